Background: an optimization exercise with open tools, aiming at small area. Do not read the settings as production practice. Only simulation tests tie the RTL to the original design; equivalence was not proved. Order is by start time. A run may have started before the one above it ended, and the first run may already hold edits. Not every run is shown, and edits may drop behaviour that the tests do not exercise. Power figures rest on the tool's default switching activity, not on a simulated workload.

==> flow/design.v <==
module instr_decode (
    input  logic        clk,
    input  logic        reset,
    input  logic        if_valid,
    input  logic [31:0] if_instr,
    input  logic [31:0] if_pc,
    input  logic        stall,
    input  logic        flush,
    input  logic        wb_en,
    input  logic [4:0]  wb_addr,
    input  logic [31:0] wb_data,
    output logic        id_valid,
    output logic [31:0] id_pc,
    output logic [31:0] id_rs_data,
    output logic [31:0] id_rt_data,
    output logic [4:0]  id_rs,
    output logic [4:0]  id_rt,
    output logic [4:0]  id_dest,
    output logic [31:0] id_imm,
    output logic [4:0]  id_shamt,
    output logic [31:0] id_jtarget,
    output logic [3:0]  id_alu_op,
    output logic        id_alu_src,
    output logic        id_reg_write,
    output logic        id_mem_read,
    output logic        id_mem_write,
    output logic        id_mem_to_reg,
    output logic        id_beq,
    output logic        id_bne,
    output logic        id_jump,
    output logic        id_jump_reg,
    output logic        id_link,
    output logic        id_illegal
);
    localparam logic [3:0] ALU_ADD  = 4'd0;
    localparam logic [3:0] ALU_SUB  = 4'd1;
    localparam logic [3:0] ALU_AND  = 4'd2;
    localparam logic [3:0] ALU_OR   = 4'd3;
    localparam logic [3:0] ALU_XOR  = 4'd4;
    localparam logic [3:0] ALU_NOR  = 4'd5;
    localparam logic [3:0] ALU_SLT  = 4'd6;
    localparam logic [3:0] ALU_SLTU = 4'd7;
    localparam logic [3:0] ALU_SLL  = 4'd8;
    localparam logic [3:0] ALU_SRL  = 4'd9;
    localparam logic [3:0] ALU_SRA  = 4'd10;
    localparam logic [3:0] ALU_LUI  = 4'd11;
    logic [5:0]  f_opcode;
    logic [5:0]  f_funct;
    logic [4:0]  f_rs;
    logic [4:0]  f_rt;
    logic [4:0]  f_rd;
    assign f_opcode = if_instr[31:26];
    assign f_funct  = if_instr[5:0];
    assign f_rs     = if_instr[25:21];
    assign f_rt     = if_instr[20:16];
    assign f_rd     = if_instr[15:11];
    logic [31:0] regs [32];
    logic [31:0] rs_val;
    logic [31:0] rt_val;
    logic [3:0]  dec_alu_op;
    logic        dec_alu_src;
    logic        dec_reg_write;
    logic        dec_mem_read;
    logic        dec_mem_write;
    logic        dec_mem_to_reg;
    logic        dec_beq;
    logic        dec_bne;
    logic        dec_jump;
    logic        dec_jump_reg;
    logic        dec_link;
    logic        dec_illegal;
    logic        dec_zero_ext;
    logic        dec_lui;
    logic [4:0]  dec_dest;
    logic [31:0] dec_imm;
    logic [31:0] dec_jtarget;
    always_ff @(posedge clk) begin
        if (reset) begin
            for (int i = 0; i < 32; i++) begin
                regs[i] <= '0;
            end
        end else if (wb_en && (wb_addr != 5'd0)) begin
            regs[wb_addr] <= wb_data;
        end
    end
    always_comb begin
        rs_val = regs[f_rs];
        if (f_rs == 5'd0) begin
            rs_val = '0;
        end else if (wb_en && (wb_addr == f_rs)) begin
            rs_val = wb_data;
        end
        rt_val = regs[f_rt];
        if (f_rt == 5'd0) begin
            rt_val = '0;
        end else if (wb_en && (wb_addr == f_rt)) begin
            rt_val = wb_data;
        end
    end
    always_comb begin
        dec_alu_op     = ALU_ADD;
        dec_alu_src    = 1'b0;
        dec_reg_write  = 1'b0;
        dec_mem_read   = 1'b0;
        dec_mem_write  = 1'b0;
        dec_mem_to_reg = 1'b0;
        dec_beq        = 1'b0;
        dec_bne        = 1'b0;
        dec_jump       = 1'b0;
        dec_jump_reg   = 1'b0;
        dec_link       = 1'b0;
        dec_illegal    = 1'b0;
        dec_zero_ext   = 1'b0;
        dec_lui        = 1'b0;
        dec_dest       = f_rt;
        case (f_opcode)
            6'h00: begin
                dec_dest      = f_rd;
                dec_reg_write = 1'b1;
                case (f_funct)
                    6'h20, 6'h21: dec_alu_op = ALU_ADD;
                    6'h22, 6'h23: dec_alu_op = ALU_SUB;
                    6'h24:        dec_alu_op = ALU_AND;
                    6'h25:        dec_alu_op = ALU_OR;
                    6'h26:        dec_alu_op = ALU_XOR;
                    6'h27:        dec_alu_op = ALU_NOR;
                    6'h2A:        dec_alu_op = ALU_SLT;
                    6'h2B:        dec_alu_op = ALU_SLTU;
                    6'h00:        dec_alu_op = ALU_SLL;
                    6'h02:        dec_alu_op = ALU_SRL;
                    6'h03:        dec_alu_op = ALU_SRA;
                    6'h08: begin
                        dec_reg_write = 1'b0;
                        dec_jump_reg  = 1'b1;
                    end
                    default: begin
                        dec_reg_write = 1'b0;
                        dec_illegal   = 1'b1;
                    end
                endcase
            end
            6'h08, 6'h09: begin
                dec_alu_op    = ALU_ADD;
                dec_alu_src   = 1'b1;
                dec_reg_write = 1'b1;
            end
            6'h0A: begin
                dec_alu_op    = ALU_SLT;
                dec_alu_src   = 1'b1;
                dec_reg_write = 1'b1;
            end
            6'h0B: begin
                dec_alu_op    = ALU_SLTU;
                dec_alu_src   = 1'b1;
                dec_reg_write = 1'b1;
            end
            6'h0C: begin
                dec_alu_op    = ALU_AND;
                dec_alu_src   = 1'b1;
                dec_reg_write = 1'b1;
                dec_zero_ext  = 1'b1;
            end
            6'h0D: begin
                dec_alu_op    = ALU_OR;
                dec_alu_src   = 1'b1;
                dec_reg_write = 1'b1;
                dec_zero_ext  = 1'b1;
            end
            6'h0E: begin
                dec_alu_op    = ALU_XOR;
                dec_alu_src   = 1'b1;
                dec_reg_write = 1'b1;
                dec_zero_ext  = 1'b1;
            end
            6'h0F: begin
                dec_alu_op    = ALU_LUI;
                dec_alu_src   = 1'b1;
                dec_reg_write = 1'b1;
                dec_lui       = 1'b1;
            end
            6'h23: begin
                dec_alu_src    = 1'b1;
                dec_reg_write  = 1'b1;
                dec_mem_read   = 1'b1;
                dec_mem_to_reg = 1'b1;
            end
            6'h2B: begin
                dec_alu_src   = 1'b1;
                dec_mem_write = 1'b1;
            end
            6'h04: begin
                dec_alu_op = ALU_SUB;
                dec_beq    = 1'b1;
            end
            6'h05: begin
                dec_alu_op = ALU_SUB;
                dec_bne    = 1'b1;
            end
            6'h02: begin
                dec_jump = 1'b1;
            end
            6'h03: begin
                dec_jump      = 1'b1;
                dec_link      = 1'b1;
                dec_reg_write = 1'b1;
                dec_dest      = 5'd31;
            end
            default: begin
                dec_illegal = 1'b1;
            end
        endcase
    end
    always_comb begin
        if (dec_lui) begin
            dec_imm = {if_instr[15:0], 16'h0000};
        end else if (dec_zero_ext) begin
            dec_imm = {16'h0000, if_instr[15:0]};
        end else begin
            dec_imm = {{16{if_instr[15]}}, if_instr[15:0]};
        end
        dec_jtarget = ((if_pc + 32'd4) & 32'hF000_0000) |
                      {4'b0000, if_instr[25:0], 2'b00};
    end
    always_ff @(posedge clk) begin
        if (reset) begin
            id_valid      <= 1'b0;
            id_pc         <= '0;
            id_rs_data    <= '0;
            id_rt_data    <= '0;
            id_rs         <= '0;
            id_rt         <= '0;
            id_dest       <= '0;
            id_imm        <= '0;
            id_shamt      <= '0;
            id_jtarget    <= '0;
            id_alu_op     <= '0;
            id_alu_src    <= 1'b0;
            id_reg_write  <= 1'b0;
            id_mem_read   <= 1'b0;
            id_mem_write  <= 1'b0;
            id_mem_to_reg <= 1'b0;
            id_beq        <= 1'b0;
            id_bne        <= 1'b0;
            id_jump       <= 1'b0;
            id_jump_reg   <= 1'b0;
            id_link       <= 1'b0;
            id_illegal    <= 1'b0;
        end else if (flush) begin
            id_valid      <= 1'b0;
            id_alu_op     <= '0;
            id_alu_src    <= 1'b0;
            id_reg_write  <= 1'b0;
            id_mem_read   <= 1'b0;
            id_mem_write  <= 1'b0;
            id_mem_to_reg <= 1'b0;
            id_beq        <= 1'b0;
            id_bne        <= 1'b0;
            id_jump       <= 1'b0;
            id_jump_reg   <= 1'b0;
            id_link       <= 1'b0;
            id_illegal    <= 1'b0;
        end else if (stall) begin
            if (wb_en && (wb_addr != 5'd0) && (wb_addr == id_rs)) begin
                id_rs_data <= wb_data;
            end
            if (wb_en && (wb_addr != 5'd0) && (wb_addr == id_rt)) begin
                id_rt_data <= wb_data;
            end
        end else begin
            id_valid      <= if_valid;
            id_pc         <= if_pc;
            id_rs_data    <= rs_val;
            id_rt_data    <= rt_val;
            id_rs         <= f_rs;
            id_rt         <= f_rt;
            id_dest       <= dec_dest;
            id_imm        <= dec_imm;
            id_shamt      <= if_instr[10:6];
            id_jtarget    <= dec_jtarget;
            id_alu_op     <= if_valid ? dec_alu_op : 4'd0;
            id_alu_src    <= if_valid & dec_alu_src;
            id_reg_write  <= if_valid & dec_reg_write;
            id_mem_read   <= if_valid & dec_mem_read;
            id_mem_write  <= if_valid & dec_mem_write;
            id_mem_to_reg <= if_valid & dec_mem_to_reg;
            id_beq        <= if_valid & dec_beq;
            id_bne        <= if_valid & dec_bne;
            id_jump       <= if_valid & dec_jump;
            id_jump_reg   <= if_valid & dec_jump_reg;
            id_link       <= if_valid & dec_link;
            id_illegal    <= if_valid & dec_illegal;
        end
    end
endmodule
==> flow/run.sh <==
#!/bin/bash
# synth_recipe.tcl (not shown) runs the flow's synth.tcl, then flattens the netlist and writes it again
# the make line also repeats each setting of config.mk as NAME=value (left out here)
make -C /OpenROAD-flow-scripts/flow DESIGN_CONFIG=/design/flow/config.mk WORK_HOME=/design/flow/orfs CLKGATE_MAP_FILE= SYNTH_SCRIPT=/design/flow/synth_recipe.tcl finish
==> flow/config.mk <==
export PLATFORM = sky130hd
export DESIGN_NAME = instr_decode
export DESIGN_NICKNAME = instr_decode
export VERILOG_FILES = /design/flow/design.v
export SDC_FILE = /design/flow/constraint.sdc
export NUM_CORES = 4
export LEC_CHECK = 0
export CAP_MARGIN = 20
export CORE_MARGIN = 2
export CORE_UTILIZATION = 40
export SLEW_MARGIN = 20
==> flow/constraint.sdc <==
create_clock -name core_clock -period 5.0 [get_ports {clk}]
set_input_delay 1.0000 -clock core_clock [delete_from_list [all_inputs] [get_ports {clk}]]
set_output_delay 1.0000 -clock core_clock [all_outputs]
set_load 0.01 [all_outputs]
==> results.json, run 1 <==
{
  "worstPathCellList": "clkdlybuf4s50_1 > buf_4 > or3_1 > o31ai_1 > or4_1 > nor2_4 > or2_2",
  "drive_gt1_frac": 0.217,
  "dr.first_iter.drc_count": 5013,
  "cpPeakStageDelay_ns": 0.88,
  "synth-edff-count": 1024,
  "dpl_cell_area_um2": 67500,
  "setup_violations": 0,
  "yosys_warnings": 1,
  "io_pins": 303,
  "die_h_um": 397,
  "track_usage": 0.264,
  "cts_setup_buffers": 0,
  "p_int_mw": 18.4,
  "cpMaxStageDelayCell": "or2_2",
  "largest_register_ffs": 1024,
  "layout_common_cells": "edfxtp_1 (1024), and2_1 (1021), mux4_2 (542)",
  "syn_area_um2": 61900,
  "fin_nets": 4687,
  "timing.hold.ws_ns": 0.448,
  "synth_flop_cell": "edfxtp_1",
  "dp_cells": 6486,
  "post-route-period-util": 0.722,
  "area_growth_syn_to_layout_pct": 16.0,
  "clock_latency_ns": 0.78,
  "grt_antenna_before_repair": 7,
  "cts_tree": "done",
  "die_area_um2": 158000,
  "postRouteAntennaNets": 0,
  "ys_ff_latch": 1202,
  "worst_ep_arrival_time_ns": 3.99,
  "cts-resized-gates": 0,
  "viasPerCell": 6.09,
  "drc": 0,
  "finClkSkew_ns": 0.0265,
  "ir_drop_mv": 0.348,
  "core-area_um2": 154000,
  "hold_path_class": "reg -> reg",
  "place_ws_ns": 0.638,
  "rows": 144,
  "wirelength_um": 210000,
  "fmax_mhz": 277,
  "grt_max_degree": 96,
  "cp_top_family": "simple AND/OR/NAND/NOR gates",
  "status": "complete, no violations",
  "io_buffers": 300,
  "critPathCaptureType": "flop",
  "clkPwrFrac": 0.401,
  "final_core_util": 0.466,
  "power.density_nw_per_um2": 342,
  "crit_buf_inv": 2,
  "fin_area_um2": 71800,
  "clkTransAtPathRegs_ns": 0.06,
  "largest-register": "regs",
  "combPwrFrac": 0.120,
  "slew_violations": 0,
  "root_buffer": "clkbuf_16",
  "p_seq_frac": 0.480,
  "tightest_slew_ns": 1.19,
  "seq_area_frac_synth": 0.554,
  "tns_ns": 0,
  "netlist_instances": 4428,
  "dp_hpwl_um": 132000,
  "reg2reg_slack_ns": 2.51,
  "synth-async-reset-ratio": 0,
  "instances_no_fill": 6737,
  "cts_sinks": 1202,
  "hold_violations": 0,
  "power_switching_mw": 6.15,
  "grt_pass1_vias": 41000,
  "start_kind": "primary input",
  "cts_htree_levels": 4,
  "relSlewSlack": 0.209,
  "die_w_um": 397,
  "final_common_cell": "edfxtp_1",
  "yosysUniqueCellTypes": 56,
  "fin_crit_ns": 3.61,
  "setup_ws_ns": 1.39,
  "worstSetupPathType": "in -> reg",
  "grt_pass1_wl_um": 299000,
  "gp_congestion": 0.871,
  "sw_frac_of_total": 0.251,
  "start_util": 0.402,
  "cp_max_fo": 32,
  "cts_buffers": 136,
  "p_leak_nw": 24.2,
  "via_count": 41000,
  "clock_path_buffers": 3,
  "total_power_mw": 24.5,
  "firstDrtPassIters": 5,
  "hold_buffers": 0,
  "grt_setup_unrepaired": "no",
  "syn_avg_cell_area_um2": 14.0,
  "grt-ovfl-total": 0,
  "crit_required_ns": 5.38,
  "maxCapViolCount": 0,
  "post_drt_wl_per_cell_um": 31.2
}
==> path summary, 6_finish.rpt <==
check / startpoint / end / cells after the start
min: id_imm[9] / id_imm[9] / 2
min reg2reg: id_imm[9] / id_imm[9] / 2
max reg2reg: id_rt[2] / id_rt_data[6] / 6
max: wb_addr[4] / regs[20][7] / 7
==> power groups by stage <==
stage	clock (mW)	combinational, mW	sequential [mW]
after global placement	0	2.92	11.9
after global routing	10.3	3.07	11.8
after detailed placement	0	2.93	11.9
final	9.82	2.94	11.8
after CTS	9.91	2.94	11.7
after floorplan	0	1.73	11.8
==> layout make-up <==
cell class,count,area [um^2]
Tap cell,2044,2560
Sequential cell,1202,34300
Fill cell,13400,82100
Antenna cell,5,12.5
Clock buffer,191,3820
Timing Repair Buffer,468,4740
Clock inverter,55,465
Multi-Input combinational cell,2758,25800
Inverter,14,52.6
==> per-layer routing <==
layer / part of all wire / vias up / global-route usage
met2: 0.46 / 2364 / 0.410
met1: 0.39 / 21200 / 0.355
met5: 0.00018 / - / 0
met3: 0.10 / 379 / 0.0643
met4: 0.042 / 6 / 0.112
li1: - / 17100 / -
==> cell families (layout without fill, tap and decap cells) <==
logic type	count (synthesis)	count (layout)	synth area share
AOI/OAI and AO/OA	474	474	0.0545
xor gates and xnor gates	24	24	0.00340
buffers and inverters	501	728	0.0343
DFF	1202	1202	0.554
muxes	612	612	0.209
other	1	39	0.0000606
and+or+nand+nor	1614	1614	0.144
==> worst reg2reg max path, delay by kind of cell (launching register included) <==
kind / cells / cell delay [ns]
compound gates: 3 / 1.01
flops: 1 / 0.68
simple gates: 2 / 0.48
xor+xnor: 1 / 0.18
==> synthesized netlist by cell type, drive strengths merged, types with 5 or more instances <==
library cell / instances / area, um^2
a22oi: 71 / 533
mux2: 32 / 360
o22ai: 33 / 206
edfxtp: 1024 / 30700
a2111oi: 31 / 272
a221o: 32 / 320
nor3: 8 / 40.0
a211oi: 35 / 263
nand3: 43 / 215
xor2: 10 / 87.6
a21oi: 130 / 651
o21ai: 9 / 45.0
o311a: 30 / 300
nand2: 233 / 875
dfxtp: 178 / 3560
a31oi: 48 / 300
nor4: 5 / 31.3
mux2i: 38 / 380
buf: 151 / 810
nor2: 221 / 830
or2: 36 / 225
xnor2: 14 / 123
clkbuf: 336 / 1260
nand3b: 7 / 52.6
or3: 6 / 37.5
and2: 1024 / 6410
inv: 13 / 48.8
o221ai: 36 / 315
nand4: 13 / 81.3
mux4: 542 / 12200
nand2b: 6 / 37.5
==> run 2, diff against run 1 <==
==> flow/design.v (replaced) <==
module instr_decode (
    input  logic        clk,
    input  logic        reset,
    input  logic        if_valid,
    input  logic [31:0] if_instr,
    input  logic [31:0] if_pc,
    input  logic        stall,
    input  logic        flush,
    input  logic        wb_en,
    input  logic [4:0]  wb_addr,
    input  logic [31:0] wb_data,
    output logic        id_valid,
    output logic [31:0] id_pc,
    output logic [31:0] id_rs_data,
    output logic [31:0] id_rt_data,
    output logic [4:0]  id_rs,
    output logic [4:0]  id_rt,
    output logic [4:0]  id_dest,
    output logic [31:0] id_imm,
    output logic [4:0]  id_shamt,
    output logic [31:0] id_jtarget,
    output logic [3:0]  id_alu_op,
    output logic        id_alu_src,
    output logic        id_reg_write,
    output logic        id_mem_read,
    output logic        id_mem_write,
    output logic        id_mem_to_reg,
    output logic        id_beq,
    output logic        id_bne,
    output logic        id_jump,
    output logic        id_jump_reg,
    output logic        id_link,
    output logic        id_illegal
);
    localparam logic [3:0] ALU_ADD  = 4'd0;
    localparam logic [3:0] ALU_SUB  = 4'd1;
    localparam logic [3:0] ALU_AND  = 4'd2;
    localparam logic [3:0] ALU_OR   = 4'd3;
    localparam logic [3:0] ALU_XOR  = 4'd4;
    localparam logic [3:0] ALU_NOR  = 4'd5;
    localparam logic [3:0] ALU_SLT  = 4'd6;
    localparam logic [3:0] ALU_SLTU = 4'd7;
    localparam logic [3:0] ALU_SLL  = 4'd8;
    localparam logic [3:0] ALU_SRL  = 4'd9;
    localparam logic [3:0] ALU_SRA  = 4'd10;
    localparam logic [3:0] ALU_LUI  = 4'd11;
    logic [5:0]  f_opcode;
    logic [5:0]  f_funct;
    assign f_opcode = if_instr[31:26];
    assign f_funct  = if_instr[5:0];
    logic [31:0] regs [1:31];
    logic [31:0] regs_d [1:31];
    logic [31:0] wr_data;
    logic [31:1] wr_en, wr_hold;
    assign wr_data = reset ? 32'd0 : wb_data;
    always_comb begin
        for (int i = 1; i < 32; i++) begin
            wr_en[i]   = reset | (wb_en & (wb_addr == 5'(i)));
            wr_hold[i] = ~wr_en[i];
        end
    end
    for (genvar i = 1; i < 32; i++) begin : g_row
        id_hold32 u_hold (
            .q   (regs[i]),
            .d   (wr_data),
            .en  (wr_en[i]),
            .hold(wr_hold[i]),
            .y   (regs_d[i])
        );
    end
    always_ff @(posedge clk) begin
        for (int i = 1; i < 32; i++) begin
            regs[i] <= regs_d[i];
        end
    end
    logic [3:0]  dec_alu_op;
    logic        dec_alu_src;
    logic        dec_reg_write;
    logic        dec_mem_read;
    logic        dec_mem_write;
    logic        dec_beq;
    logic        dec_bne;
    logic        dec_jump;
    logic        dec_jump_reg;
    logic        dec_link;
    logic        dec_illegal;
    always_comb begin
        dec_alu_op     = ALU_ADD;
        dec_alu_src    = 1'b0;
        dec_reg_write  = 1'b0;
        dec_mem_read   = 1'b0;
        dec_mem_write  = 1'b0;
        dec_beq        = 1'b0;
        dec_bne        = 1'b0;
        dec_jump       = 1'b0;
        dec_jump_reg   = 1'b0;
        dec_link       = 1'b0;
        dec_illegal    = 1'b0;
        case (f_opcode)
            6'h00: begin
                dec_reg_write = 1'b1;
                case (f_funct)
                    6'h20, 6'h21: dec_alu_op = ALU_ADD;
                    6'h22, 6'h23: dec_alu_op = ALU_SUB;
                    6'h24:        dec_alu_op = ALU_AND;
                    6'h25:        dec_alu_op = ALU_OR;
                    6'h26:        dec_alu_op = ALU_XOR;
                    6'h27:        dec_alu_op = ALU_NOR;
                    6'h2A:        dec_alu_op = ALU_SLT;
                    6'h2B:        dec_alu_op = ALU_SLTU;
                    6'h00:        dec_alu_op = ALU_SLL;
                    6'h02:        dec_alu_op = ALU_SRL;
                    6'h03:        dec_alu_op = ALU_SRA;
                    6'h08: begin
                        dec_reg_write = 1'b0;
                        dec_jump_reg  = 1'b1;
                    end
                    default: begin
                        dec_reg_write = 1'b0;
                        dec_illegal   = 1'b1;
                    end
                endcase
            end
            6'h08, 6'h09: begin
                dec_alu_op    = ALU_ADD;
                dec_alu_src   = 1'b1;
                dec_reg_write = 1'b1;
            end
            6'h0A: begin
                dec_alu_op    = ALU_SLT;
                dec_alu_src   = 1'b1;
                dec_reg_write = 1'b1;
            end
            6'h0B: begin
                dec_alu_op    = ALU_SLTU;
                dec_alu_src   = 1'b1;
                dec_reg_write = 1'b1;
            end
            6'h0C: begin
                dec_alu_op    = ALU_AND;
                dec_alu_src   = 1'b1;
                dec_reg_write = 1'b1;
            end
            6'h0D: begin
                dec_alu_op    = ALU_OR;
                dec_alu_src   = 1'b1;
                dec_reg_write = 1'b1;
            end
            6'h0E: begin
                dec_alu_op    = ALU_XOR;
                dec_alu_src   = 1'b1;
                dec_reg_write = 1'b1;
            end
            6'h0F: begin
                dec_alu_op    = ALU_LUI;
                dec_alu_src   = 1'b1;
                dec_reg_write = 1'b1;
            end
            6'h23: begin
                dec_alu_src    = 1'b1;
                dec_reg_write  = 1'b1;
                dec_mem_read   = 1'b1;
            end
            6'h2B: begin
                dec_alu_src   = 1'b1;
                dec_mem_write = 1'b1;
            end
            6'h04: begin
                dec_alu_op = ALU_SUB;
                dec_beq    = 1'b1;
            end
            6'h05: begin
                dec_alu_op = ALU_SUB;
                dec_bne    = 1'b1;
            end
            6'h02: begin
                dec_jump = 1'b1;
            end
            6'h03: begin
                dec_jump      = 1'b1;
                dec_link      = 1'b1;
                dec_reg_write = 1'b1;
            end
            default: begin
                dec_illegal = 1'b1;
            end
        endcase
    end
    logic [3:0]  c_alu_op;
    logic        c_alu_src, c_reg_write, c_mem_read, c_mem_write;
    logic        c_beq, c_bne, c_jump, c_jump_reg, c_link, c_illegal;
    always_ff @(posedge clk) begin
        if (reset || flush) begin
            c_alu_op    <= '0;
            c_alu_src   <= 1'b0;
            c_reg_write <= 1'b0;
            c_mem_read  <= 1'b0;
            c_mem_write <= 1'b0;
            c_beq       <= 1'b0;
            c_bne       <= 1'b0;
            c_jump      <= 1'b0;
            c_jump_reg  <= 1'b0;
            c_link      <= 1'b0;
            c_illegal   <= 1'b0;
        end else if (!stall) begin
            c_alu_op    <= if_valid ? dec_alu_op : 4'd0;
            c_alu_src   <= if_valid & dec_alu_src;
            c_reg_write <= if_valid & dec_reg_write;
            c_mem_read  <= if_valid & dec_mem_read;
            c_mem_write <= if_valid & dec_mem_write;
            c_beq       <= if_valid & dec_beq;
            c_bne       <= if_valid & dec_bne;
            c_jump      <= if_valid & dec_jump;
            c_jump_reg  <= if_valid & dec_jump_reg;
            c_link      <= if_valid & dec_link;
            c_illegal   <= if_valid & dec_illegal;
        end
    end
    logic [31:0] r_pc;
    logic [4:0]  r_rs, r_rt;
    logic [15:0] r_low;      
    logic        r_rtype;    
    always_ff @(posedge clk) begin
        if (!stall) begin
            r_pc    <= if_pc;
            r_rs    <= if_instr[25:21];
            r_rt    <= if_instr[20:16];
            r_low   <= if_instr[15:0];
            r_rtype <= (f_opcode == 6'h00);
        end
    end
    logic is_lui, is_zext;
    assign is_lui  = (c_alu_op == ALU_LUI);
    assign is_zext = c_alu_src & ((c_alu_op == ALU_AND) | (c_alu_op == ALU_OR) |
                                  (c_alu_op == ALU_XOR));
    assign id_valid      = c_reg_write | c_mem_write | c_beq | c_bne | c_jump |
                           c_jump_reg | c_illegal;
    assign id_alu_op     = c_alu_op;
    assign id_alu_src    = c_alu_src;
    assign id_reg_write  = c_reg_write;
    assign id_mem_read   = c_mem_read;
    assign id_mem_write  = c_mem_write;
    assign id_mem_to_reg = c_mem_read;
    assign id_beq        = c_beq;
    assign id_bne        = c_bne;
    assign id_jump       = c_jump;
    assign id_jump_reg   = c_jump_reg;
    assign id_link       = c_link;
    assign id_illegal    = c_illegal;
    assign id_pc    = r_pc;
    assign id_rs    = r_rs;
    assign id_rt    = r_rt;
    assign id_shamt = r_low[10:6];
    assign id_dest  = c_link ? 5'd31 : (r_rtype ? r_low[15:11] : r_rt);
    always_comb begin
        if (is_lui) begin
            id_imm = {r_low, 16'h0000};
        end else if (is_zext) begin
            id_imm = {16'h0000, r_low};
        end else begin
            id_imm = {{16{r_low[15]}}, r_low};
        end
    end
    logic [3:0] pc_hi;
    assign pc_hi      = r_pc[31:28] + {3'b000, &r_pc[27:2]};
    assign id_jtarget = {pc_hi, r_rs, r_rt, r_low, 2'b00};
    logic [31:1] sel_rs, sel_rt;
    always_comb begin
        for (int i = 1; i < 32; i++) begin
            sel_rs[i] = (r_rs == 5'(i));
            sel_rt[i] = (r_rt == 5'(i));
        end
    end
    logic [31:1] col [32];
    always_comb begin
        for (int b = 0; b < 32; b++) begin
            for (int i = 1; i < 32; i++) begin
                col[b][i] = regs[i][b];
            end
        end
    end
    for (genvar b = 0; b < 32; b++) begin : g_rd
        id_rd31 u_rs (.sel(sel_rs), .d(col[b]), .y(id_rs_data[b]));
        id_rd31 u_rt (.sel(sel_rt), .d(col[b]), .y(id_rt_data[b]));
    end
endmodule
module id_hold32 (
    input  logic [31:0] q,
    input  logic [31:0] d,
    input  logic        en,
    input  logic        hold,
    output logic [31:0] y
);
    for (genvar b = 0; b < 32; b++) begin : g_bit
        id_hold1 u_bit (.q(q[b]), .d(d[b]), .en(en), .hold(hold), .y(y[b]));
    end
endmodule
module id_hold1 (
    input  logic q,
    input  logic d,
    input  logic en,
    input  logic hold,
    output logic y
);
    assign y = (q & hold) | (d & en);
endmodule
module id_rd31 (
    input  logic [31:1] sel,
    input  logic [31:1] d,
    output logic        y
);
    logic [10:0] n;     
    for (genvar g = 0; g < 10; g++) begin : g_grp
        id_aoi222 u_aoi (.a(sel[3*g+3:3*g+1]), .b(d[3*g+3:3*g+1]), .y(n[g]));
    end
    assign n[10] = ~(sel[31] & d[31]);
    assign y = ~(&n);
endmodule
module id_aoi222 (
    input  logic [2:0] a,
    input  logic [2:0] b,
    output logic       y
);
    assign y = ~|(a & b);
endmodule
--- a/flow/config.mk
+++ b/flow/config.mk
@@ -9,3 +9,4 @@
 export CORE_MARGIN = 2
 export CORE_UTILIZATION = 40
 export SLEW_MARGIN = 20
+export SYNTH_HIERARCHICAL = 1
==> run 2 against run 1 <==
Now fails the layout checks on negative setup slack. Register-to-register slack better by 1.6 ns. Total power down 12%. Worst hold slack better by 0.038 ns. Sequential share of layout area down 6.2 points. Die area down 33%. Design area down 27%. Via count up 1.6%. Routed wire length down 0.84%. Count of clock-buffer cells in the layout down 18. Combinational power up 4%. Sequential power down 16%. Critical endpoint is now id_rs_data[27]. Largest cell class unchanged.
==> results.json, run 2 <==
{
  "die_h_um": 325,
  "total_power_mw": 21.5,
  "ys_ff_latch": 1065,
  "hold_violations": 0,
  "fmax_mhz": 197,
  "critPathMostFrequentCell": "buf_4",
  "crit_required_ns": 4.00,
  "fin_crit_ns": 5.08,
  "root_buffer": "clkbuf_16",
  "io_pins": 303,
  "synth-async-reset-ratio": 0,
  "grt_setup_unrepaired": "yes",
  "combPwrFrac": 0.142,
  "power_switching_mw": 6.07,
  "die_w_um": 325,
  "power.density_nw_per_um2": 409,
  "wirelength_um": 208000,
  "maxCapViolCount": 0,
  "syn_avg_cell_area_um2": 12.1,
  "via_count": 41700,
  "post-route-period-util": 1.02,
  "worst_ep_arrival_time_ns": 4.08,
  "drive_gt1_frac": 0.143,
  "clock_latency_ns": 0.71,
  "firstDrtPassIters": 13,
  "final_common_cell": "dfxtp_1",
  "r2r-end": "c_link",
  "reg2regPathDepth": 2,
  "cp_top_family": "simple AND/OR/NAND/NOR gates",
  "finClkSkew_ns": 0,
  "yosysUniqueCellTypes": 52,
  "syn_area_um2": 41100,
  "reg2reg_slack_ns": 4.09,
  "setup_violations": 13,
  "sw_frac_of_total": 0.282,
  "area_growth_syn_to_layout_pct": 27.9,
  "largest-register": "regs",
  "critPathCaptureType": "primary output",
  "p_int_mw": 15.4,
  "track_usage": 0.373,
  "tightest_slew_ns": 1.22,
  "relSlewSlack": 0.186,
  "dp_hpwl_um": 122000,
  "worstSetupPathType": "reg -> out",
  "viasPerCell": 7.58,
  "worstPathCellList": "buf_4 > nand3_4 > buf_4 > nor2_2 > a222oi_1 > nand4_1 > a2111o_1 > clkdlybuf4s50_1",
  "seq_area_frac_synth": 0.533,
  "post_drt_wl_per_cell_um": 37.9,
  "postRouteAntennaNets": 0,
  "r2r-start": "c_link",
  "cts_tree": "done",
  "cts_htree_levels": 3,
  "synth_top_area_share": 0.490,
  "timing.hold.ws_ns": 0.485,
  "drc": 0,
  "largest_register_ffs": 992,
  "grt_pass1_vias": 38200,
  "clock_path_buffers": 3,
  "synth.area.top_cells": "dfxtp_1 (49%), a22o_1 (21%), a222oi_1 (16%)",
  "start_util": 0.404,
  "synth-edff-count": 59,
  "crit_cells": 8,
  "cts_buffers": 112,
  "netlist_instances": 3387,
  "rows": 117,
  "synth.most_common_cell": "dfxtp_1",
  "crit_end": "id_rs_data[27]",
  "cts_sinks": 1065,
  "synth_flop_cell": "dfxtp_1",
  "slew_violations": 0,
  "cp_max_fo": 16,
  "yosys_warnings": 12,
  "setup_ws_ns": -0.0817,
  "p_seq_frac": 0.459,
  "grt_max_degree": 58,
  "synth_top_area_cell": "dfxtp_1",
  "ir_drop_mv": 0.362,
  "clkPwrFrac": 0.399,
  "synth_commonest_cells": "dfxtp_1 (1006), a22o_1 (992), a222oi_1 (640)",
  "p_leak_nw": 20.7,
  "gp_congestion": 0.933,
  "cpMaxStageDelayCell": "nor2_2",
  "cpPeakStageDelay_ns": 0.87,
  "dr.first_iter.drc_count": 10500,
  "status": "finished with violations",
  "critPathLaunch": "r_rs[0]",
  "core-area_um2": 102000,
  "crit_buf_inv": 3,
  "clkTransAtPathRegs_ns": 0.06,
  "tns_ns": -0.463,
  "start_kind": "flop",
  "so_faults": "negative setup slack",
  "io_buffers": 300,
  "fin_nets": 4146,
  "grt-ovfl-total": 0,
  "layout_common_cells": "dfxtp_1 (1006), a22o_1 (992), a222oi_1 (640)",
  "die_area_um2": 105000,
  "grt_antenna_before_repair": 10,
  "hold_path_class": "reg -> reg",
  "grt_pass1_wl_um": 290000
}
-- run 2: modules after synthesis, one instance, submodules excluded, a selection --
module | times used | area, um^2 | flops+latches | cells
instr_decode | 1 | 24300 | 1065 | 1499
id_aoi222 | 640 | 10.0 | 0 | 1
id_hold1 | 992 | 8.76 | 0 | 1
id_rd31 | 64 | 27.5 | 0 | 4
-- run 2: kinds of logic (layout without fill, tap and decap cells) --
group                      after synthesis  count (layout)  synth area share
muxes                                    1               1          0.000274
AOI/OAI and AO/OA                     1770            1770             0.398
adders and majority gates                2               2          0.000608
xor gates and xnor gates                 3               3          0.000639
buffers and inverters                   87             807           0.00980
and+or+nand+nor                        458             477            0.0583
other                                    1               5         0.0000912
DFF                                   1065            1065             0.533
-- run 2: worst min-delay path by stage --
stage / start / end / slack, ns / cells after the start
2_1_floorplan: regs[10][0] / regs[10][0] / 0.48 / 1
3_3_place_gp: c_beq / c_beq / 0.48 / 2
3_5_place_dp: c_beq / c_beq / 0.48 / 2
4_1_cts: c_beq / c_beq / 0.49 / 2
5_1_grt: regs[8][15] / regs[8][15] / 0.52 / 1
6_report: c_beq / c_beq / 0.49 / 2
-- run 2: timing repair --
| item | 4_1_cts | 5_1_grt |
|---|---|---|
| setup buffers | 52 | 42 |
| hold buffers | 0 | 0 |
| setup endpoints to repair | 64 | 58 |
| pin swaps | 30 | 49 |
| gates resized for setup | 43 | 26 |
| gates cloned | 18 | 1 |
-- run 2: layout make-up --
cell class,instances,area [um^2]
fillers,9093,49300
repair buffers,567,5430
clock inverters,31,383
clock buffers,173,3350
inverters,36,135
well taps,1368,1710
flip-flops and latches,1065,21900
multi-input cells,2255,19700
diodes,3,7.51
-- run 2: stage by stage --
stage	instance area [um^2]	worst slack, ns	utilization	cells
CTS	52100	-0.0425	0.511	5452
detailed placement	47500	0.399	0.466	5178
global placement	47500	0.405	0.466	5178
global route	52600	-0.0318	0.516	5496
floorplan	41100	0.869	-	3388
finish	52600	-0.0817	0.516	5498
-- run 2: layer usage --
metal	vias to the layer above	GRT usage	wire, um
li1	16900	-	-
met5	-	0	53
met4	2	0.211	14800
met3	768	0.137	31500
met2	3622	0.527	84300
met1	20400	0.489	77800
-- run 2: power groups by stage --
stage	registers [mW]	clock network [mW]	logic [mW]
after detailed placement	10.0	0	2.75
final	9.87	8.58	3.05
after global routing	9.95	8.94	3.10
after floorplan	9.88	0	1.38
after CTS	9.84	8.59	2.87
after global placement	10.0	0	2.72
-- run 2: worst min-delay path, delay by kind of cell, from the launching register on --
family / cells / cell delay [ns]
AO/OA/AOI/OAI: 1 / 0.05
flip-flops: 1 / 0.32
AND/OR/NAND/NOR: 1 / 0.07
==> run 3, diff against run 2 <==
==> flow/design.v (replaced) <==
module instr_decode (
    input  logic        clk,
    input  logic        reset,
    input  logic        if_valid,
    input  logic [31:0] if_instr,
    input  logic [31:0] if_pc,
    input  logic        stall,
    input  logic        flush,
    input  logic        wb_en,
    input  logic [4:0]  wb_addr,
    input  logic [31:0] wb_data,
    output logic        id_valid,
    output logic [31:0] id_pc,
    output logic [31:0] id_rs_data,
    output logic [31:0] id_rt_data,
    output logic [4:0]  id_rs,
    output logic [4:0]  id_rt,
    output logic [4:0]  id_dest,
    output logic [31:0] id_imm,
    output logic [4:0]  id_shamt,
    output logic [31:0] id_jtarget,
    output logic [3:0]  id_alu_op,
    output logic        id_alu_src,
    output logic        id_reg_write,
    output logic        id_mem_read,
    output logic        id_mem_write,
    output logic        id_mem_to_reg,
    output logic        id_beq,
    output logic        id_bne,
    output logic        id_jump,
    output logic        id_jump_reg,
    output logic        id_link,
    output logic        id_illegal
);
    logic [5:0]  f_opcode;
    logic [5:0]  f_funct;
    logic [31:0] regs [1:31];
    logic [31:0] regs_d [1:31];
    logic [31:1] wr_sel, wr_en, wr_hold;
    always_comb begin
        for (int i = 1; i < 32; i++) begin
            wr_sel[i]  = wb_en & (wb_addr == 5'(i));
            wr_en[i]   = wr_sel[i] & ~reset;
            wr_hold[i] = ~(wr_sel[i] | reset);
        end
    end
    for (genvar i = 1; i < 32; i++) begin : g_row
        id_hold #(.W(32)) u_hold (
            .q   (regs[i]),
            .d   (wb_data),
            .en  (wr_en[i]),
            .hold(wr_hold[i]),
            .y   (regs_d[i])
        );
    end
    always_ff @(posedge clk) begin
        for (int i = 1; i < 32; i++) begin
            regs[i] <= regs_d[i];
        end
    end
    logic        r_valid;
    logic [31:0] r_pc;
    logic [4:0]  r_rs, r_rt;
    logic [15:0] r_low;      
    logic [5:0]  r_op;       
    always_ff @(posedge clk) begin
        if (reset || flush) begin
            r_valid <= 1'b0;
        end else if (!stall) begin
            r_valid <= if_valid;
        end
    end
    logic [63:0] id_q, id_d;
    assign id_q = {r_op, r_low, r_rt, r_rs, r_pc};
    id_hold #(.W(64)) u_id_hold (
        .q   (id_q),
        .d   ({if_instr[31:26], if_instr[15:0], if_instr[20:16], if_instr[25:21], if_pc}),
        .en  (~stall),
        .hold(stall),
        .y   (id_d)
    );
    always_ff @(posedge clk) begin
        {r_op, r_low, r_rt, r_rs, r_pc} <= id_d;
    end
    assign f_opcode = r_op;
    assign f_funct  = r_low[5:0];
    logic [3:0]  dec_alu_op;
    logic        dec_alu_src;
    logic        dec_reg_write;
    logic        dec_mem_read;
    logic        dec_mem_write;
    logic        dec_beq;
    logic        dec_bne;
    logic        dec_jump;
    logic        dec_jump_reg;
    logic        dec_link;
    logic        dec_illegal;
    logic op_r, op_addi, op_slti, op_sltiu, op_andi, op_ori, op_xori, op_lui;
    logic op_lw, op_sw, op_beq, op_bne, op_j, op_jal;
    logic fn_add, fn_sub, fn_and, fn_or, fn_xor, fn_nor, fn_slt, fn_sltu;
    logic fn_sll, fn_srl, fn_sra, fn_jr, r_alu, i_alu;
    assign op_r     = (f_opcode == 6'h00);
    assign op_addi  = (f_opcode == 6'h08) | (f_opcode == 6'h09);
    assign op_slti  = (f_opcode == 6'h0A);
    assign op_sltiu = (f_opcode == 6'h0B);
    assign op_andi  = (f_opcode == 6'h0C);
    assign op_ori   = (f_opcode == 6'h0D);
    assign op_xori  = (f_opcode == 6'h0E);
    assign op_lui   = (f_opcode == 6'h0F);
    assign op_lw    = (f_opcode == 6'h23);
    assign op_sw    = (f_opcode == 6'h2B);
    assign op_beq   = (f_opcode == 6'h04);
    assign op_bne   = (f_opcode == 6'h05);
    assign op_j     = (f_opcode == 6'h02);
    assign op_jal   = (f_opcode == 6'h03);
    assign fn_add  = op_r & ((f_funct == 6'h20) | (f_funct == 6'h21));
    assign fn_sub  = op_r & ((f_funct == 6'h22) | (f_funct == 6'h23));
    assign fn_and  = op_r & (f_funct == 6'h24);
    assign fn_or   = op_r & (f_funct == 6'h25);
    assign fn_xor  = op_r & (f_funct == 6'h26);
    assign fn_nor  = op_r & (f_funct == 6'h27);
    assign fn_slt  = op_r & (f_funct == 6'h2A);
    assign fn_sltu = op_r & (f_funct == 6'h2B);
    assign fn_sll  = op_r & (f_funct == 6'h00);
    assign fn_srl  = op_r & (f_funct == 6'h02);
    assign fn_sra  = op_r & (f_funct == 6'h03);
    assign fn_jr   = op_r & (f_funct == 6'h08);
    assign r_alu = fn_add | fn_sub | fn_and | fn_or | fn_xor | fn_nor | fn_slt |
                   fn_sltu | fn_sll | fn_srl | fn_sra;
    assign i_alu = op_addi | op_slti | op_sltiu | op_andi | op_ori | op_xori | op_lui;
    logic alu_sub, alu_and, alu_or, alu_xor, alu_nor, alu_slt, alu_sltu;
    assign alu_sub  = fn_sub | op_beq | op_bne;
    assign alu_and  = fn_and | op_andi;
    assign alu_or   = fn_or | op_ori;
    assign alu_xor  = fn_xor | op_xori;
    assign alu_nor  = fn_nor;
    assign alu_slt  = fn_slt | op_slti;
    assign alu_sltu = fn_sltu | op_sltiu;
    assign dec_alu_op[0] = alu_sub | alu_or | alu_nor | alu_sltu | fn_srl | op_lui;
    assign dec_alu_op[1] = alu_and | alu_or | alu_slt | alu_sltu | fn_sra | op_lui;
    assign dec_alu_op[2] = alu_xor | alu_nor | alu_slt | alu_sltu;
    assign dec_alu_op[3] = fn_sll | fn_srl | fn_sra | op_lui;
    assign dec_alu_src   = i_alu | op_lw | op_sw;
    assign dec_reg_write = r_alu | i_alu | op_lw | op_jal;
    assign dec_mem_read  = op_lw;
    assign dec_mem_write = op_sw;
    assign dec_beq       = op_beq;
    assign dec_bne       = op_bne;
    assign dec_jump      = op_j | op_jal;
    assign dec_jump_reg  = fn_jr;
    assign dec_link      = op_jal;
    assign dec_illegal   = ~(r_alu | fn_jr | i_alu | op_lw | op_sw | op_beq | op_bne |
                             op_j | op_jal);
    logic is_lui, is_zext;
    assign is_lui  = op_lui;
    assign is_zext = op_andi | op_ori | op_xori;
    assign id_valid      = r_valid;
    assign id_alu_op     = r_valid ? dec_alu_op : 4'd0;
    assign id_alu_src    = r_valid & dec_alu_src;
    assign id_reg_write  = r_valid & dec_reg_write;
    assign id_mem_read   = r_valid & dec_mem_read;
    assign id_mem_write  = r_valid & dec_mem_write;
    assign id_mem_to_reg = r_valid & dec_mem_read;
    assign id_beq        = r_valid & dec_beq;
    assign id_bne        = r_valid & dec_bne;
    assign id_jump       = r_valid & dec_jump;
    assign id_jump_reg   = r_valid & dec_jump_reg;
    assign id_link       = r_valid & dec_link;
    assign id_illegal    = r_valid & dec_illegal;
    assign id_pc    = r_pc;
    assign id_rs    = r_rs;
    assign id_rt    = r_rt;
    assign id_shamt = r_low[10:6];
    assign id_dest  = op_jal ? 5'd31 : (op_r ? r_low[15:11] : r_rt);
    always_comb begin
        if (is_lui) begin
            id_imm = {r_low, 16'h0000};
        end else if (is_zext) begin
            id_imm = {16'h0000, r_low};
        end else begin
            id_imm = {{16{r_low[15]}}, r_low};
        end
    end
    logic [3:0] pc_hi;
    assign pc_hi      = r_pc[31:28] + {3'b000, &r_pc[27:2]};
    assign id_jtarget = {pc_hi, r_rs, r_rt, r_low, 2'b00};
    logic [31:1] sel_rs, sel_rt;
    always_comb begin
        for (int i = 1; i < 32; i++) begin
            sel_rs[i] = (r_rs == 5'(i));
            sel_rt[i] = (r_rt == 5'(i));
        end
    end
    logic [31:1] col [32];
    always_comb begin
        for (int b = 0; b < 32; b++) begin
            for (int i = 1; i < 32; i++) begin
                col[b][i] = regs[i][b];
            end
        end
    end
    for (genvar b = 0; b < 32; b++) begin : g_rd
        id_rd31 u_rs (.sel(sel_rs), .d(col[b]), .y(id_rs_data[b]));
        id_rd31 u_rt (.sel(sel_rt), .d(col[b]), .y(id_rt_data[b]));
    end
endmodule
module id_hold #(
    parameter int W = 32
) (
    input  logic [W-1:0] q,
    input  logic [W-1:0] d,
    input  logic         en,
    input  logic         hold,
    output logic [W-1:0] y
);
    for (genvar b = 0; b < W; b++) begin : g_bit
        id_hold1 u_bit (.q(q[b]), .d(d[b]), .en(en), .hold(hold), .y(y[b]));
    end
endmodule
module id_hold1 (
    input  logic q,
    input  logic d,
    input  logic en,
    input  logic hold,
    output logic y
);
    assign y = (q & hold) | (d & en);
endmodule
module id_rd31 (
    input  logic [31:1] sel,
    input  logic [31:1] d,
    output logic        y
);
    logic [10:0] n;     
    for (genvar g = 0; g < 10; g++) begin : g_grp
        id_aoi222 u_aoi (.a(sel[3*g+3:3*g+1]), .b(d[3*g+3:3*g+1]), .y(n[g]));
    end
    assign n[10] = ~(sel[31] & d[31]);
    assign y = ~(&n);
endmodule
module id_aoi222 (
    input  logic [2:0] a,
    input  logic [2:0] b,
    output logic       y
);
    assign y = ~|(a & b);
endmodule
==> flow/flow/run.sh (new file) <==
#!/bin/bash
# The standard layout (standard.sh, unchanged synthesis and steps), with the
# input and output port buffers made from the plain sky130 buffer instead of the
# delay-cell buffer that buffer_ports picks by default.
set -euo pipefail
bash standard.sh finish \
  "BUFFER_PORTS_ARGS=-buffer_cell sky130_fd_sc_hd__buf_1" \
  > standard_make.log 2>&1
==> flow/standard.sh (new file) <==
#!/bin/bash
# synth_recipe.tcl (not shown) runs the flow's synth.tcl, then flattens the netlist and writes it again
# the make line also repeats each setting of config.mk as NAME=value (left out here)
make -C /OpenROAD-flow-scripts/flow DESIGN_CONFIG=/design/flow/config.mk WORK_HOME=/design/flow/orfs CLKGATE_MAP_FILE= SYNTH_SCRIPT=/design/flow/synth_recipe.tcl "${@:-finish}"
--- a/flow/config.mk
+++ b/flow/config.mk
@@ -8,5 +8,7 @@
 export CAP_MARGIN = 20
 export CORE_MARGIN = 2
 export CORE_UTILIZATION = 40
+export CTS_CLUSTER_DIAMETER = 150
+export CTS_CLUSTER_SIZE = 25
 export SLEW_MARGIN = 20
 export SYNTH_HIERARCHICAL = 1
removed: flow/run.sh
==> run 3 against run 2 <==
Now clean on timing, DRC and antenna. Clock power fell by 47%. Global-route usage fell by 3.5 points. Design area fell by 11%. Routed wire length fell by 11%. Count of clock-buffer cells in the layout fell by 124. Fmax rose by 4.7%. Utilization fell by 4.8 points. Via count fell by 4.1%. Highest routed layer unchanged. Combinational power fell by 58%. Worst setup slack improved by 0.23 ns. Worst hold slack improved by 0.019 ns.
==> results.json, run 3 <==
{
  "cts_tree": "done",
  "finClkSkew_ns": 0,
  "ys_ff_latch": 1057,
  "setup_violations": 0,
  "diodes": 0,
  "top_usage_layer": "met2",
  "synth-async-reset-ratio": 0,
  "fin_crit_ns": 4.86,
  "largest_register_ffs": 992,
  "fmax_mhz": 206,
  "cpPeakStageDelay_ns": 0.57,
  "relSlewSlack": 0.198,
  "post-route-period-util": 0.971,
  "postRouteAntennaNets": 0,
  "track_usage": 0.339,
  "firstDrtPassIters": 14,
  "fill_cells": 9207,
  "syn_avg_cell_area_um2": 12.0,
  "cp_top_family": "compound AO/OA/AOI/OAI gates",
  "synth_top_area_share": 0.522,
  "die_h_um": 322,
  "final_common_cell": "dfxtp_1",
  "worstSetupPathType": "reg -> out",
  "synth_top_area_cell": "dfxtp_1",
  "rows": 116,
  "critPathMostFrequentCell": "buf_4",
  "tns_ns": 0,
  "slew_violations": 0,
  "instances_no_fill": 5228,
  "netlist_instances": 3378,
  "ir_drop_mv": 0.266,
  "clkTransAtPathRegs_ns": 0.10,
  "crit_buf_inv": 3,
  "grt-ovfl-total": 0,
  "post_drt_wl_per_cell_um": 35.5,
  "die_w_um": 322,
  "grt_antenna_before_repair": 4,
  "maxCapViolCount": 0,
  "hold_violations": 0,
  "yosysUniqueCellTypes": 49,
  "wirelength_um": 186000,
  "fin_nets": 3980,
  "power.density_nw_per_um2": 308,
  "io_buffers": 300,
  "worst_ep_arrival_time_ns": 3.86,
  "cts_htree_levels": 2,
  "status": "complete, no violations",
  "largest-register": "regs",
  "drive_gt1_frac": 0.0995,
  "grt_max_degree": 66,
  "io_pins": 303,
  "start_kind": "flop",
  "synth_commonest_cells": "dfxtp_1 (1057), a22o_1 (1056), a222oi_1 (640)",
  "cts-resized-gates": 0,
  "area_growth_syn_to_layout_pct": 15.8,
  "cts_setup_buffers": 0,
  "cpMaxStageDelayCell": "dfxtp_1",
  "synth-edff-count": 0,
  "hold_path_class": "reg -> reg",
  "synth.area.top_cells": "dfxtp_1 (52%), a22o_1 (23%), a222oi_1 (16%)",
  "clock_path_buffers": 3,
  "grt_setup_unrepaired": "no",
  "seq_area_frac_synth": 0.522,
  "yosys_warnings": 12,
  "syn_area_um2": 40500,
  "total_power_mw": 14.5,
  "gp_congestion": 0.930,
  "core-area_um2": 100000,
  "grt_pass1_wl_um": 263000,
  "layout_common_cells": "dfxtp_1 (1057), a22o_1 (1056), a222oi_1 (640)",
  "drc": 0,
  "grt.met3_usage": 0.0915,
  "synth.most_common_cell": "dfxtp_1",
  "dp_cells": 5176,
  "via_count": 39900,
  "root_buffer": "clkbuf_16",
  "grt_pass1_vias": 37200,
  "cp_max_fo": 32,
  "p_leak_nw": 17.0,
  "worstPathCellList": "buf_4 > or3_1 > nor2_4 > buf_4 > a222oi_1 > nand4_1 > a2111o_1 > buf_1",
  "clock_latency_ns": 0.65,
  "viasPerCell": 7.64,
  "cts_buffers": 48,
  "synth_flop_cell": "dfxtp_1",
  "crit_required_ns": 4.00,
  "die_area_um2": 104000,
  "critPathCaptureType": "primary output",
  "start_util": 0.404,
  "dr.first_iter.drc_count": 8883,
  "grt_util_met2": 0.503,
  "cts_sinks": 1057,
  "dp_hpwl_um": 113000,
  "hold_buffers": 0,
  "tightest_slew_ns": 1.20,
  "gr-usage-met1": 0.456
}
run 3: metal layers:
| layer | part of all wire | vias up |
|---|---|---|
| met5 | 0.00017 | - |
| met4 | 0.054 | 6 |
| met3 | 0.14 | 747 |
| met2 | 0.42 | 3235 |
| met1 | 0.39 | 19500 |
| li1 | - | 16400 |
run 3: final timing paths:
kind,cells past startpoint,from,endpoint,slack [ns]
min,1,r_pc[1],r_pc[1],0.50
max,8,r_rs[0],id_rs_data[1],0.14
max reg2reg,2,r_rs[1],r_rs[1],4.11
min reg2reg,1,r_pc[1],r_pc[1],0.50
run 3: area by class of cell:
| class | count | area, um^2 | share of cell area |
|---|---|---|---|
| Clock inverter | 1 | 20.0 | 0.000427 |
| Clock buffer | 49 | 1230 | 0.0261 |
| Inverter | 7 | 27.5 | 0.000587 |
| Timing Repair Buffer | 496 | 2720 | 0.0579 |
| Tap cell | 1357 | 1700 | 0.0362 |
| Multi-Input combinational cell | 2261 | 20100 | 0.428 |
| Sequential cell | 1057 | 21200 | 0.451 |
run 3: cells by family (layout without fill, tap and decap cells):
| logic type | count (synthesis) | in the layout | share of synthesized area |
|---|---|---|---|
| other | 1 | 2 | 0.0000925 |
| multiplexers | 6 | 6 | 0.00148 |
| XOR/XNOR | 3 | 3 | 0.000649 |
| adder cells (fa/ha/maj) | 2 | 2 | 0.000617 |
| AO/OA/AOI/OAI | 1829 | 1829 | 0.414 |
| AND/OR/NAND/NOR | 419 | 419 | 0.0527 |
| flip-flops | 1057 | 1057 | 0.522 |
| buffers and inverters | 61 | 553 | 0.00781 |
run 3: worst reg2reg max path: cells and delay by family (launching register included):
kind	cells	cell delay, ns
compound gates	1	0.27
flops	1	0.33
buf+inv	1	0.18
run 3: through the flow:
stage	area, um^2	setup slack [ns]	utilization	hold WS (ns)
after floorplan	40500	0.925	-	0.457
after global placement	45600	1.07	0.455	0.475
after detailed placement	45600	1.04	0.455	0.474
after CTS	46900	0.334	0.467	0.503
after global routing	46900	0.113	0.468	0.518
final	46900	0.145	0.468	0.504
run 3: power by group:
| part | internal, mW | leakage [nW] | switching (mW) |
|---|---|---|---|
| combinational | 0.297 | 7.86 | 0.981 |
| sequential | 8.52 | 8.54 | 0.133 |
| clock | 1.77 | 0.614 | 2.77 |
| total | 10.6 | 17.0 | 3.89 |
run 3: per-module statistics from Yosys, one instance, submodules excluded, excerpt:
| module | cells inside | times used |
|---|---|---|
| id_aoi222 | 1 | 640 |
| id_hold1 | 1 | 1056 |
| instr_decode | 1426 | 1 |
| id_rd31 | 4 | 64 |
==> run 4, diff against run 3 <==
--- a/flow/design.v
+++ b/flow/design.v
@@ -34,33 +34,40 @@
 );
     logic [5:0]  f_opcode;
     logic [5:0]  f_funct;
-    logic [31:0] regs [1:31];
-    logic [31:0] regs_d [1:31];
-    logic [31:1] wr_sel, wr_en, wr_hold;
+    logic [31:0] regs_s [1:31];
+    logic [31:0] regs_s_d [1:31];
+    logic        phase;
+    logic [31:0] wr_data_x;
+    logic [31:1] wr_en, wr_hold;
+    always_ff @(posedge clk) begin
+        phase <= ~phase & ~reset;
+    end
+    assign wr_data_x = wb_data ^ {32{phase}};
     always_comb begin
         for (int i = 1; i < 32; i++) begin
-            wr_sel[i]  = wb_en & (wb_addr == 5'(i));
-            wr_en[i]   = wr_sel[i] & ~reset;
-            wr_hold[i] = ~(wr_sel[i] | reset);
+            wr_en[i]   = reset | (wb_en & (wb_addr == 5'(i)));
+            wr_hold[i] = reset | ~(wb_en & (wb_addr == 5'(i)));
         end
     end
     for (genvar i = 1; i < 32; i++) begin : g_row
-        id_hold #(.W(32)) u_hold (
-            .q   (regs[i]),
-            .d   (wb_data),
+        id_hold_x #(.W(32)) u_hold (
+            .q   (regs_s[i]),
+            .d   (wr_data_x),
             .en  (wr_en[i]),
             .hold(wr_hold[i]),
-            .y   (regs_d[i])
+            .y   (regs_s_d[i])
         );
     end
     always_ff @(posedge clk) begin
         for (int i = 1; i < 32; i++) begin
-            regs[i] <= regs_d[i];
+            regs_s[i] <= regs_s_d[i];
         end
     end
     logic        r_valid;
     logic [31:0] r_pc;
-    logic [4:0]  r_rs, r_rt;
+    logic [4:0]  r_rs, r_rt;    
+    logic [3:0]  r_rs_hi, r_rt_hi;    
+    logic [7:0]  r_rs_lo, r_rt_lo;    
     logic [15:0] r_low;      
     logic [5:0]  r_op;       
     always_ff @(posedge clk) begin
@@ -70,18 +77,38 @@
             r_valid <= if_valid;
         end
     end
-    logic [63:0] id_q, id_d;
-    assign id_q = {r_op, r_low, r_rt, r_rs, r_pc};
-    id_hold #(.W(64)) u_id_hold (
+    logic [3:0]  f_rs_hi, f_rt_hi;
+    logic [7:0]  f_rs_lo, f_rt_lo;
+    always_comb begin
+        for (int k = 0; k < 4; k++) begin
+            f_rs_hi[k] = (if_instr[25:24] == 2'(k));
+            f_rt_hi[k] = (if_instr[20:19] == 2'(k));
+        end
+        for (int k = 0; k < 8; k++) begin
+            f_rs_lo[k] = (if_instr[23:21] == 3'(k));
+            f_rt_lo[k] = (if_instr[18:16] == 3'(k));
+        end
+    end
+    logic [77:0] id_q, id_d;
+    assign id_q = {r_op, r_low, r_rt_hi, r_rt_lo, r_rs_hi, r_rs_lo, r_pc};
+    id_hold #(.W(78)) u_id_hold (
         .q   (id_q),
-        .d   ({if_instr[31:26], if_instr[15:0], if_instr[20:16], if_instr[25:21], if_pc}),
+        .d   ({if_instr[31:26], if_instr[15:0], f_rt_hi, f_rt_lo, f_rs_hi, f_rs_lo, if_pc}),
         .en  (~stall),
         .hold(stall),
         .y   (id_d)
     );
     always_ff @(posedge clk) begin
-        {r_op, r_low, r_rt, r_rs, r_pc} <= id_d;
-    end
+        {r_op, r_low, r_rt_hi, r_rt_lo, r_rs_hi, r_rs_lo, r_pc} <= id_d;
+    end
+    assign r_rs = {r_rs_hi[3] | r_rs_hi[2], r_rs_hi[3] | r_rs_hi[1],
+                   r_rs_lo[7] | r_rs_lo[6] | r_rs_lo[5] | r_rs_lo[4],
+                   r_rs_lo[7] | r_rs_lo[6] | r_rs_lo[3] | r_rs_lo[2],
+                   r_rs_lo[7] | r_rs_lo[5] | r_rs_lo[3] | r_rs_lo[1]};
+    assign r_rt = {r_rt_hi[3] | r_rt_hi[2], r_rt_hi[3] | r_rt_hi[1],
+                   r_rt_lo[7] | r_rt_lo[6] | r_rt_lo[5] | r_rt_lo[4],
+                   r_rt_lo[7] | r_rt_lo[6] | r_rt_lo[3] | r_rt_lo[2],
+                   r_rt_lo[7] | r_rt_lo[5] | r_rt_lo[3] | r_rt_lo[1]};
     assign f_opcode = r_op;
     assign f_funct  = r_low[5:0];
     logic [3:0]  dec_alu_op;
@@ -187,22 +214,50 @@
     logic [31:1] sel_rs, sel_rt;
     always_comb begin
         for (int i = 1; i < 32; i++) begin
-            sel_rs[i] = (r_rs == 5'(i));
-            sel_rt[i] = (r_rt == 5'(i));
+            sel_rs[i] = r_rs_hi[i / 8] & r_rs_lo[i % 8];
+            sel_rt[i] = r_rt_hi[i / 8] & r_rt_lo[i % 8];
         end
     end
     logic [31:1] col [32];
     always_comb begin
         for (int b = 0; b < 32; b++) begin
             for (int i = 1; i < 32; i++) begin
-                col[b][i] = regs[i][b];
+                col[b][i] = regs_s[i][b];
             end
         end
     end
+    logic        ph_rs, ph_rt;
+    logic [31:0] rs_s, rt_s;
+    assign ph_rs = phase & ~(r_rs_hi[0] & r_rs_lo[0]);
+    assign ph_rt = phase & ~(r_rt_hi[0] & r_rt_lo[0]);
     for (genvar b = 0; b < 32; b++) begin : g_rd
-        id_rd31 u_rs (.sel(sel_rs), .d(col[b]), .y(id_rs_data[b]));
-        id_rd31 u_rt (.sel(sel_rt), .d(col[b]), .y(id_rt_data[b]));
-    end
+        id_rd31 u_rs (.sel(sel_rs), .d(col[b]), .y(rs_s[b]));
+        id_rd31 u_rt (.sel(sel_rt), .d(col[b]), .y(rt_s[b]));
+    end
+    assign id_rs_data = rs_s ^ {32{ph_rs}};
+    assign id_rt_data = rt_s ^ {32{ph_rt}};
+endmodule
+module id_hold_x #(
+    parameter int W = 32
+) (
+    input  logic [W-1:0] q,
+    input  logic [W-1:0] d,
+    input  logic         en,
+    input  logic         hold,
+    output logic [W-1:0] y
+);
+    for (genvar b = 0; b < W; b++) begin : g_bit
+        id_hold1_x u_bit (.q(q[b]), .d(d[b]), .en(en), .hold(hold), .y(y[b]));
+    end
+endmodule
+module id_hold1_x (
+    input  logic q,
+    input  logic d,
+    input  logic en,
+    input  logic hold,
+    output logic y
+);
+    assign y = ~((q | en) & (d | hold));
 endmodule
 module id_hold #(
     parameter int W = 32
--- a/flow/config.mk
+++ b/flow/config.mk
@@ -10,5 +10,6 @@
 export CORE_UTILIZATION = 40
 export CTS_CLUSTER_DIAMETER = 150
 export CTS_CLUSTER_SIZE = 25
+export SETUP_SLACK_MARGIN = 0.1
 export SLEW_MARGIN = 20
 export SYNTH_HIERARCHICAL = 1
==> run 4 against run 3 <==
Clock power up 1%. Synthesized cell count increased by 5.4%. Design area decreased by 4.4%. Total power grew 18%. Count of clock-buffer cells in the layout grew 2. Die area down 1.4%. Critical endpoint is now id_rt_data[15]. Worst hold slack got worse by 0.031 ns. Global-route usage is 0.92 points higher. Cell count up 0.17%. Clock skew is 0.030 ns higher. Non-clock buffer count decreased by 63.
==> results.json, run 4 <==
{
  "die_w_um": 320,
  "synthSimpleGateAreaFrac": 0.0598,
  "viasPerCell": 7.84,
  "netlist_instances": 3561,
  "layout_common_cells": "dfxtp_1 (1071), o22ai_1 (993), a222oi_1 (640)",
  "total_power_mw": 17.1,
  "core-area_um2": 98700,
  "fin_area_um2": 44800,
  "seq_area_frac_synth": 0.537,
  "dp_hpwl_um": 112000,
  "synth_top_area_cell": "dfxtp_1",
  "p_seq_frac": 0.574,
  "wirelength_um": 188000,
  "ys_ff_latch": 1072,
  "p_int_mw": 12.0,
  "synth_commonest_cells": "dfxtp_1 (1072), o22ai_1 (993), a222oi_1 (640)",
  "dp_cells": 5182,
  "synth_compound_area_frac": 0.364,
  "post-route-period-util": 0.950,
  "combPwrFrac": 0.159,
  "power_switching_mw": 5.16,
  "fin_nets": 4055,
  "gp_congestion": 0.945,
  "tns_ns": 0,
  "clkPwrFrac": 0.268,
  "synthAdderAreaFrac": 0.000626,
  "tightest_slew_ns": 1.29,
  "hold_buffers": 0,
  "grt-ovfl-total": 0,
  "instances_no_fill": 5237,
  "power.density_nw_per_um2": 382,
  "postRouteAntennaNets": 0,
  "post_drt_wl_per_cell_um": 36.0,
  "synth-xor-area-share": 0.0219,
  "track_usage": 0.348,
  "synth_comb_area_leader": "compound AO/OA/AOI/OAI gates",
  "multi_input_area_um2": 18300,
  "fmax_mhz": 210,
  "firstDrtPassIters": 14,
  "grt_max_degree": 80,
  "clkTransAtPathRegs_ns": 0.10,
  "crit_required_ns": 4.00,
  "synth-edff-count": 0,
  "synth_top_area_share": 0.537,
  "sw_frac_of_total": 0.301,
  "dr.first_iter.drc_count": 9231,
  "io_pins": 303,
  "fin_crit_ns": 4.75,
  "relSlewSlack": 0.137,
  "yosysUniqueCellTypes": 47,
  "drc": 0,
  "fill_cells": 9406,
  "grt_antenna_before_repair": 9,
  "final_common_cell": "dfxtp_1",
  "start_kind": "flop",
  "slew_violations": 0,
  "hold_path_class": "reg -> reg",
  "largest_register_ffs": 992,
  "yosys_warnings": 12,
  "ir_drop_mv": 0.265,
  "status": "complete, no violations",
  "cts_htree_levels": 2,
  "worst_ep_arrival_time_ns": 3.75,
  "grt_pass1_vias": 38000,
  "critPathCaptureType": "primary output",
  "syn_avg_cell_area_um2": 11.2,
  "clock_latency_ns": 0.68,
  "start_util": 0.405,
  "clock_path_buffers": 3,
  "drive_gt1_frac": 0.0737,
  "cts_buffers": 48,
  "io_buffers": 300,
  "p_leak_nw": 16.4,
  "cts_tree": "done",
  "cts-resized-gates": 0,
  "worstSetupPathType": "reg -> out",
  "synth-async-reset-ratio": 0,
  "die_area_um2": 102000,
  "die_h_um": 320,
  "finClkSkew_ns": 0.0304,
  "syn_area_um2": 40000,
  "dpl_cell_area_um2": 43500,
  "rows": 115,
  "synth_flop_cell": "dfxtp_1",
  "hold_violations": 0,
  "cts_sinks": 1072,
  "cts_setup_buffers": 0,
  "synth_mux_area_frac": 0.000251,
  "grt_pass1_wl_um": 267000,
  "regArea_um2": 21500,
  "synth.area.top_cells": "dfxtp_1 (54%), a222oi_1 (16%), o22ai_1 (16%)",
  "synth.most_common_cell": "dfxtp_1",
  "via_count": 41100,
  "grt_setup_unrepaired": "no",
  "maxCapViolCount": 0,
  "largest-register": "regs_s",
  "cp_max_fo": 17,
  "root_buffer": "clkbuf_16",
  "setup_violations": 0,
  "area_growth_syn_to_layout_pct": 12.2
}
[run 4: critical path, stage by stage, from the launching register on]
cell	delay, ns
dfxtp_1	0.41
and2_1	0.50
buf_4	0.39
a222oi_1	0.52
nand4_1	0.46
a2111o_1	0.46
xor2_1	0.16
buf_1	0.17
[run 4: per-module statistics from Yosys (local to each module, per instance), a selection]
module | cells | copies in the design | flops+latches | cell area (um^2)
id_hold1_x | 1 | 992 | 0 | 6.26
id_hold1 | 1 | 78 | 0 | 8.76
id_aoi222 | 1 | 640 | 0 | 10.0
id_rd31 | 4 | 64 | 0 | 27.5
instr_decode | 1595 | 1 | 1072 | 24900
[run 4: final timing paths]
kind                          to      startpoint  slack (ns)  depth (start not counted)
setup / recovery  id_rt_data[15]      r_rt_hi[0]        0.25                          7
hold / removal    regs_s[29][27]  regs_s[29][27]        0.47                          1
setup reg to reg  regs_s[25][22]           phase        2.77                          4
hold reg to reg   regs_s[29][27]  regs_s[29][27]        0.47                          1
[run 4: power groups by stage]
stage	clock (mW)	combinational [mW]	sequential, mW
after floorplan	0	1.60	9.83
after CTS	4.60	2.61	9.80
after global placement	0	2.58	9.98
final	4.59	2.72	9.84
after detailed placement	0	2.61	10.0
after global routing	4.90	2.81	9.92
[run 4: logic make-up (layout without fill, tap and decap cells)]
family / after synthesis / count (layout)
fa+ha+maj: 2 / 2
compound gates: 1847 / 1847
mux: 1 / 1
other cells: 1 / 3
flops: 1072 / 1072
xor+xnor: 100 / 100
simple gates: 433 / 433
buf+inv: 105 / 492
[run 4: cell type report]
class / count / area share
Timing Repair Buffer: 433 / 0.0479
Clock buffer: 51 / 0.0280
Sequential cell: 1072 / 0.479
Antenna cell: 1 / 0.0000558
Clock inverter: 2 / 0.000474
Inverter: 6 / 0.000502
Tap cell: 1287 / 0.0359
Multi-Input combinational cell: 2385 / 0.409
[run 4: metal layers]
metal | GRT usage | wire length, um | share of wire
met4 | 0.170 | 11200 | 0.060
met3 | 0.122 | 29300 | 0.16
met1 | 0.458 | 70100 | 0.37
met2 | 0.505 | 77500 | 0.41
met5 | 0.00284 | 122 | 0.00065
[run 4: through the flow]
stage / hold slack [ns] / utilization / setup WS [ns]
4_1_cts: 0.474 / 0.454 / 0.439
3_5_place_dp: 0.460 / 0.441 / 1.16
2_1_floorplan: 0.442 / - / 2.01
6_report: 0.474 / 0.454 / 0.248
3_3_place_gp: 0.450 / 0.441 / 1.19
5_1_grt: 0.485 / 0.454 / 0.211
==> run 5, diff against run 4 <==
--- a/flow/config.mk
+++ b/flow/config.mk
@@ -6,8 +6,10 @@
 export NUM_CORES = 4
 export LEC_CHECK = 0
 export CAP_MARGIN = 20
+export CELL_PAD_IN_SITES_DETAIL_PLACEMENT = 1
+export CELL_PAD_IN_SITES_GLOBAL_PLACEMENT = 1
 export CORE_MARGIN = 2
-export CORE_UTILIZATION = 40
+export CORE_UTILIZATION = 50
 export CTS_CLUSTER_DIAMETER = 150
 export CTS_CLUSTER_SIZE = 25
 export SETUP_SLACK_MARGIN = 0.1
==> run 5 against run 4 <==
Critical endpoint is now id_rs_data[25]. Cell count shrank 3.6%. Utilization grew 11 points. Global-route usage rose by 11 points. Design area up 0.22%. Routed wire length grew 6.1%. Still clean on timing, DRC and antenna. Flip-flop and latch count unchanged. Sequential share of layout area down 0.11 points.
==> results.json, run 5 <==
{
  "status": "complete, no violations",
  "drive_gt1_frac": 0.0758,
  "total_power_mw": 17.2,
  "grt-ovfl-total": 0,
  "synth_top_area_share": 0.537,
  "yosys_warnings": 12,
  "instances_no_fill": 5047,
  "gp_congestion": 1.01,
  "fin_crit_ns": 4.92,
  "fin_area_um2": 44900,
  "via_count": 42900,
  "cts_buffers": 48,
  "drc": 0,
  "ys_ff_latch": 1072,
  "io_pins": 303,
  "p_leak_nw": 16.6,
  "cts_tree": "done",
  "cts_setup_buffers": 0,
  "whs_path_depth": 1,
  "hold-path-endpoint": "regs_s[23][1]",
  "cts_sinks": 1072,
  "netlist_instances": 3561,
  "dp_cells": 4993,
  "r2r-end": "regs_s[19][16]",
  "start_kind": "flop",
  "largest-register": "regs_s",
  "cts_htree_levels": 2,
  "syn_avg_cell_area_um2": 11.2,
  "fin_nets": 4103,
  "cp_max_fo": 16,
  "viasPerCell": 8.50,
  "hold_violations": 0,
  "start_util": 0.506,
  "clkTransAtPathRegs_ns": 0.11,
  "clock_path_buffers": 3,
  "tns_ns": 0,
  "root_buffer": "clkbuf_16",
  "final_common_cell": "dfxtp_1",
  "grt_pass1_vias": 43000,
  "relSlewSlack": 0.147,
  "yosysUniqueCellTypes": 47,
  "syn_area_um2": 40000,
  "track_usage": 0.462,
  "critPathCaptureType": "primary output",
  "area_growth_syn_to_layout_pct": 12.5,
  "synth_top_area_cell": "dfxtp_1",
  "reg2regPathDepth": 4,
  "io_buffers": 300,
  "die_area_um2": 82200,
  "power.density_nw_per_um2": 384,
  "slew_violations": 0,
  "synth.most_common_cell": "dfxtp_1",
  "clock_latency_ns": 0.67,
  "place_ws_ns": 0.813,
  "dr.first_iter.drc_count": 9220,
  "setup_ws_ns": 0.0773,
  "layout_common_cells": "dfxtp_1 (1071), o22ai_1 (993), a222oi_1 (640)",
  "cpMaxStageDelayCell": "a222oi_1",
  "grt_setup_unrepaired": "no",
  "rows": 103,
  "synth.area.top_cells": "dfxtp_1 (54%), a222oi_1 (16%), o22ai_1 (16%)",
  "postRouteAntennaNets": 0,
  "dp_hpwl_um": 121000,
  "ir_drop_mv": 0.305,
  "grt_pass1_wl_um": 286000,
  "reg2reg_slack_ns": 2.76,
  "post_drt_wl_per_cell_um": 39.6,
  "finClkSkew_ns": 0.0303,
  "hold_path_class": "reg -> reg",
  "largest_register_ffs": 992,
  "synth-async-reset-ratio": 0,
  "synth-edff-count": 0,
  "wirelength_um": 200000,
  "grt_antenna_before_repair": 6,
  "hp-start": "regs_s[23][1]",
  "die_w_um": 287,
  "cpPeakStageDelay_ns": 0.84,
  "worstPathCellList": "and2_2 > buf_4 > a222oi_1 > nand4_1 > a2111o_1 > xor2_1 > buf_1",
  "tightest_slew_ns": 1.28,
  "worst_ep_arrival_time_ns": 3.92,
  "core-area_um2": 79000,
  "seq_area_frac_synth": 0.537,
  "maxCapViolCount": 0,
  "synth_flop_cell": "dfxtp_1",
  "die_h_um": 287,
  "grt_max_degree": 80,
  "setup_violations": 0,
  "post-route-period-util": 0.985,
  "synth_commonest_cells": "dfxtp_1 (1072), o22ai_1 (993), a222oi_1 (640)",
  "r2r-start": "phase",
  "firstDrtPassIters": 13,
  "crit_required_ns": 4.00,
  "dpl_cell_area_um2": 43700,
  "worstSetupPathType": "reg -> out",
  "fmax_mhz": 203
}
-- run 5: cell counts after synthesis --
Identical to the previous run, type by type.
-- run 5: Yosys stat by module, one instance, submodules excluded, excerpt --
module | cells | cell area (um^2)
instr_decode | 1595 | 24900
id_hold1_x | 1 | 6.26
id_hold1 | 1 | 8.76
id_aoi222 | 1 | 10.0
id_rd31 | 4 | 27.5
-- run 5: final cells by class --
class / count / area, um^2
multi-input cells: 2385 / 18300
well taps: 1050 / 1310
repair buffers: 481 / 2650
fillers: 8446 / 34100
clock buffers: 50 / 1230
clock inverters: 1 / 5.00
diodes: 2 / 5.00
inverters: 6 / 22.5
flip-flops and latches: 1072 / 21500
-- run 5: power by group --
| part | total [mW] | switching (mW) | internal [mW] |
|---|---|---|---|
| clock network | 4.54 | 2.77 | 1.76 |
| logic | 2.83 | 1.86 | 0.967 |
| registers | 9.89 | 0.643 | 9.24 |
-- run 5: kinds of logic after synthesis --
group,count (synthesis),share of synthesized area
AO/OA/AOI/OAI,1847,0.364
XOR/XNOR,100,0.0219
adder cells (fa/ha/maj),2,0.000626
buffers and inverters,105,0.0165
flip-flops,1072,0.537
multiplexers,1,0.000251
other,1,0.0000939
AND/OR/NAND/NOR,433,0.0598
-- run 5: how the worst max path moves through the flow --
stage | slack [ns] | cells after the start | end | from
floorplan | 2.01 | 5 | regs_s[28][10] | wb_en
global placement | 0.89 | 7 | id_rt_data[25] | r_rt_hi[3]
detailed placement | 0.81 | 7 | id_rt_data[25] | r_rt_hi[3]
CTS | 0.12 | 7 | id_rs_data[25] | r_rs_hi[3]
global route | 0.13 | 7 | id_rs_data[25] | r_rs_hi[3]
finish | 0.08 | 7 | id_rs_data[25] | r_rs_hi[3]
-- run 5: critical path: cells and delay by family, from the launching register on --
| family | cells | cell delay (ns) |
|---|---|---|
| flip-flops | 1 | 0.44 |
| buffers and inverters | 2 | 0.44 |
| XOR/XNOR | 1 | 0.16 |
| AO/OA/AOI/OAI | 2 | 1.31 |
| AND/OR/NAND/NOR | 2 | 0.89 |
-- run 5: through the flow --
stage	hold WS, ns	utilization
3_5_place_dp	0.461	0.553
3_3_place_gp	0.449	0.550
6_report	0.478	0.569
5_1_grt	0.489	0.569
4_1_cts	0.477	0.568
2_1_floorplan	0.442	-
-- run 5: routing by layer --
metal	wire length, um	vias up	track usage
met5	56	-	0
met4	14100	10	0.267
met3	29400	1031	0.157
met2	85500	3810	0.698
met1	70700	21100	0.575
li1	-	16900	-
-- run 5: timing repair --
item | in CTS | in global routing
hold buffers | 0 | 0
gates resized for setup | 1 | 7
pin swaps | 1 | 4
endpoints found under the setup margin | 1 | 8
==> run 6, diff against run 5 <==
--- a/flow/design.v
+++ b/flow/design.v
@@ -67,7 +67,8 @@
     logic [31:0] r_pc;
     logic [4:0]  r_rs, r_rt;    
     logic [3:0]  r_rs_hi, r_rt_hi;    
-    logic [7:0]  r_rs_lo, r_rt_lo;    
+    logic [3:0]  r_rs_md, r_rt_md;    
+    logic [1:0]  r_rs_lo, r_rt_lo;    
     logic [15:0] r_low;      
     logic [5:0]  r_op;       
     always_ff @(posedge clk) begin
@@ -77,38 +78,35 @@
             r_valid <= if_valid;
         end
     end
-    logic [3:0]  f_rs_hi, f_rt_hi;
-    logic [7:0]  f_rs_lo, f_rt_lo;
+    logic [3:0]  f_rs_hi, f_rt_hi, f_rs_md, f_rt_md;
+    logic [1:0]  f_rs_lo, f_rt_lo;
     always_comb begin
         for (int k = 0; k < 4; k++) begin
             f_rs_hi[k] = (if_instr[25:24] == 2'(k));
             f_rt_hi[k] = (if_instr[20:19] == 2'(k));
+            f_rs_md[k] = (if_instr[23:22] == 2'(k));
+            f_rt_md[k] = (if_instr[18:17] == 2'(k));
         end
-        for (int k = 0; k < 8; k++) begin
-            f_rs_lo[k] = (if_instr[23:21] == 3'(k));
-            f_rt_lo[k] = (if_instr[18:16] == 3'(k));
-        end
+        f_rs_lo = {if_instr[21], ~if_instr[21]};
+        f_rt_lo = {if_instr[16], ~if_instr[16]};
     end
-    logic [77:0] id_q, id_d;
-    assign id_q = {r_op, r_low, r_rt_hi, r_rt_lo, r_rs_hi, r_rs_lo, r_pc};
-    id_hold #(.W(78)) u_id_hold (
+    logic [73:0] id_q, id_d;
+    assign id_q = {r_op, r_low, r_rt_hi, r_rt_md, r_rt_lo, r_rs_hi, r_rs_md, r_rs_lo, r_pc};
+    id_hold #(.W(74)) u_id_hold (
         .q   (id_q),
-        .d   ({if_instr[31:26], if_instr[15:0], f_rt_hi, f_rt_lo, f_rs_hi, f_rs_lo, if_pc}),
+        .d   ({if_instr[31:26], if_instr[15:0], f_rt_hi, f_rt_md, f_rt_lo, f_rs_hi, f_rs_md,
+               f_rs_lo, if_pc}),
         .en  (~stall),
         .hold(stall),
         .y   (id_d)
     );
     always_ff @(posedge clk) begin
-        {r_op, r_low, r_rt_hi, r_rt_lo, r_rs_hi, r_rs_lo, r_pc} <= id_d;
+        {r_op, r_low, r_rt_hi, r_rt_md, r_rt_lo, r_rs_hi, r_rs_md, r_rs_lo, r_pc} <= id_d;
     end
     assign r_rs = {r_rs_hi[3] | r_rs_hi[2], r_rs_hi[3] | r_rs_hi[1],
-                   r_rs_lo[7] | r_rs_lo[6] | r_rs_lo[5] | r_rs_lo[4],
-                   r_rs_lo[7] | r_rs_lo[6] | r_rs_lo[3] | r_rs_lo[2],
-                   r_rs_lo[7] | r_rs_lo[5] | r_rs_lo[3] | r_rs_lo[1]};
+                   r_rs_md[3] | r_rs_md[2], r_rs_md[3] | r_rs_md[1], r_rs_lo[1]};
     assign r_rt = {r_rt_hi[3] | r_rt_hi[2], r_rt_hi[3] | r_rt_hi[1],
-                   r_rt_lo[7] | r_rt_lo[6] | r_rt_lo[5] | r_rt_lo[4],
-                   r_rt_lo[7] | r_rt_lo[6] | r_rt_lo[3] | r_rt_lo[2],
-                   r_rt_lo[7] | r_rt_lo[5] | r_rt_lo[3] | r_rt_lo[1]};
+                   r_rt_md[3] | r_rt_md[2], r_rt_md[3] | r_rt_md[1], r_rt_lo[1]};
     assign f_opcode = r_op;
     assign f_funct  = r_low[5:0];
     logic [3:0]  dec_alu_op;
@@ -214,8 +212,8 @@
     logic [31:1] sel_rs, sel_rt;
     always_comb begin
         for (int i = 1; i < 32; i++) begin
-            sel_rs[i] = r_rs_hi[i / 8] & r_rs_lo[i % 8];
-            sel_rt[i] = r_rt_hi[i / 8] & r_rt_lo[i % 8];
+            sel_rs[i] = r_rs_hi[i / 8] & r_rs_md[(i / 2) % 4] & r_rs_lo[i % 2];
+            sel_rt[i] = r_rt_hi[i / 8] & r_rt_md[(i / 2) % 4] & r_rt_lo[i % 2];
         end
     end
     logic [31:1] col [32];
@@ -228,8 +226,8 @@
     end
     logic        ph_rs, ph_rt;
     logic [31:0] rs_s, rt_s;
-    assign ph_rs = phase & ~(r_rs_hi[0] & r_rs_lo[0]);
-    assign ph_rt = phase & ~(r_rt_hi[0] & r_rt_lo[0]);
+    assign ph_rs = phase & ~(r_rs_hi[0] & r_rs_md[0] & r_rs_lo[0]);
+    assign ph_rt = phase & ~(r_rt_hi[0] & r_rt_md[0] & r_rt_lo[0]);
     for (genvar b = 0; b < 32; b++) begin : g_rd
         id_rd31 u_rs (.sel(sel_rs), .d(col[b]), .y(rs_s[b]));
         id_rd31 u_rt (.sel(sel_rt), .d(col[b]), .y(rt_s[b]));
==> flow/config.mk (replaced) <==
export PLATFORM = sky130hd
export DESIGN_NAME = instr_decode
export DESIGN_NICKNAME = instr_decode
export VERILOG_FILES = /design/flow/design.v
export SDC_FILE = /design/flow/constraint.sdc
export NUM_CORES = 4
export LEC_CHECK = 0
export CAP_MARGIN = 20
export CORE_MARGIN = 2
export CORE_UTILIZATION = 40
export CTS_CLUSTER_DIAMETER = 150
export CTS_CLUSTER_SIZE = 25
export SETUP_SLACK_MARGIN = 0.2
export SLEW_MARGIN = 20
export SYNTH_HIERARCHICAL = 1
==> run 6 against run 5 <==
Critical path depth down 1. Synthesized cell count down 0.14%. Count of clock-buffer cells in the layout unchanged. Largest cell class unchanged. Highest routed layer unchanged.
==> results.json, run 6 <==
{
  "hold-path-endpoint": "regs_s[23][26]",
  "cts_tree": "done",
  "root_buffer": "clkbuf_16",
  "grt_setup_unrepaired": "no",
  "drc": 0,
  "fin_nets": 4036,
  "p_leak_nw": 16.2,
  "wirelength_um": 184000,
  "clock_path_buffers": 3,
  "final_common_cell": "dfxtp_1",
  "grt_pass1_wl_um": 261000,
  "regArea_um2": 21400,
  "slew_violations": 0,
  "reg2reg_slack_ns": 2.57,
  "reg2regPathDepth": 3,
  "synth-async-reset-ratio": 0,
  "syn_area_um2": 40000,
  "track_usage": 0.338,
  "io_buffers": 300,
  "via_count": 41000,
  "grt-ovfl-total": 0,
  "relSlewSlack": 0.184,
  "hold_violations": 0,
  "yosysUniqueCellTypes": 59,
  "hold_buffers": 0,
  "core-area_um2": 98700,
  "die_area_um2": 102000,
  "fmax_mhz": 208,
  "syn_avg_cell_area_um2": 11.2,
  "clkTransAtPathRegs_ns": 0.10,
  "viasPerCell": 7.85,
  "status": "complete, no violations",
  "grt_pass1_vias": 37900,
  "ys_ff_latch": 1068,
  "netlist_instances": 3556,
  "synth.area.top_cells": "dfxtp_1 (54%), a222oi_1 (16%), o22ai_1 (16%)",
  "synth_flop_cell": "dfxtp_1",
  "die_w_um": 320,
  "io_pins": 303,
  "firstDrtPassIters": 13,
  "largest-register": "regs_s",
  "r2r-start": "phase",
  "place_ws_ns": 0.891,
  "tightest_slew_ns": 1.22,
  "hp-start": "regs_s[23][26]",
  "post-route-period-util": 0.959,
  "start_util": 0.405,
  "cp_max_fo": 32,
  "dr.first_iter.drc_count": 8699,
  "whs_path_depth": 1,
  "start_kind": "flop",
  "grt_max_degree": 76,
  "hold_path_class": "reg -> reg",
  "post_drt_wl_per_cell_um": 35.4,
  "area_growth_syn_to_layout_pct": 12.1,
  "gp_congestion": 0.925,
  "synth_top_area_cell": "dfxtp_1",
  "cts_buffers": 48,
  "cts_htree_levels": 2,
  "fin_crit_ns": 4.80,
  "r2r-end": "regs_s[29][25]",
  "dp_hpwl_um": 110000,
  "multi_input_area_um2": 18400,
  "power.density_nw_per_um2": 379,
  "maxCapViolCount": 0,
  "seq_area_frac_synth": 0.535,
  "worstSetupPathType": "reg -> out",
  "critPathCaptureType": "primary output",
  "tns_ns": 0,
  "setup_violations": 0,
  "synth_top_area_share": 0.535,
  "rows": 115,
  "die_h_um": 320,
  "crit_required_ns": 4.00,
  "drive_gt1_frac": 0.0797,
  "layout_common_cells": "dfxtp_1 (1066), o22ai_1 (993), a222oi_1 (640)",
  "largest_register_ffs": 992,
  "clock_latency_ns": 0.64,
  "yosys_warnings": 12,
  "cts_sinks": 1068,
  "synth.most_common_cell": "dfxtp_1",
  "setup_ws_ns": 0.203,
  "synth_commonest_cells": "dfxtp_1 (1068), o22ai_1 (993), a222oi_1 (640)",
  "ir_drop_mv": 0.259,
  "synth-edff-count": 0,
  "finClkSkew_ns": 0.0185,
  "fill_cells": 9347,
  "total_power_mw": 17.0,
  "timing.hold.ws_ns": 0.474,
  "postRouteAntennaNets": 0,
  "grt_antenna_before_repair": 3,
  "worst_ep_arrival_time_ns": 3.80
}
run 6: cell families after synthesis:
group	count (synthesis)	synth area share
other	1	0.0000939
XOR/XNOR	100	0.0219
AO/OA/AOI/OAI	1841	0.363
buffers and inverters	112	0.0182
flip-flops	1068	0.535
multiplexers	1	0.000251
adder cells (fa/ha/maj)	2	0.000626
AND/OR/NAND/NOR	431	0.0610
run 6: worst max-delay path: stages (launching register included):
cell      delay [ns]
dfxtp_1         0.49
and3_2          0.66
a222oi_1        0.75
nand4_1         0.39
a2111o_1        0.44
xnor2_1         0.22
buf_1           0.18
run 6: worst max path at each step:
stage                           from             end  slack (ns)  cells past startpoint
after floorplan           wb_addr[3]  regs_s[24][22]        1.79                      5
after global placement    r_rt_lo[1]   id_rt_data[9]        0.97                      7
after detailed placement  r_rt_lo[1]   id_rt_data[9]        0.89                      7
after CTS                 r_rt_lo[1]  id_rt_data[21]        0.25                      7
after global routing      r_rt_lo[0]   id_rt_data[5]        0.19                      6
final                     r_rs_lo[0]   id_rs_data[7]        0.20                      6
run 6: cell type report:
type                            count  share of cell area
Antenna cell                        1           0.0000559
Clock buffer                       50              0.0275
Clock inverter                      1            0.000196
Inverter                            7            0.000587
Multi-Input combinational cell   2377               0.410
Sequential cell                  1068               0.478
Tap cell                         1287              0.0360
Timing Repair Buffer              425              0.0477
run 6: metal layers:
metal  vias up  GRT usage  part of all wire
li1      16800          -                 -
met1     19900      0.443              0.38
met2      3484      0.497              0.42
met3       796      0.114              0.15
met4         2      0.163             0.057
met5         -          0          0.000049
run 6: repair_timing:
action,CTS,global route
setup endpoints to repair,1,16
resized for setup,1,13
pin swaps,0,2
setup buffers,0,0
run 6: where the power goes:
| part | internal [mW] | leakage (nW) | switching [mW] |
|---|---|---|---|
| logic | 0.938 | 6.60 | 1.68 |
| registers | 9.21 | 8.96 | 0.627 |
| clock network | 1.77 | 0.610 | 2.76 |
run 6: metrics by stage:
stage,cell area (um^2),utilization,std cells
floorplan,40000,-,3557
detailed placement,43400,0.440,5162
global route,44800,0.454,5215
CTS,44700,0.453,5213
global placement,43400,0.439,5159
finish,44800,0.454,5216
run 6: modules after synthesis (local to each module, per instance), excerpt:
module,area (um^2),cells,times used,flip-flops and latches
instr_decode,24900,1594,1,1068
id_hold1_x,6.26,1,992,0
id_rd31,27.5,4,64,0
id_hold1,8.76,1,74,0
id_aoi222,10.0,1,640,0

what the ideal ports hide:
The results above use ideal ports. As a check the final layouts listed here were re-extracted and re-timed, cells and wires unchanged. Step 1: set_driving_cell puts a clkbuf_16 on clk and a buf_2 on each other input, an assumption about the parent block. Step 2 times the ports against the registers' clock, not the clock port: input delays grow and output delays shrink by t, the midpoint of the rising clock arrivals with the driver on. Three values: no drivers, after step 1, after step 2; two values: the first two.
run | t (ns) | slack for setup (ns) | worst setup path after step 2
run 1 | 0.845 | 1.389 / 1.439 / 0.594 | input to register
run 2 | 0.802 | -0.082 / -0.160 / 0.643 | register to output
run 3 | 0.716 | 0.145 / 0.071 / 0.787 | register to output
run 4 | 0.732 | 0.248 / 0.180 / 0.911 | register to output
run 5 | 0.734 | 0.077 / 0.002 / 0.736 | register to output
run 6 | 0.713 | 0.203 / 0.131 / 0.844 | register to output
For run 1, which loses most, drivers alone change the setup slack by +0.050 ns; drivers and shift together by -0.795 ns.
